Context: an optimization exercise on an open-source flow, tuned for small area. The choices shown serve that exercise and are no tape-out recipe. The RTL was checked by simulation tests, not by an equivalence proof against the original design. Runs are listed by start time; runs that overlapped did not see each other's results, and the first one shown may already differ from the original design. Some runs may be left out. An edit can pass the tests and still lose a function that they never use. Power figures rest on the tool's default switching activity, not on a simulated workload.

`design/flow/run.sh`:
```
#!/bin/bash
# synth_recipe.tcl (not shown) runs the flow's synth.tcl, then flattens the netlist and writes it again
# the make line also repeats each setting of config.mk as NAME=value (left out here)
make -C /OpenROAD-flow-scripts/flow DESIGN_CONFIG=/design/flow/config.mk WORK_HOME=/design/flow/orfs CLKGATE_MAP_FILE= SYNTH_SCRIPT=/design/flow/synth_recipe.tcl finish
```
`design/flow/config.mk`:
```
export PLATFORM = sky130hd
export DESIGN_NAME = rv32i_core
export DESIGN_NICKNAME = rv32i_core
export VERILOG_FILES = /design/flow/design.v
export SDC_FILE = /design/flow/constraint.sdc
export NUM_CORES = 4
export LEC_CHECK = 0
export CAP_MARGIN = 20
export CORE_MARGIN = 2
export CORE_UTILIZATION = 40
export SLEW_MARGIN = 20
```
`design/flow/design.v`:
```
module reg_file (
    input  logic        clk,
    input  logic        reset_i,
    input  logic [4:0]  ra_i,
    input  logic        ra_en_i,
    input  logic [4:0]  rb_i,
    input  logic        we_i,
    input  logic        vset_i,
    input  logic [4:0]  wa_i,
    input  logic [15:0] wd_i,
    output logic [15:0] rda_o,
    output logic [15:0] rdb_o
);
    logic [15:0] h0 [1:31];
    logic [15:0] h1 [1:31];
    logic [31:1] vld;
    always_ff @(posedge clk) begin
        for (int r = 1; r < 32; r++) begin
            h0[r] <= h1[r];
            h1[r] <= (we_i && wa_i == 5'(r)) ? wd_i : h0[r];
        end
    end
    always_ff @(posedge clk) begin
        if (reset_i) begin
            vld <= '0;
        end else begin
            for (int r = 1; r < 32; r++) begin
                if (we_i && vset_i && wa_i == 5'(r)) vld[r] <= 1'b1;
            end
        end
    end
    always_comb begin
        rda_o = '0;
        rdb_o = '0;
        for (int r = 1; r < 32; r++) begin
            rda_o = rda_o | ({16{ra_en_i && vld[r] && ra_i == 5'(r)}} & h0[r]);
            rdb_o = rdb_o | ({16{vld[r] && rb_i == 5'(r)}} & h0[r]);
        end
    end
endmodule
module rv32i_core (
    input  logic        clk,
    input  logic        reset_i,
    input  logic        imem_ready_i,
    input  logic [31:0] imem_data_i,
    output logic [31:0] imem_addr_o,
    output logic        commit_valid_o,
    output logic [31:0] commit_pc_o,
    output logic [4:0]  commit_rd_o,
    output logic        commit_reg_write_o,
    output logic [31:0] commit_wdata_o,
    output logic        commit_mem_write_o,
    output logic [31:0] commit_store_addr_o,
    output logic [31:0] commit_store_data_o
);
    logic        ph;         
    logic        irv;        
    logic        busy;       
    logic        sltp;       
    logic        carry;      
    logic        eqlo;       
    logic        ltr;        
    logic [31:7] ir;         
    logic [3:0]  iop;        
    logic [29:0] pc;         
    logic [15:0] tmp;        
    logic [15:0] tmp2;       
    logic [6:0] f_opc;
    logic [2:0] f_f3;
    logic [6:0] f_f7;
    logic       f_legal;
    assign f_opc = imem_data_i[6:0];
    assign f_f3  = imem_data_i[14:12];
    assign f_f7  = imem_data_i[31:25];
    always_comb begin
        case (f_opc)
            7'b0110011: f_legal = (f_f7 == 7'b0000000 && (f_f3 == 3'b000 || f_f3 == 3'b111 ||
                                   f_f3 == 3'b110 || f_f3 == 3'b100 || f_f3 == 3'b010)) ||
                                  (f_f7 == 7'b0100000 && f_f3 == 3'b000);
            7'b0010011: f_legal = (f_f3 == 3'b000);
            7'b0110111: f_legal = 1'b1;
            7'b1100011: f_legal = (f_f3[2:1] == 2'b00);
            7'b1101111: f_legal = 1'b1;
            7'b0100011: f_legal = (f_f3 == 3'b010);
            default:    f_legal = 1'b0;
        endcase
    end
    logic is_op, is_addi, is_lui, is_br, is_jal, is_st;
    logic [2:0] f3;
    logic [4:0] rd;
    logic is_slt, is_logic, sub, wr_cls, rd_nz, sgn;
    assign is_op   = !iop[3] &&  iop[2] &&  iop[1] && !iop[0];
    assign is_addi = !iop[3] && !iop[2] &&  iop[1];
    assign is_lui  = !iop[3] &&  iop[2] &&  iop[1] &&  iop[0];
    assign is_br   =  iop[3] && !iop[0];
    assign is_jal  =  iop[3] &&  iop[0];
    assign is_st   = !iop[3] &&  iop[2] && !iop[1];
    assign f3       = ir[14:12];
    assign rd       = ir[11:7];
    assign sgn      = ir[31];
    assign is_slt   = is_op && f3 == 3'b010;
    assign is_logic = is_op && f3[2];
    assign sub      = is_op && ((f3 == 3'b000 && ir[30]) || f3 == 3'b010);
    assign wr_cls   = is_op || is_addi || is_lui || is_jal;
    assign rd_nz    = rd != 5'd0;
    logic [15:0] imm_lo, imm_hi, imm;
    always_comb begin
        if (is_lui) begin
            imm_lo = {ir[15:12], 12'b0};
            imm_hi = ir[31:16];
        end else if (is_jal) begin
            imm_lo = {ir[15:12], ir[20], ir[30:21], 1'b0};
            imm_hi = {{11{sgn}}, sgn, ir[19:16]};
        end else if (is_br) begin
            imm_lo = {{3{sgn}}, sgn, ir[7], ir[30:25], ir[11:8], 1'b0};
            imm_hi = {16{sgn}};
        end else if (is_st) begin
            imm_lo = {{4{sgn}}, ir[31:25], ir[11:7]};
            imm_hi = {16{sgn}};
        end else begin
            imm_lo = {{4{sgn}}, ir[31:20]};
            imm_hi = {16{sgn}};
        end
    end
    assign imm = ph ? imm_hi : imm_lo;
    logic [15:0] rda, rdb, wd;
    logic        we;
    assign we = wr_cls && rd_nz && ((irv && !ph) || busy || sltp);
    reg_file u_rf (
        .clk     (clk),
        .reset_i (reset_i),
        .ra_i    (ir[19:15]),
        .ra_en_i (!is_lui),
        .rb_i    (ir[24:20]),
        .we_i    (we),
        .vset_i  (busy),
        .wa_i    (rd),
        .wd_i    (wd),
        .rda_o   (rda),
        .rdb_o   (rdb)
    );
    logic [29:0] pc4;
    logic [31:0] pc4b;
    logic [15:0] pch, opa, opb, res;
    logic [16:0] sum;
    logic        cin, lt, eq_half, taken;
    assign pc4  = pc + 30'd1;
    assign pc4b = {pc4, 2'b00};
    assign pch  = ph ? pc[29:14] : {pc[13:0], 2'b00};
    assign opa = (is_br || is_jal) ? pch : rda;
    assign opb = is_op ? rdb : imm;
    assign cin = ph ? carry : sub;
    assign sum = {1'b0, opa} + {1'b0, opb ^ {16{sub}}} + {16'b0, cin};
    always_comb begin
        if (is_logic) begin
            case (f3[1:0])
                2'b11:   res = opa & opb;
                2'b10:   res = opa | opb;
                default: res = opa ^ opb;
            endcase
        end else begin
            res = sum[15:0];
        end
    end
    assign lt = (opa[15] ^ opb[15]) ? opa[15] : sum[15];
    always_comb begin
        if (is_jal)      wd = ph ? pc4b[31:16] : pc4b[15:0];
        else if (is_slt) wd = {15'b0, ltr && sltp};
        else             wd = res;
    end
    assign eq_half = (rda == rdb);
    assign taken   = is_jal || (is_br && ((eqlo && eq_half) ^ ir[12]));
    logic [29:0] tgt, npc;
    logic        ir_load;
    assign tgt     = {sum[15:0], tmp[15:2]};
    assign npc     = taken ? tgt : pc4;
    assign ir_load = imem_ready_i && f_legal && (!irv || (busy && !is_slt));
    assign imem_addr_o = {2'b00, busy ? npc : pc};
    always_ff @(posedge clk) begin
        if (reset_i) begin
            ph   <= 1'b0;
            irv  <= 1'b0;
            busy <= 1'b0;
            sltp <= 1'b0;
            pc   <= 30'd0;
        end else begin
            ph   <= !ph;
            busy <= irv && !ph;
            sltp <= busy && is_slt;
            if (busy) irv <= ir_load;
            else if (!irv) irv <= ir_load;
            if (busy) pc <= npc;
            else if (!irv && imem_ready_i && !f_legal) pc <= pc4;
        end
    end
    always_ff @(posedge clk) begin
        if (ir_load) begin
            ir  <= imem_data_i[31:7];
            iop <= {imem_data_i[6:4], imem_data_i[2]};
        end
    end
    always_ff @(posedge clk) begin
        carry <= sum[16];
        eqlo  <= eq_half;
        ltr   <= lt;
        tmp   <= res;
        tmp2  <= rdb;
    end
    logic [15:0] lo_part;
    always_comb begin
        if (is_jal)      lo_part = pc4b[15:0];
        else if (is_slt) lo_part = {15'b0, lt};
        else             lo_part = tmp;
    end
    assign commit_valid_o      = busy;
    assign commit_pc_o         = {pc, 2'b00};
    assign commit_rd_o         = rd;
    assign commit_reg_write_o  = wr_cls && rd_nz;
    assign commit_mem_write_o  = is_st;
    assign commit_wdata_o      = {wd, lo_part};
    assign commit_store_addr_o = {wd, lo_part};
    assign commit_store_data_o = {rdb, tmp2};
endmodule
```
`design/flow/constraint.sdc`:
```
create_clock -name core_clock -period 8.0 [get_ports {clk}]
set_input_delay 1.6000 -clock core_clock [delete_from_list [all_inputs] [get_ports {clk}]]
set_output_delay 1.6000 -clock core_clock [all_outputs]
set_load 0.01 [all_outputs]
```
==> run notes, run 1 <==
The worst clock skew is 0.06149 ns. The origin of the worst setup path is ir[22]. The count of standard-cell rows is between 100 and 150. The share of synthesized area occupied by flip-flops and latches is between 50 and 60%.

Port buffering added just under 200 buffers. The Yosys warning count came out at 4. The startpoint identified for the worst register-to-register timing path is ir[18].

The most used standard cell by instance count after synthesis is dfxtp_1. The die width came out at 329.9 um. The number of antenna violations at the first check in global routing is 23. In this run the mean area of a mapped cell was ~9 sq um. The final clock period utilization by the worst path came out at between 90% and 100%. The clock period minus final worst setup slack came out at just under 8 ns. The number of violations reported at the end of detailed-routing iteration 0 came out at roughly 5700.

For this design, the slowest cell found on the critical path is or4_4. The largest fanout on the critical path came out at 15. Summed over its instances, the top area cell type makes up between 50% and 60% of the synthesized netlist area. Once detail routing completed, the nets flagged for antenna violations numbered 0. The setup slack of the critical path after layout is about 0.12 ns. The die footprint is 0.1088 sq mm. The source-to-sink clock delay at the later pin of the worst-skew pair is 0.77 ns. The power per cell area came out at around 220 mW/mm^2. The primary flip-flop cell chosen by synthesis mapping is dfxtp_1. The run finished with no timing, DRC or antenna violations. The number of synthesized flops with an enable pin is 29.

The remaining design rule violation count came out at 0. The via total after detailed routing is 40700. The number of cells traversed by the worst hold path is 0. The worst hold slack after final layout is between 0.3 and 0.4 ns. The largest area contributor in the synthesized netlist is dfxtp_1. The level count of the clock H-tree is 3. The reg-to-reg setup timing slack is around 2.0 ns. The worst hold path belongs to the class reg -> reg. The number of hold violations in the final report came out at 0. Global routing used approximately 45% of the available tracks across all layers.

By count the netlist is led by 1092 x dfxtp_1, 586 x nand2_1, 435 x o21ai_0. The total overflow left after global routing is 0. The cell sitting at the root of the clock tree is a clkbuf_16. After synthesis, the cell types taking the most area are dfxtp_1 51%, nand2_1 5.2%, o21ai_0 5.1%, a22oi_1 4.6%, a21oi_1 3.2%. The die span in y is 329.9 um. Setup violations remaining at the end of the flow were counted as 0. The placeable core region is roughly 0.11 sq mm. In this run the deepest clock path goes through 3 buffers. The number of clock buffers inserted by TritonCTS is ~110. The total leakage power is between 20 and 25 nW.

Setup repair after global routing could not meet its margin everywhere. The worst setup path is of the reg -> out kind. The clock sink count came out at around 1100. The global-route wire length before repair came out at between 300000 and 400000 um. The average detailed-routed wire length per instance came out at around 38 um. The clock transition at the registers of the reported paths came out at 0.07 ns. The number of pins with negative max-slew slack in the final report came out at 0.

The critical path endpoint category is a primary output. The number of search-and-repair iterations in the first detailed-routing pass is 9. The share of synthesized registers carrying an async set or reset is 0%. The worst setup slack after placement is -0.1005 ns.

The number of vias per cell came out at 6.299. The top achievable clock speed came out at ~130 MHz. The clock tree from TritonCTS is built. The data arrival time of the worst path came out at ~6.3 ns. The HPWL after detailed placement came out at between 150000 and 200000 um. The share of post-route cells with drive strength above 1 came out at about 17%. The worst pin sits at a relative slew slack of about 18%.

Counting cells, the worst reg-to-reg path comes to 22. The number of buffers added to fix hold violations after cts came out at 0. The endpoint of the worst setup timing path is commit_wdata_o[28].

The number of global-route vias before repair is about 37000. The signed area change from the synthesized netlist to the final layout came out at 25.42%. In this run, synthesis produced a sequential element count of between 1000 and 1500. The most numerous cell on the critical path is buf_4. The starting density of the core is 40.36%.

The number of nets in the layout came out at slightly above 5000. The synthesized netlist occupies a cell area of roughly 0.042 sq mm. The count of cell types in the netlist came out at between 80 and 90.

The cell area after layout is between 0.05 and 0.06 sq mm. The total design power came out at 0.01164 W. The number of max-cap violations came out at 0. Counting every instance in the synthesized netlist gives 4592. The actual slew at the worst max-slew pin is ~1.2 ns.

The placed instances occupy a cell area of approximately 0.048 sq mm. The pin count of the biggest net entering global routing came out at 65. between 200 and 250 I/O pins were placed. The endpoint of the worst-slack reg-to-reg timing path is u_rf.h1[27][15].

The post-detailed-routing wire length is ~250000 um. The largest single stage delay on the critical path is 0.57 ns. The maximum ir drop on the vdd rail is between 0.2 and 0.3 mV.

The placer congestion estimate came out at between 1 and 1.5. The share of the core filled with cells in the final layout came out at about half. STA classifies the critical path startpoint as a register. At the worst endpoint, the required time is 6.40 ns.
## cell type report
class                      count  area (sq um)
tap                         1391          1740
antenna                       21         52.55
timing repair buffer         650          5986
fill                        9816         51970
multi-input combinational   2982         18500
sequential                  1121         22730
clock inverter                56         728.2
clock buffer                 158          3239
inverter                      83         315.3
## worst min-delay path by stage
stage                         start              end  slack, ns
finish              u_rf.h1[16][15]  u_rf.h0[16][15]       0.31
global route        u_rf.h1[16][15]  u_rf.h0[16][15]       0.31
CTS                 u_rf.h1[16][14]  u_rf.h0[16][14]       0.30
detailed placement  u_rf.h1[24][15]  u_rf.h0[24][15]       0.31
global placement     u_rf.h1[16][9]   u_rf.h0[16][9]       0.31
floorplan            u_rf.h1[10][0]   u_rf.h0[10][0]       0.31
## cell usage in the layout (no fill, tap or decap), types with 18 or more instances in the layout
master	instances
clkbuf_1	23
and3b_1	25
diode_2	21
nor3_1	28
a22oi_1	255
nand3_1	127
clkbuf_8	20
dfxtp_1	1090
a211oi_1	29
clkdlybuf4s50_1	180
ha_1	46
a22o_1	44
nand2_2	22
nand2_1	563
a21oi_1	254
and4_1	25
buf_6	20
clkinv_2	18
buf_12	38
nor2_1	303
nand4_1	56
o21ai_0	426
and2_1	26
xnor2_1	47
xor2_1	35
a222oi_1	18
mux2i_1	53
mux2_2	23
edfxtp_1	29
buf_4	388
inv_1	79
o211ai_1	25
a221oi_1	25
a32oi_1	33
clkbuf_16	117
and3_1	91
## power by group
part           switching, W  internal (W)
clock               0.00243       0.00316
sequential        0.0000294       0.00563
combinational      0.000240      0.000151
total               0.00270       0.00895
## stage by stage
step | cells | TNS, ns
floorplan | 4595 | 0
global placement | 6189 | -0.2156
detailed placement | 6189 | -0.2000
CTS | 6413 | 0
global route | 6441 | -0.06730
finish | 6462 | 0
## layer usage
layer  GRT usage, %  vias to the layer above  share of wire (%)
li1               -                    17060                  -
met1          56.08                    19800                 39
met2          64.89                     2871                 41
met3          14.00                      951                 11
met4          30.92                       16                8.5
met5              0                        -              0.094
## registers in the layout, indices dropped and copies added, names as in the netlist
signal / count
u_rf.h0: 496
u_rf.h1: 496
u_rf.vld: 31
pc: 30
ir: 25
tmp2: 16
tmp: 16
iop: 4
busy: 1
carry: 1
eqlo: 1
irv: 1
ltr: 1
ph: 1
sltp: 1
## critical path: cells and delay by family, from the launching register on
kind / cells / cell delay [ns]
AOI/OAI and AO/OA: 12 / 1.97
xor gates and xnor gates: 1 / 0.15
adders and majority gates: 1 / 0.38
buffers and inverters: 9 / 1.44
DFF: 1 / 0.39
and+or+nand+nor: 5 / 1.20
## repair_timing
| item | CTS | global route |
|---|---|---|
| setup buffers | 9 | 25 |
| resized for setup | 101 | 128 |
| cloned | 1 | 3 |
| endpoints found under the setup margin | 56 | 53 |
| pin swaps | 12 | 37 |
## logic make-up (layout without fill, tap and decap cells)
family | count (synthesis) | count (layout) | share of synthesized area (%)
compound gates | 1313 | 1313 | 19.88
xor+xnor | 86 | 86 | 1.773
fa+ha+maj | 50 | 50 | 1.508
buf+inv | 492 | 947 | 5.053
flops | 1121 | 1121 | 53.50
mux | 81 | 81 | 2.005
other cells | 1 | 25 | 0.008826
simple gates | 1448 | 1448 | 16.28
==> run 2, diff against run 1 <==
==> design/flow/flow/run.sh (new file) <==
#!/bin/bash
# Layout flow: the standard flow (standard.sh), with two changes:
#  - synthesis maps the logic with an area-oriented ABC script (flow/abc_area.script);
#    registers are mapped before ABC runs, so they are the standard synthesis's;
#  - port buffers are the smallest buffer cell.
# Each tool's output goes to a log file in this folder (flow_*.log) and under orfs/logs.
set -euo pipefail
here=$(pwd)
rm -rf "$here/scripts_copy"
cp -r "$FLOW_HOME/scripts" "$here/scripts_copy"
cp "$here/flow/abc_area.script" "$here/scripts_copy/abc_speed.script"
export SCRIPTS_DIR="$here/scripts_copy"
export BUFFER_PORTS_ARGS="-buffer_cell sky130_fd_sc_hd__buf_1"
bash standard.sh synth > "$here/flow_synth.log" 2>&1
bash standard.sh > "$here/flow_layout.log" 2>&1
==> design/flow/flow/abc_area.script (new file) <==
&get -n
&st
&syn2
&dch
&nf -R 1000
&st
&dch
&nf -R 1000
&put
==> design/flow/standard.sh (new file) <==
#!/bin/bash
# synth_recipe.tcl (not shown) runs the flow's synth.tcl, then flattens the netlist and writes it again
# the make line also repeats each setting of config.mk as NAME=value (left out here)
make -C /OpenROAD-flow-scripts/flow DESIGN_CONFIG=/design/flow/config.mk WORK_HOME=/design/flow/orfs CLKGATE_MAP_FILE= SYNTH_SCRIPT=/design/flow/synth_recipe.tcl "${@:-finish}"
--- a/design/flow/config.mk
+++ b/design/flow/config.mk
@@ -10,2 +10,3 @@
 export CORE_UTILIZATION = 40
+export CTS_BUF_LIST = sky130_fd_sc_hd__clkbuf_4 sky130_fd_sc_hd__clkbuf_8
 export SLEW_MARGIN = 20
removed: design/flow/run.sh
==> run 2 against run 1 <==
Net effect: the layout now fails its checks (negative setup slack); final cell count fell by 8.6%; clock power down 5.5%; sequential share of layout area grew 5.7 points; sequential power grew 0.9%; final area down 12%; setup slack worse by 0.16 ns; critical path depth unchanged; combinational power is 35% higher; maximum frequency is 1.9% lower; largest power group unchanged.
==> run notes, run 2 <==
The peak per-stage delay on the critical path is about 0.43 ns. The internal power contribution is slightly below 0.009 W. STA classifies the critical path endpoint as a primary output.

The clock period minus final worst setup slack is between 8 and 9 ns. After the first detailed-routing iteration, the DRC count stood at 5853. The source-to-sink clock delay at the later pin of the worst-skew pair came out at 0.88 ns. The worst clock skew is roughly 0.063 ns. The die footprint is between 0.09 and 0.1 sq mm. The average detailed-routed wire length per instance came out at between 30 and 40 um. The register area came out at between 0.02 and 0.025 sq mm. The actual slew at the worst max-slew pin is about 1.1 ns.

In this run the worst hold path is classified as reg -> reg. The clock transition at the registers of the reported paths came out at ~0.070 ns. The commonest non-fill, non-tap cell in the layout is dfxtp_1. The clock sink count is 1121. Yosys mapped the design onto roughly 50 distinct sky130hd cell types. By area the synthesized netlist is led by dfxtp_1 57%, o21ai_0 6.7%, nand2_1 5.7%, a22oi_1 4.2%, a21oi_1 3.2%. The critical path in this run is classified as reg -> out. The share of synthesized area occupied by flip-flops and latches came out at between 50% and 60%. In the final layout, the registers with the most flip-flops are u_rf.h0: 496 flops, u_rf.h1: 496 flops, u_rf.vld: 31 flops. Once detail routing completed, the nets flagged for antenna violations numbered 0. The multi-input logic area is approximately 0.016 sq mm.

The clock tree from TritonCTS is built. The buffer type at the clock tree root is clkbuf_8. Entering global routing, the biggest net connects 66 pins. The worst hold slack after final layout is approximately 0.29 ns. The die span in y is around 310 um. The HPWL after detailed placement came out at around 120000 um. Counting flops with a built-in enable in the synthesized netlist gives 29. In this run the deepest clock path goes through 3 buffers. Total power for the finished layout comes to ~0.012 W. The global-route total usage across every layer is between 30% and 40%. The switching part of the total came out at 23.10%. The number of search-and-repair iterations in the first detailed-routing pass is 17. The worst relative slew slack came out at around a quarter. The share of post-route cells with drive strength above 1 came out at ~15%. The count of standard-cell rows is around 110. The net switching power is about 0.0027 W. The number of pins with negative max-slew slack in the final report was 0. The number of global-route vias before repair came out at 33200.

The primary flip-flop cell chosen by synthesis mapping is dfxtp_1. approximately 200 I/O pins were placed. The final layout contains routed wiring with a total length of about 180000 um. The average instance in the mapped netlist occupies about 9.8 sq um. The commonest cells after synthesis are 1092 x dfxtp_1, 582 x nand2_1, 514 x o21ai_0.

The fraction of post-synthesis cell area in the top cell type by area is between 50% and 60%. The clock power share came out at between 40% and 50%. The total leakage power came out at between 15 and 20 nW.

The via total after detailed routing is between 30000 and 40000. The required time of the worst setup path is about 6.4 ns. The worst setup path is launched from a register. The sequential group share of total power is between 40 and 50%. The number of max-cap violations is 0. The total area inside the core boundary comes to ~0.095 sq mm.

The number of antenna violations at the first check in global routing came out at 5. Across the VDD grid, the largest voltage drop is about 0.13 mV. The power per cell area came out at 244.8 mW/mm^2. In the post-route analysis, the smallest setup slack over all paths is -0.03986 ns. After synthesis the cells add up to roughly 0.038 sq mm. The Yosys warning count came out at 4. The starting density of the core came out at 40.34%.

The top achievable clock speed is between 100 and 150 MHz. Setup violations remaining at the end of the flow were counted as 6. The die width is ~310 um. The largest area contributor in the synthesized netlist is dfxtp_1.

The share of synthesized registers carrying an async set or reset is 0%. The number of clock buffers inserted by TritonCTS is between 150 and 200. The share of the core filled with cells in the final layout came out at ~50%. At the worst endpoint, the arrival time is 6.44 ns.

In this run the tool buffered the top-level ports with approximately 200 buffer cells. In this run the worst path has a maximum fanout of 8. Counting flops and latches in the post-synthesis netlist gives between 1000 and 1500. The number of hold violations in the final report is 0. The overall overflow remaining after global route came out at 0. The level count of the clock H-tree is 4. The largest individual stage delay along the critical path comes from the cell edfxtp_1. The run finished, with violations left.

The post-synthesis cell count is ~3900. The placer congestion estimate came out at 1.045. The number of nets in the layout is 4589. The signed area change from the synthesized netlist to the final layout came out at 22.91%. Yosys instantiated no cell more often than dfxtp_1. Setup repair after global routing could not meet its margin everywhere.

The first global-routing pass estimated about 250000 um of wire. The final clock period utilization by the worst path is 100.5%. The number of vias per cell came out at 6.053. The combinational share of power is between 4 and 5%.

In the layout the commonest cells are 1090 x dfxtp_1, 579 x nand2_1, 497 x o21ai_0. The count of filler cells inserted in the layout is 8924. The remaining design rule violation count is 0.

Counting stages on the worst path, the most repeated cell is a21oi_2. The checks that failed were negative setup slack.
-- run 2: cells by family (layout without fill, tap and decap cells) --
logic type	count (synthesis)	in the layout	synth area share [%]
other	1	7	0.009799
AO/OA/AOI/OAI	1323	1323	21.92
adder cells (fa/ha/maj)	50	50	1.674
AND/OR/NAND/NOR	1190	1190	13.47
buffers and inverters	140	872	1.775
flip-flops	1121	1121	59.40
XOR/XNOR	73	73	1.671
multiplexers	3	3	0.07847
-- run 2: worst max-delay path, delay by kind of cell (launching register included) --
kind / cells / cell delay (ns)
AO/OA/AOI/OAI: 14 / 2.31
buffers and inverters: 4 / 0.49
flip-flops: 1 / 0.43
AND/OR/NAND/NOR: 7 / 1.50
XOR/XNOR: 1 / 0.07
adder cells (fa/ha/maj): 2 / 0.80
-- run 2: what timing repair did --
item	CTS	global route
pin swaps	35	34
resized for setup	66	63
endpoints found under the setup margin	28	46
setup buffers	26	19
hold buffers	0	0
-- run 2: path summary, 6_finish.rpt --
check	cells after the start	start	slack, ns	endpoint
worst max-delay path	28	iop[3]	-0.04	commit_store_addr_o[28]
worst min-delay path	0	u_rf.h1[4][14]	0.29	u_rf.h0[4][14]
worst max register to register	28	ir[24]	1.90	u_rf.h1[12][15]
worst min register to register	0	u_rf.h1[4][14]	0.29	u_rf.h0[4][14]
-- run 2: cell type report --
type / instances / area share [%]
Clock inverter: 35 / 1.162
Sequential cell: 1121 / 48.33
Timing Repair Buffer: 467 / 6.273
Antenna cell: 3 / 0.01596
Multi-Input combinational cell: 2643 / 33.00
Tap cell: 1265 / 3.365
Inverter: 99 / 0.8007
Clock buffer: 271 / 7.052
-- run 2: power groups by stage --
stage | clock, W | combinational [W] | sequential, W
floorplan | 0 | 0.000281 | 0.00582
global placement | 0 | 0.000483 | 0.00583
detailed placement | 0 | 0.000483 | 0.00583
CTS | 0.00534 | 0.000505 | 0.00570
global route | 0.00558 | 0.000573 | 0.00571
finish | 0.00528 | 0.000529 | 0.00571
-- run 2: per-layer routing --
| metal | vias up | wire length [um] | track usage, % |
|---|---|---|---|
| li1 | 15560 | - | - |
| met1 | 16850 | 70980 | 46.01 |
| met2 | 2553 | 75360 | 53.69 |
| met3 | 777 | 21990 | 11.74 |
| met4 | 2 | 13660 | 21.85 |
| met5 | - | 46 | 0.3385 |
-- run 2: stage by stage --
step / TNS, ns / cells / area (sq um) / setup slack [ns]
6_report: -0.1275 / 5904 / 47040 / -0.03986
5_1_grt: -3.236 / 5902 / 47030 / -0.2894
4_1_cts: 0 / 5882 / 46620 / 0.005537
3_5_place_dp: -0.1623 / 5550 / 42340 / -0.08130
3_3_place_gp: -0.2708 / 5550 / 42340 / -0.1360
2_1_floorplan: -0.003230 / 3904 / 38450 / -0.003230
==> run 3, diff against run 2 <==
--- a/design/flow/design.v
+++ b/design/flow/design.v
@@ -2,3 +2,2 @@
     input  logic        clk,
-    input  logic        reset_i,
     input  logic [4:0]  ra_i,
@@ -7,3 +6,3 @@
     input  logic        we_i,
-    input  logic        vset_i,
+    input  logic        clr_i,
     input  logic [4:0]  wa_i,
@@ -15,3 +14,2 @@
     logic [15:0] h1 [1:31];
-    logic [31:1] vld;
     always_ff @(posedge clk) begin
@@ -19,12 +17,3 @@
             h0[r] <= h1[r];
-            h1[r] <= (we_i && wa_i == 5'(r)) ? wd_i : h0[r];
-        end
-    end
-    always_ff @(posedge clk) begin
-        if (reset_i) begin
-            vld <= '0;
-        end else begin
-            for (int r = 1; r < 32; r++) begin
-                if (we_i && vset_i && wa_i == 5'(r)) vld[r] <= 1'b1;
-            end
+            h1[r] <= (clr_i || (we_i && wa_i == 5'(r))) ? wd_i : h0[r];
         end
@@ -35,4 +24,4 @@
         for (int r = 1; r < 32; r++) begin
-            rda_o = rda_o | ({16{ra_en_i && vld[r] && ra_i == 5'(r)}} & h0[r]);
-            rdb_o = rdb_o | ({16{vld[r] && rb_i == 5'(r)}} & h0[r]);
+            rda_o = rda_o | ({16{ra_en_i && ra_i == 5'(r)}} & h0[r]);
+            rdb_o = rdb_o | ({16{rb_i == 5'(r)}} & h0[r]);
         end
@@ -56,2 +45,3 @@
     logic        ph;         
+    logic        clr;        
     logic        irv;        
@@ -64,2 +54,3 @@
     logic [3:0]  iop;        
+    logic        nop;        
     logic [29:0] pc;         
@@ -130,3 +121,2 @@
         .clk     (clk),
-        .reset_i (reset_i),
         .ra_i    (ir[19:15]),
@@ -135,3 +125,3 @@
         .we_i    (we),
-        .vset_i  (busy),
+        .clr_i   (clr),
         .wa_i    (rd),
@@ -166,3 +156,4 @@
     always_comb begin
-        if (is_jal)      wd = ph ? pc4b[31:16] : pc4b[15:0];
+        if (clr)         wd = 16'b0;
+        else if (is_jal) wd = ph ? pc4b[31:16] : pc4b[15:0];
         else if (is_slt) wd = {15'b0, ltr && sltp};
@@ -176,3 +167,3 @@
     assign npc     = taken ? tgt : pc4;
-    assign ir_load = imem_ready_i && f_legal && (!irv || (busy && !is_slt));
+    assign ir_load = imem_ready_i && (!irv || (busy && !is_slt));
     assign imem_addr_o = {2'b00, busy ? npc : pc};
@@ -181,2 +172,3 @@
             ph   <= 1'b0;
+            clr  <= 1'b1;
             irv  <= 1'b0;
@@ -187,2 +179,3 @@
             ph   <= !ph;
+            clr  <= clr && !ph;
             busy <= irv && !ph;
@@ -192,3 +185,2 @@
             if (busy) pc <= npc;
-            else if (!irv && imem_ready_i && !f_legal) pc <= pc4;
         end
@@ -197,4 +189,5 @@
         if (ir_load) begin
-            ir  <= imem_data_i[31:7];
-            iop <= {imem_data_i[6:4], imem_data_i[2]};
+            ir  <= {imem_data_i[31:12], f_legal ? imem_data_i[11:7] : 5'd0};
+            iop <= f_legal ? {imem_data_i[6:4], imem_data_i[2]} : 4'b0010;
+            nop <= !f_legal;
         end
@@ -214,3 +207,3 @@
     end
-    assign commit_valid_o      = busy;
+    assign commit_valid_o      = busy && !nop;
     assign commit_pc_o         = {pc, 2'b00};
--- a/design/flow/flow/run.sh
+++ b/design/flow/flow/run.sh
@@ -1,6 +1,7 @@
 #!/bin/bash
-# Layout flow: the standard flow (standard.sh), with two changes:
+# Layout flow: the standard flow (standard.sh), with these changes:
 #  - synthesis maps the logic with an area-oriented ABC script (flow/abc_area.script);
 #    registers are mapped before ABC runs, so they are the standard synthesis's;
-#  - port buffers are the smallest buffer cell.
+#  - port buffers are the smallest buffer cell;
+#  - clock tree: small clock buffers, larger sink clusters, no dummy loads.
 # Each tool's output goes to a log file in this folder (flow_*.log) and under orfs/logs.
@@ -13,2 +14,3 @@
 export BUFFER_PORTS_ARGS="-buffer_cell sky130_fd_sc_hd__buf_1"
+export CTS_ARGS="-sink_clustering_enable -repair_clock_nets -dont_use_dummy_load -buf_list {sky130_fd_sc_hd__clkbuf_8} -sink_clustering_size 16 -sink_clustering_max_diameter 50"
 bash standard.sh synth > "$here/flow_synth.log" 2>&1
--- a/design/flow/config.mk
+++ b/design/flow/config.mk
@@ -10,3 +10,3 @@
 export CORE_UTILIZATION = 40
-export CTS_BUF_LIST = sky130_fd_sc_hd__clkbuf_4 sky130_fd_sc_hd__clkbuf_8
+export SETUP_SLACK_MARGIN = 0.15
 export SLEW_MARGIN = 20
==> run 3 against run 2 <==
Net effect: the run now finishes clean; wire length is 4.3% higher; via count is 3.8% lower; first-iteration DRC count is 16% higher; clock power is 44% lower; critical path depth stayed put; global-route usage is 2.4 points higher; synthesized cell count is 16% lower; critical path type unchanged; largest cell class unchanged; largest power group unchanged; highest routed layer unchanged.
==> run notes, run 3 <==
Counting buffers and inverters, the worst setup path is 28 cells deep. In the synthesized netlist, the number of instances is between 3000 and 4000. The initial utilization of the core area, before any placement, comes to approximately two fifths. The area growth from synthesis to layout is 18.23%. Port buffering added approximately 200 buffers. The count of standard-cell rows came out at around 110.

The cell depth of the worst flop-to-flop path is 29. Along the worst path, the maximum fanout reaches 7. The placeable core region came out at between 0.09 and 0.1 sq mm. The final clock period utilization by the worst path came out at 97.03%. The cell area after layout is ~0.044 sq mm. Timing would allow up to ~130 MHz.

The synthesized design devotes to its leading area cell type between 50% and 60% of total area. After detailed routing, the number of vias per cell comes to about 6.8. The commonest non-fill, non-tap cell in the layout is dfxtp_1. The total leakage power came out at approximately 16 nW. Counting instances in the post-synthesis netlist gives the leading cell types as 1062 x dfxtp_1, 550 x a22o_1, 221 x a22oi_1. The remaining design rule violation count is 0.

Dividing total power by cell area gives a power density of 213.8 mW/mm^2. Summing the sequential cell areas from Yosys gives 59.73% of the chip area. The endpoint of the worst-slack reg-to-reg timing path is u_rf.h1[5][14]. The number of global-route vias before repair came out at 31230.

Clock tree synthesis inserted a total of between 100 and 150 buffers. The count of cell types in the netlist came out at a little over 50. The required time of the worst setup path came out at 6.40 ns.

The post-route non-filler standard cell count is approximately 5100. Data on the critical path arrives at its endpoint at between 6 and 7 ns. The slowest stage of the critical path is the a222oi_1 cell. The critical path is of the reg -> out type.

The worst setup path is launched from a register. Setup repair after global routing could not meet its margin everywhere. The post-synthesis register bit count came out at between 1000 and 1500.

Tracing the worst setup path back leads to its startpoint at ir[23]. The average detailed-routed wire length per instance came out at around 38 um. The number of antenna violations at the first check in global routing is 12. The worst setup slack after placement came out at about 0.44 ns.

Sorting the synthesized cells by area gives the leading types as dfxtp_1 57%, a22o_1 13%, a22oi_1 4.5%, a222oi_1 2.5%, edfxtp_1 2.4%. Among all cell types in the netlist, the one instantiated most often is dfxtp_1. In this run, placement finished with an instance count of approximately 4900. The actual slew at the worst max-slew pin is around 1.2 ns.

The number of synthesized flops with an enable pin came out at 30. The die span in y is 308.6 um. The mean area per synthesized cell is between 10 and 15 sq um. The instance area at placement is approximately 0.042 sq mm. Clock tree synthesis selected as its root buffer the cell clkbuf_8.

The clock sink count came out at approximately 1100. The clock arrives with roughly 0.14 ns of skew. The number of nets in the layout is between 3000 and 4000. The largest registers in the layout are u_rf.h0: 496 flops, u_rf.h1: 496 flops, pc: 30 flops. The H-tree was split into 3 levels.

The placer congestion estimate is ~1.0. The critical path endpoint category is a primary output. The clock period could shrink to a little under 8 ns. The total standard cell area after synthesis is 0.03710 sq mm. The most used flip-flop cell after synthesis is dfxtp_1. The reg-to-reg setup timing slack came out at 2.00 ns. The count of buffer and inverter cells on the critical path is 5.

The clock reaches the later pin of the worst-skew pair after 0.85 ns. The first routing iteration left 6790 violations. The maximum buffer depth of the clock tree came out at 3. The pin count of the biggest net entering global routing is 45. The peak per-stage delay on the critical path is around 0.67 ns. The top-level I/O count came out at roughly 200. Among the stages of the critical path, the cell type that occurs most often is a21oi_2. Of the cells placed in the final design, the portion with a size suffix greater than 1 is 15.17%. The largest area contributor in the synthesized netlist is dfxtp_1.

The endpoint of the worst setup timing path is commit_wdata_o[27]. Across the run, the number of max-cap violations was 0. The post-detailed-routing wire length came out at ~190000 um.

Adding up every negative setup slack in the final design gives 0 ns. The maximum ir drop on the vdd rail came out at approximately 0.14 mV. The clock transition at the registers of the reported paths came out at around 0.10 ns.

The global-route total usage across every layer came out at 38.62%. The total design power is approximately 0.0094 W. Broken down by cell family, the worst path's largest delay share belongs to compound AO/OA/AOI/OAI gates. The Yosys warning count came out at 4. The class of the most critical hold timing path is reg -> reg. The setup slack of the critical path after layout is approximately 0.24 ns. The overall overflow remaining after global route came out at 0. The via total after detailed routing is roughly 34000. The die footprint came out at 0.09521 sq mm.

TritonCTS built the clock tree. The number of hold violations in the final report is 0. In this run the horizontal extent of the chip is about 300 um. The flow ran to the end and the layout has no timing, DRC or antenna violations. Headroom to the max-slew limit came out at 16.84%. The startpoint identified for the worst register-to-register timing path is ir[23]. The global-route wire length before repair is roughly 260000 um. The number of pins with negative max-slew slack in the final report is 0. The share of synthesized registers carrying an async set or reset is 0%. The number of search-and-repair iterations in the first detailed-routing pass came out at 10. The antenna violation net count after detailed routing came out at 0. In the layout the commonest cells are 1061 x dfxtp_1, 550 x a22o_1, 246 x buf_4.

Setup violations remaining at the end of the flow were counted as 0. The HPWL after detailed placement is approximately 120000 um.
==> run 3: changes by cell type after synthesis, moves of 23 or more <==
cell      previous run  this run
nand2_1            582       137
nand4_1             69        46
a21oi_1            248       146
o22ai_1             35        68
dfxtp_1           1092      1062
clkinv_1            99        71
o21ai_0            514       131
a22o_1              59       550
and3_1              46        10
a221oi_1            82        41
nor2_1             301       207
==> run 3: worst min-delay path by stage <==
stage | slack [ns] | end | cells past startpoint | startpoint
after floorplan | 0.31 | u_rf.h0[10][0] | 0 | u_rf.h1[10][0]
after global placement | 0.31 | u_rf.h0[19][1] | 0 | u_rf.h1[19][1]
after detailed placement | 0.31 | u_rf.h0[12][7] | 0 | u_rf.h1[12][7]
after CTS | 0.22 | u_rf.h0[9][9] | 0 | u_rf.h1[9][9]
after global routing | 0.21 | u_rf.h0[9][9] | 0 | u_rf.h1[9][9]
final | 0.24 | u_rf.h0[9][9] | 0 | u_rf.h1[9][9]
==> run 3: final cells by class <==
class | instances | area, sq um
Fill cell | 8562 | 47930
Sequential cell | 1092 | 22170
Multi-Input combinational cell | 2070 | 15370
Timing Repair Buffer | 472 | 3067
Tap cell | 1243 | 1555
Clock buffer | 104 | 1431
Inverter | 71 | 266.5
Antenna cell | 4 | 10.01
==> run 3: where the power goes <==
part | internal [W] | switching, W
sequential | 0.00549 | 0.0000389
clock | 0.00115 | 0.00181
combinational | 0.000221 | 0.000672
==> run 3: what timing repair did <==
action,in CTS,in global routing
hold endpoints to repair,0,0
setup buffers,23,23
cloned,2,0
pin swaps,5,45
resized for setup,38,90
hold buffers,0,0
setup endpoints to repair,34,50
==> run 3: layer usage <==
layer  up-vias  part of all wire (%)  global-route usage, %
li1      13820                     -                      -
met1     16660                    37                  49.62
met2      3049                    40                  54.64
met3       836                    14                  13.10
met4        10                   8.5                  26.13
met5         -                 0.073                      0
==> run 3: per-stage QoR <==
step	utilization, %	hold WS (ns)
6_report	47.78	0.2390
3_5_place_dp	45.22	0.3121
4_1_cts	47.18	0.2205
2_1_floorplan	-	0.3096
5_1_grt	47.78	0.2068
3_3_place_gp	45.22	0.3095
==> run 3: cell families after synthesis <==
| kind of cell | Yosys count | synth area share, % |
|---|---|---|
| muxes | 1 | 0.02698 |
| and+or+nand+nor | 602 | 7.564 |
| DFF | 1092 | 59.73 |
| adders and majority gates | 50 | 1.727 |
| AOI/OAI and AO/OA | 1348 | 27.89 |
| xor gates and xnor gates | 64 | 1.511 |
| other | 1 | 0.01011 |
| buffers and inverters | 112 | 1.548 |
==> run 4, diff against run 3 <==
--- a/design/flow/design.v
+++ b/design/flow/design.v
@@ -5,2 +5,3 @@
     input  logic [4:0]  rb_i,
+    input  logic        rb_en_i,
     input  logic        we_i,
@@ -25,3 +26,3 @@
             rda_o = rda_o | ({16{ra_en_i && ra_i == 5'(r)}} & h0[r]);
-            rdb_o = rdb_o | ({16{rb_i == 5'(r)}} & h0[r]);
+            rdb_o = rdb_o | ({16{rb_en_i && rb_i == 5'(r)}} & h0[r]);
         end
@@ -48,6 +49,7 @@
     logic        busy;       
-    logic        sltp;       
+    logic        pend;       
+    logic [4:0]  prd;        
+    logic        plt;        
     logic        carry;      
     logic        eqlo;       
-    logic        ltr;        
     logic [31:7] ir;         
@@ -116,5 +118,14 @@
     assign imm = ph ? imm_hi : imm_lo;
-    logic [15:0] rda, rdb, wd;
-    logic        we;
-    assign we = wr_cls && rd_nz && ((irv && !ph) || busy || sltp);
+    logic [15:0] rda, rdb, rfa, rfb, wd;
+    logic [4:0]  wa;
+    logic        we, exec_lo, wr_lo, land, fwd_a, fwd_b;
+    assign exec_lo = irv && !ph;
+    assign wr_lo   = exec_lo && wr_cls && rd_nz && !is_slt;
+    assign land    = pend && !ph && !wr_lo;
+    assign we      = (wr_cls && rd_nz && busy) || wr_lo || land;
+    assign wa      = land ? prd : rd;
+    assign fwd_a   = pend && !ph && !is_lui && ir[19:15] == prd;
+    assign fwd_b   = pend && !ph && ir[24:20] == prd;
+    assign rda     = {rfa[15:1], rfa[0] | (fwd_a && plt)};
+    assign rdb     = {rfb[15:1], rfb[0] | (fwd_b && plt)};
     reg_file u_rf (
@@ -122,10 +133,11 @@
         .ra_i    (ir[19:15]),
-        .ra_en_i (!is_lui),
+        .ra_en_i (!is_lui && !fwd_a),
         .rb_i    (ir[24:20]),
+        .rb_en_i (!fwd_b),
         .we_i    (we),
         .clr_i   (clr),
-        .wa_i    (rd),
+        .wa_i    (wa),
         .wd_i    (wd),
-        .rda_o   (rda),
-        .rdb_o   (rdb)
+        .rda_o   (rfa),
+        .rdb_o   (rfb)
     );
@@ -157,4 +169,5 @@
         if (clr)         wd = 16'b0;
+        else if (land)   wd = {15'b0, plt};
         else if (is_jal) wd = ph ? pc4b[31:16] : pc4b[15:0];
-        else if (is_slt) wd = {15'b0, ltr && sltp};
+        else if (is_slt) wd = 16'b0;
         else             wd = res;
@@ -167,3 +180,3 @@
     assign npc     = taken ? tgt : pc4;
-    assign ir_load = imem_ready_i && (!irv || (busy && !is_slt));
+    assign ir_load = imem_ready_i && (!irv || busy);
     assign imem_addr_o = {2'b00, busy ? npc : pc};
@@ -175,3 +188,3 @@
             busy <= 1'b0;
-            sltp <= 1'b0;
+            pend <= 1'b0;
             pc   <= 30'd0;
@@ -181,5 +194,6 @@
             busy <= irv && !ph;
-            sltp <= busy && is_slt;
             if (busy) irv <= ir_load;
             else if (!irv) irv <= ir_load;
+            if (busy && is_slt && rd_nz) pend <= 1'b1;
+            else if (land || (wr_lo && rd == prd)) pend <= 1'b0;
             if (busy) pc <= npc;
@@ -196,4 +210,7 @@
         carry <= sum[16];
+        if (busy && is_slt) begin
+            prd <= rd;
+            plt <= lt;
+        end
         eqlo  <= eq_half;
-        ltr   <= lt;
         tmp   <= res;
--- a/design/flow/config.mk
+++ b/design/flow/config.mk
@@ -10,3 +10,3 @@
 export CORE_UTILIZATION = 40
-export SETUP_SLACK_MARGIN = 0.15
+export SETUP_SLACK_MARGIN = 0.2
 export SLEW_MARGIN = 20
==> run 4 against run 3 <==
Net effect: clock-buffer cell count is 4 higher; global-route usage is 0.62 points higher; synthesized cell count is 3.1% higher; register-to-register slack worse by 0.99 ns; combinational power is about 40% higher; area after synthesis is 2.9% higher; highest routed layer unchanged; critical path depth is 9 higher; via count is 2.9% higher; clock power is 2% higher; final cell count is 4.6% higher; clock skew is 0.00075 ns lower; final area is 6.1% higher; largest power group unchanged; the layout now fails its checks (negative setup slack).
==> run notes, run 4 <==
The worst relative slew slack is under 10%. The clock transition at the registers of the reported paths is roughly 0.090 ns. In this run the worst hold path is classified as reg -> reg. The number of antenna violations at the first check in global routing is 4. The setup slack of the critical path after layout came out at -0.7208 ns.

The number of buffers added to fix hold violations after cts is 0. The post-detailed-routing wire length came out at 200400 um. The via total after detailed routing came out at about 35000.

The average detailed-routed wire length per instance came out at roughly 38 um. The power per cell area came out at between 200 and 250 mW/mm^2. The complex-gate fraction of the synthesized area is between 20% and 30%.

At the pin with the least slew margin, the transition time is roughly 1.4 ns. The run finished, with violations left. Routability-driven placement finished with a final weighted congestion of 1.003. The mean area per synthesized cell is around 11 sq um. The mapped netlist covers 0.03820 sq mm. The tree is rooted in a clkbuf_8. In this run the worst path has a maximum fanout of 7. The maximum ir drop on the vdd rail is around 0.12 mV. The initial utilization of the core area, before any placement, comes to 40.26%. Counting flops and latches in the post-synthesis netlist gives 1097. The H-tree generated during clock tree synthesis spans 3 levels. The pin count of the biggest net entering global routing is between 50 and 60. For this design the static power due to leakage is between 15 and 20 nW. The critical path endpoint category is a primary output.

In the synthesized netlist the dominant register cell turns out to be dfxtp_1. The count of cell types in the netlist came out at 57. The fraction of synthesized cell area in xor and xnor cells came out at 1.720%. The worst path uses 109.0% of the clock period. The maximum buffer depth of the clock tree came out at 3. The most numerous cell on the critical path is a21o_1. After detailed routing, the number of vias per cell comes to roughly 6.7.

The Yosys step of the flow raised 4 warnings. STA classifies the critical path startpoint as a register. During I/O placement, the number of pins put on the boundary was 203. The signed area change from the synthesized netlist to the final layout came out at 21.89%. The number of hold violations in the final report is 0. The number of clock buffers added by TritonCTS is about 110. The share of the core filled with cells in the final layout came out at 49.07%. Among all stages on the critical path, the largest delay is contributed by edfxtp_1. In the synthesized netlist, the number of instances is 3373.

The global-route wire length before repair came out at approximately 270000 um. For this run the aggregate overflow at the end of global routing stands at 0. The share of post-route cells with drive strength above 1 came out at about 19%. The remaining design rule violation count came out at 0. The HPWL after detailed placement came out at between 100000 and 150000 um. After synthesis, flip-flops and latches occupy approximately 60% of the total area. The antenna violation net count after detailed routing came out at 0. The synthesized netlist devotes 8.193% of its cell area to simple gates. Counting instances in the post-synthesis netlist gives the leading cell types as 1061 x dfxtp_1, 545 x a22o_1, 218 x nor2_1. By area, the combinational part of the netlist is dominated by compound AO/OA/AOI/OAI gates.

The number of global-route vias before repair was about 32000. The path type of the worst setup path is reg -> out. The tool flagged a number of max-cap violations equal to 0. The clock sink count came out at around 1100. The number of violations reported at the end of detailed-routing iteration 0 came out at approximately 6200. The count of buffers added on input and output ports is between 150 and 200. After synthesis, the cell types taking the most area are dfxtp_1 56%, a22o_1 12%, a22oi_1 3.2%, edfxtp_1 2.8%, mux2i_1 2.8%.

A clean result was blocked by negative setup slack. Row generation in the floorplan step produced around 110 rows. The finished cells cover 0.04655 sq mm.

The number of search-and-repair iterations in the first detailed-routing pass is 13. Multiplexer cells account for between 2 and 3% of the synthesized area. The die width is between 300 and 400 um. The number of nets in the layout is 4103. The instance area at placement is 0.04323 sq mm. The clock period minus final worst setup slack came out at slightly below 9 ns. The source-to-sink clock delay at the later pin of the worst-skew pair came out at roughly 0.86 ns. The largest area contributor in the synthesized netlist is dfxtp_1.

Setup repair after global routing could not meet its margin everywhere. The share of synthesized area in the top cell type comes to between 50% and 60%. In the final layout, the registers with the most flip-flops are u_rf.h0: 496 flops, u_rf.h1: 496 flops, pc: 30 flops. The number of synthesized flops with an enable pin came out at 36. In the global route stage, overall resource usage came out at 39.24%. The share of synthesized registers carrying an async set or reset is 0%. The region available for standard cell placement spans approximately 0.095 sq mm.

For this run, the slowest stage of the critical path takes roughly 0.42 ns. The floorplan step defined a die boundary enclosing 0.09798 sq mm. Between clock sinks in the finished design, the worst skew comes to approximately 0.13 ns. The clock tree from TritonCTS is built. The die span in y is 313.0 um. The most used standard cell by instance count after synthesis is dfxtp_1. The required time of the worst setup path is ~6.4 ns. Derived from the worst setup path, the maximum achievable clock frequency is 114.7 MHz.

Leaving out fill and tap cells, the most frequent cells in the layout are 1059 x dfxtp_1, 545 x a22o_1, 303 x buf_4. The data arrival time of the worst path is ~7 ns. The number of pins with negative max-slew slack in the final report is 0.

Leaving out fill and tap cells, the most frequent cell in the layout is dfxtp_1. Setup violations remaining at the end of the flow were counted as 24. The area share of fa/ha/maj cells after synthesis is ~1.7%.
run 4: cell count changes after synthesis, moves of 9 or more:
cell	before	now
mux2i_1	1	106
a22oi_1	221	162
nand2_1	137	194
o21ai_0	131	97
xor2_1	20	43
a222oi_1	92	75
o22ai_1	68	51
o221ai_1	6	21
a21boi_0	16	2
and2_0	4	16
xnor2_1	44	32
nor2_1	207	218
a211o_1	0	9
o211ai_1	6	15
run 4: timing repair:
action / CTS / global route
pin swaps: 39 / 80
cloned: 0 / 6
endpoints found under the setup margin: 56 / 58
resized for setup: 103 / 195
setup buffers: 25 / 55
run 4: cell type report:
cell class              instances  area [sq um]
clock buffers                 108          1486
flip-flops and latches       1097         22330
well taps                    1265          1583
inverters                      64         256.5
diodes                          6         15.01
repair buffers                571          4240
multi-input cells            2174         16610
fillers                      8722         48320
repair inverters                2         32.53
run 4: path summary, 6_finish.rpt:
kind | start | to | slack, ns | cells past startpoint
worst min-delay path | u_rf.h1[9][0] | u_rf.h0[9][0] | 0.27 | 0
worst max register to register | prd[1] | u_rf.h1[28][13] | 1.01 | 39
worst min register to register | u_rf.h1[9][0] | u_rf.h0[9][0] | 0.27 | 0
worst max-delay path | prd[1] | commit_wdata_o[29] | -0.72 | 37
run 4: per-stage QoR:
step | setup WS [ns] | cells | hold WS [ns] | total power, W | setup TNS (ns)
detailed placement | -0.2438 | 5087 | 0.3121 | 0.006762 | -2.008
finish | -0.7208 | 5287 | 0.2652 | 0.009861 | -13.47
global route | -1.090 | 5282 | 0.2536 | 0.01011 | -22.55
floorplan | -3.295 | 3376 | 0.3096 | 0.006226 | -818.58
CTS | -0.6334 | 5220 | 0.2698 | 0.009723 | -11.82
global placement | -0.1243 | 5087 | 0.3095 | 0.006763 | -0.7393
run 4: logic make-up after synthesis:
group,after synthesis
buffers and inverters,105
adders and majority gates,50
and+or+nand+nor,678
other,1
xor gates and xnor gates,75
muxes,113
DFF,1097
AOI/OAI and AO/OA,1254
run 4: metal layers:
metal  part of all wire [%]  vias to the layer above  GRT usage, %
met4                    7.4                        7         23.75
met3                     12                      712         11.74
met1                     39                    17370         50.92
met5                   0.14                        -         2.031
met2                     42                     2944         57.22
li1                       -                    14330             -
run 4: where the power goes:
| part | internal (W) | switching, W |
|---|---|---|
| combinational | 0.000400 | 0.000851 |
| sequential | 0.00554 | 0.0000518 |
| clock | 0.00119 | 0.00183 |
run 4: critical path, delay by kind of cell, from the launching register on:
kind                     cells  cell delay (ns)
XOR/XNOR                     3             0.53
AO/OA/AOI/OAI               15             2.57
buffers and inverters        8             1.24
adder cells (fa/ha/maj)      1             0.26
flip-flops                   1             0.42
AND/OR/NAND/NOR             10             1.29
==> run 5, diff against run 4 <==
--- a/design/flow/design.v
+++ b/design/flow/design.v
@@ -5,3 +5,2 @@
     input  logic [4:0]  rb_i,
-    input  logic        rb_en_i,
     input  logic        we_i,
@@ -26,3 +25,3 @@
             rda_o = rda_o | ({16{ra_en_i && ra_i == 5'(r)}} & h0[r]);
-            rdb_o = rdb_o | ({16{rb_en_i && rb_i == 5'(r)}} & h0[r]);
+            rdb_o = rdb_o | ({16{rb_i == 5'(r)}} & h0[r]);
         end
@@ -128,4 +127,4 @@
     assign fwd_b   = pend && !ph && ir[24:20] == prd;
-    assign rda     = {rfa[15:1], rfa[0] | (fwd_a && plt)};
-    assign rdb     = {rfb[15:1], rfb[0] | (fwd_b && plt)};
+    assign rda     = fwd_a ? {15'b0, plt} : rfa;
+    assign rdb     = fwd_b ? {15'b0, plt} : rfb;
     reg_file u_rf (
@@ -133,5 +132,4 @@
         .ra_i    (ir[19:15]),
-        .ra_en_i (!is_lui && !fwd_a),
+        .ra_en_i (!is_lui),
         .rb_i    (ir[24:20]),
-        .rb_en_i (!fwd_b),
         .we_i    (we),
==> run 5 against run 4 <==
Net effect: still fails the layout checks on negative setup slack; setup slack improved by 0.59 ns; area after synthesis fell by 1.3%; final cell count fell by 1.2%; sequential power barely moved; via count fell by 3.2%; first-iteration DRC count fell by 4.0%; register-to-register slack improved by 0.68 ns; global-route usage fell by 2.6 points; die area fell by 1.3%; sequential share of layout area rose by 0.96 points; flip-flop and latch count did not move; critical path depth fell by 16; critical path type unchanged; critical endpoint is now commit_store_addr_o[31]; highest routed layer unchanged.
==> run notes, run 5 <==
The clock transition at the registers of the reported paths came out at approximately 0.10 ns. The final layout contains routed wiring with a total length of about 180000 um. The worst clock skew came out at 0.1048 ns. VDD sags by at most approximately 0.11 mV.

Setup violations remaining at the end of the flow were counted as 10. The violated checks flagged are negative setup slack. Among all stages on the critical path, the largest delay is contributed by a31oi_1.

The number of hold violations in the final report was 0. The post-synthesis cell count is 3326. The die width is 311.0 um.

The kind of cell adding the most delay to the critical path is compound AO/OA/AOI/OAI gates. The worst flop-to-flop path startpoint is ir[20]. The switching part of the total is around a quarter. The number of search-and-repair iterations in the first detailed-routing pass is 10. The first global-routing pass estimated between 200000 and 300000 um of wire.

The peak per-stage delay on the critical path is between 0.9 and 1 ns. Summing over every cut layer, the via total after detailed routing is about 34000. The pin count of the biggest net entering global routing is 48. The detailed router finished its first iteration with approximately 6000 violations. The maximum buffer depth of the clock tree is 3. Across every metal layer, demand over resource in global routing totals roughly 37%. The placeable core region is a little over 0.09 sq mm. The top-level I/O count came out at between 200 and 250. Setup repair after global routing could not meet its margin everywhere. The number of max-cap violations is 0.

The clock sink count is roughly 1100. The share of synthesized area occupied by flip-flops and latches came out at between 50% and 60%. The critical path is of the reg -> out type. The cell sitting at the root of the clock tree is a clkbuf_8. Ranked by total cell area, the synthesized netlist is headed by dfxtp_1 56%, a22o_1 13%, a22oi_1 4.7%, edfxtp_1 2.9%, a222oi_1 2.7%. The launching element type of the critical path is a register. The startpoint of the most critical hold path is u_rf.h1[29][15]. The Yosys warning count is 4.

The required time of the worst setup path came out at roughly 6.4 ns. The area growth from synthesis to layout is 21.05%. The most critical setup path has its startpoint at ir[20]. TritonCTS built the clock tree. In this run the mean area of a mapped cell was 11.34 sq um. The run finished, with violations left. The synthesized netlist contains 58 unique library cells.

The starting density of the core is between 40% and 50%. The floorplan step defined a die boundary enclosing about 0.097 sq mm. The worst path uses 101.6% of the clock period. Detailed placement finished with a half-perimeter wire length of roughly 130000 um.

The total leakage power is ~17 nW. The internal power of the cells totals roughly 0.007 W. Per report_power, the sequential group accounts for 58.5% of the total. For the final routed database, the setup TNS stands at -0.6350 ns. The placer congestion estimate came out at between 1 and 1.5. The biggest area contributor in the post-synthesis netlist is dfxtp_1. The total standard cell area after synthesis is 0.03770 sq mm. The number of buffers and inverters on the critical path is 4. The worst relative slew slack is around 17%. The source-to-sink clock delay at the later pin of the worst-skew pair is 0.82 ns.

The largest fanout on the critical path came out at 10. The largest registers in the layout are u_rf.h0: 496 flops, u_rf.h1: 496 flops, pc: 30 flops. The floorplan has between 100 and 150 rows.

Once detail routing completed, the nets flagged for antenna violations numbered 0. The combinational share of power came out at between 10% and 20%. Traced cell by cell, the critical path runs through buf_4 -> nand2b_4 -> buf_4 -> nor2_4 -> buf_4 -> a22oi_1 -> nand3_1 -> a21oi_1 -> a31oi_1 -> o22ai_1 -> xnor2_1 -> ha_1 -> nand2_1 -> nor3_2 -> a2111oi_2 -> xor2_1 -> nand2_1 -> o31a_1 -> a21oi_4 -> nor2_4 -> buf_6. The number of global-route vias before repair is between 30000 and 40000. The number of clock buffers inserted by TritonCTS came out at roughly 100. The clock network burns 30.5% of the power. The number of vias per cell is 6.553. The worst setup path is captured at a primary output.

In the synthesized netlist the dominant register cell turns out to be dfxtp_1. The average detailed-routed wire length per instance is between 30 and 40 um. The level count of the clock H-tree came out at 3. The post-route netlist has 17.95% of its cells at a drive strength greater than 1. For the worst setup path, the data arrival time is around 6.5 ns. The total overflow left after global routing is 0. The total design power is about 0.0095 W. For this design the ratio of total power to cell area is between 200 and 250 mW/mm^2. The post-synthesis register bit count is 1097. The actual slew at the worst max-slew pin is between 1 and 1.5 ns. By instance count, the leading cell after synthesis is dfxtp_1.

For this run, the post-layout net count is about 4000. The cell that appears most often on the critical path is buf_4. Of all flip-flops after synthesis, the portion carrying an async set or reset was 0%. The net switching power came out at approximately 0.0025 W. For this run, the top clock speed supported by timing is ~120 MHz. The top cell types in the final layout, fill and taps aside, are 1060 x dfxtp_1, 540 x a22o_1, 331 x buf_4. The die span in y came out at 311.0 um. The number of antenna violations at the first check in global routing came out at 8.

In the routed design, unresolved DRC markers number 0. The library cell used most frequently in the layout, excluding fill and tap cells, is dfxtp_1. The count of port buffers added during placement is 198.

By count the netlist is led by 1061 x dfxtp_1, 541 x a22o_1, 234 x a22oi_1. In this run the worst hold path is classified as reg -> reg. After synthesis, the largest area contributor takes up a little under three fifths of total cell area. The synthesized design contains 36 enable-type register cells. Counting I/O delays and the setup requirement, the final critical path takes 8.130 ns.

The setup slack of the critical path after layout is -0.1305 ns. The number of pins with negative max-slew slack in the final report came out at 0.
==> run 5: path summary, 6_finish.rpt <==
kind / cells past startpoint / endpoint / slack [ns]
max reg2reg: 31 / u_rf.h1[29][10] / 1.69
min: 0 / u_rf.h0[29][15] / 0.27
min reg2reg: 0 / u_rf.h0[29][15] / 0.27
max: 21 / commit_store_addr_o[31] / -0.13
==> run 5: final cells by class <==
class,instances,area [sq um]
fill,8699,47690
sequential,1097,22330
multi-input combinational,2118,15940
timing repair buffer,578,4125
tap,1254,1569
clock buffer,101,1390
inverter,73,282.8
antenna,2,5.005
==> run 5: through the flow <==
step,util [%],instances,area [sq um],worst slack (ns),hold WS (ns)
floorplan,-,3329,37880,0.01536,0.3096
global placement,45.62,5044,42570,-0.4902,0.3095
detailed placement,45.65,5045,42600,-0.4533,0.3121
CTS,48.19,5197,44980,0.1018,0.2684
global route,48.90,5222,45640,-0.3074,0.2623
finish,48.90,5223,45640,-0.1305,0.2676
==> run 5: cells by family after synthesis <==
logic type	share of synthesized area, %
other cells	0.009946
compound gates	27.68
buf+inv	1.543
xor+xnor	1.673
fa+ha+maj	1.699
simple gates	7.712
mux	0.4779
flops	59.20
==> run 5: routing by layer <==
| metal | up-vias | routed length (um) | global-route usage, % |
|---|---|---|---|
| li1 | 14230 | - | - |
| met1 | 16970 | 76870 | 52.06 |
| met2 | 2590 | 75690 | 52.03 |
| met3 | 431 | 23140 | 9.624 |
| met4 | 8 | 8842 | 15.79 |
| met5 | - | 50 | 0 |
==> run 5: timing repair <==
| action | CTS | global route |
|---|---|---|
| setup endpoints to repair | 52 | 48 |
| hold buffers | 0 | 0 |
| setup buffers | 49 | 23 |
| pin swaps | 42 | 56 |
| gates cloned | 2 | 1 |
| gates resized for setup | 136 | 123 |
==> run 5: power by group through the flow <==
stage                     clock network [W]  registers, W  logic [W]
after floorplan                           0       0.00569   0.000454
after global placement                    0       0.00570   0.000900
after detailed placement                  0       0.00569   0.000901
after CTS                           0.00292       0.00557   0.000964
after global routing                0.00313       0.00557    0.00108
final                               0.00290       0.00557    0.00104
==> run 5: worst reg2reg max path, delay by kind of cell (launching register included) <==
kind            cells  cell delay, ns
xor+xnor            2            0.36
compound gates     12            1.90
fa+ha+maj           2            0.72
mux                 1            0.20
buf+inv             6            1.16
flops               1            0.51
simple gates        8            1.32
==> run 6, diff against run 5 <==
--- a/design/flow/flow/run.sh
+++ b/design/flow/flow/run.sh
@@ -14,3 +14,3 @@
 export BUFFER_PORTS_ARGS="-buffer_cell sky130_fd_sc_hd__buf_1"
-export CTS_ARGS="-sink_clustering_enable -repair_clock_nets -dont_use_dummy_load -buf_list {sky130_fd_sc_hd__clkbuf_8} -sink_clustering_size 16 -sink_clustering_max_diameter 50"
+export CTS_ARGS="-sink_clustering_enable -repair_clock_nets -dont_use_dummy_load -root_buf sky130_fd_sc_hd__clkbuf_16 -buf_list {sky130_fd_sc_hd__clkbuf_4 sky130_fd_sc_hd__clkbuf_8} -sink_clustering_buffer sky130_fd_sc_hd__clkbuf_4 -sink_clustering_size 10 -sink_clustering_max_diameter 40"
 bash standard.sh synth > "$here/flow_synth.log" 2>&1
==> run 6 against run 5 <==
Net effect: the run now finishes clean; setup slack gained 0.30 ns; clock-buffer cell count grew 51; register-to-register slack gained 0.22 ns; final cell count grew 0.78%; combinational power is essentially flat; die area is the same; hold slack lost 0.021 ns; synthesized cell count is the same; via count grew 0.78%; critical path depth shrank 1; flip-flop and latch count is the same.
==> run notes, run 6 <==
The run finished with no timing, DRC or antenna violations. The worst flop-to-flop path startpoint is ir[20]. The worst setup slack after placement came out at -0.4533 ns.

Summed over all failing endpoints, the final setup total negative slack is 0 ns. The worst clock skew came out at between 0.1 and 0.15 ns. The final clock period utilization by the worst path is 97.88%.

By count the netlist is led by 1061 x dfxtp_1, 541 x a22o_1, 234 x a22oi_1. Leaving out fill and tap cells, the most frequent cells in the layout are 1060 x dfxtp_1, 541 x a22o_1, 331 x buf_4. The clock period minus final worst setup slack came out at 7.830 ns. The post-route netlist has 18.56% of its cells at a drive strength greater than 1. The global-route total usage across every layer is a little under two fifths. In the post-route analysis, the smallest setup slack over all paths is ~0.17 ns. The origin of the worst setup path is ir[20]. Clock latency on the worst-skew pair, taken at its later pin, is 0.73 ns. The top-level I/O count came out at 203. The global-route wire length before repair came out at around 250000 um. In this run the tightest slew margin relative to its limit is around an eighth. The actual slew at the worst max-slew pin is roughly 1.3 ns. The most used standard cell by instance count after synthesis is dfxtp_1. The number of nets in the layout is approximately 4100. The count of cell types in the netlist is 58. Entering global routing, the biggest net connects 77 pins. Across all layers, the routed design uses about 34000 vias.

Static timing analysis puts the maximum clock frequency at 127.7 MHz. The die width came out at 311.0 um. The post-route non-filler standard cell count is between 5000 and 6000. Sorting the synthesized cells by area gives the leading types as dfxtp_1 56%, a22o_1 13%, a22oi_1 4.7%, edfxtp_1 2.9%, a222oi_1 2.7%. The cell total after placement is between 5000 and 6000. The largest total area in the synthesized netlist belongs to dfxtp_1. The worst setup path is captured at a primary output. The post-synthesis cell count came out at 3326. The number of search-and-repair iterations in the first detailed-routing pass came out at 8.

The level count of the clock H-tree is 4. The maximum buffer depth of the clock tree came out at 3. The remaining design rule violation count is 0. The antenna violation net count after detailed routing came out at 0.

Setup violations remaining at the end of the flow were counted as 0. The fraction of post-synthesis cell area in the top cell type by area came out at 56.34%. Data on the critical path arrives at its endpoint at between 6 and 7 ns. The post-synthesis register bit count came out at approximately 1100. The primary flip-flop cell chosen by synthesis mapping is dfxtp_1. In this run the worst path has a maximum fanout of 9. The largest registers in the layout are u_rf.h0: 496 flops, u_rf.h1: 496 flops, pc: 30 flops.

The total standard cell area after synthesis is 0.03770 sq mm. The setup path with the least slack is of type reg -> out. The mean area per synthesized cell came out at roughly 11 sq um.

In this run, the number of DRC markers left after iteration 0 of detailed routing was 6019. The post-detailed-routing wire length is ~180000 um. The number of vias per cell is roughly 6.6.

The count of filler cells inserted in the layout came out at ~8800. The count of port buffers added during placement is about 200. The number of pins with negative max-slew slack in the final report came out at 0. The launching element type of the critical path is a register. The number of max-cap violations came out at 0. The HPWL after detailed placement is between 100000 and 150000 um. The area growth from synthesis to layout is 20.06%.

The number of clock buffers inserted by TritonCTS came out at 152. The starting density of the core came out at approximately two fifths. The clock sink count is 1097. The average detailed-routed wire length per instance came out at roughly 35 um. The number of synthesized flops with an enable pin is 36. IR analysis of the VDD net gives a maximum drop of ~0.12 mV. The number of global-route vias before repair came out at about 31000. The die span in y is ~310 um. The share of synthesized registers carrying an async set or reset came out at 0%.

In this run the static leakage power is roughly 17 nW. Measured on the finished design, the core utilization comes to between 40% and 50%. The required time of the worst setup path came out at 6.40 ns. The worst hold path begins at u_rf.h1[3][5]. The Yosys warning count came out at 4. The library cell used most frequently in the layout, excluding fill and tap cells, is dfxtp_1.

The number of hold violations in the final report is 0. The count of standard-cell rows came out at between 100 and 150. The placer congestion estimate came out at 1.044.

The share of synthesized area occupied by flip-flops and latches came out at between 50% and 60%. The number of antenna violations at the first check in global routing is 2. The clock transition at the registers of the reported paths came out at ~0.10 ns. The region available for standard cell placement spans 0.09333 sq mm.

The buffer type at the clock tree root is clkbuf_16. Setup repair after global routing could not meet its margin everywhere. The power per cell area came out at 207.0 mW/mm^2. TritonCTS built the clock tree. The overall overflow remaining after global route is 0. The tightest min-delay check is of the reg -> reg type. The die footprint came out at 0.09673 sq mm.
run 6: timing repair:
action                     in CTS  in global routing
setup buffers                  44                 21
setup endpoints to repair      43                 48
gates resized for setup       129                109
pin swaps                      31                 52
hold buffers                    0                  0
gates cloned                    0                  1
run 6: cell type report:
class	count	area (sq um)	share of cell area [%]
inverters	73	287.8	0.6357
clock buffers	152	1259	2.781
well taps	1254	1569	3.466
flip-flops and latches	1097	22330	49.32
multi-input cells	2118	15890	35.11
diodes	1	2.502	0.005528
repair buffers	569	3933	8.687
run 6: logic make-up (layout without fill, tap and decap cells):
family	Yosys count	after routing	synth area share (%)
fa+ha+maj	50	50	1.699
simple gates	630	630	7.712
other cells	1	5	0.009946
flops	1097	1097	59.20
compound gates	1345	1345	27.68
mux	17	17	0.4779
xor+xnor	72	72	1.673
buf+inv	114	794	1.543
run 6: critical path, stage by stage (launching register included):
cell and delay (ns):
edfxtp_1 0.49, nand2_2 0.16, buf_4 0.17, nor2_1 0.08, buf_4 0.20, buf_4 0.23
a222oi_1 0.32, nand3_1 0.12, a2111oi_0 0.61, a31oi_1 0.58, o22ai_1 0.48, xnor2_1 0.12
ha_1 0.39, a21oi_1 0.46, a31oi_4 0.15, xor2_2 0.17, mux2_4 0.28, a21oi_4 0.15
nor2_4 0.05, buf_12 0.16, buf_6 0.12
run 6: path summary, 6_finish.rpt:
| check | to | slack [ns] | cells past startpoint |
|---|---|---|---|
| min reg2reg | u_rf.h0[3][5] | 0.25 | 0 |
| min | u_rf.h0[3][5] | 0.25 | 0 |
| max | commit_wdata_o[30] | 0.17 | 20 |
| max reg2reg | u_rf.h1[2][14] | 1.91 | 21 |
run 6: metrics by stage:
step	power, W	cell area (sq um)	hold slack (ns)
CTS	0.009353	44680	0.2564
finish	0.009373	45270	0.2466
detailed placement	0.006596	42600	0.3121
global placement	0.006596	42570	0.3095
global route	0.009679	45260	0.2567
floorplan	0.006145	37880	0.3096
run 6: power by group:
group          switching [W]  internal, W
Clock                0.00180     0.000983
Sequential         0.0000385      0.00553
Combinational       0.000709     0.000312
run 6: metal layers:
layer	wire [um]	global-route usage (%)
met1	76450	51.85
met2	75470	51.96
met3	23530	10.32
met4	8737	16.00
met5	13	0
==> run 7, diff against run 6 <==
--- a/design/flow/design.v
+++ b/design/flow/design.v
@@ -51,2 +51,3 @@
     logic        plt;        
+    logic        hz;         
     logic        carry;      
@@ -117,6 +118,6 @@
     assign imm = ph ? imm_hi : imm_lo;
-    logic [15:0] rda, rdb, rfa, rfb, wd;
+    logic [15:0] rda, rdb, wd, wdc;
     logic [4:0]  wa;
-    logic        we, exec_lo, wr_lo, land, fwd_a, fwd_b;
-    assign exec_lo = irv && !ph;
+    logic        we, exec_lo, wr_lo, land;
+    assign exec_lo = irv && !ph && !(hz && pend);
     assign wr_lo   = exec_lo && wr_cls && rd_nz && !is_slt;
@@ -125,6 +126,2 @@
     assign wa      = land ? prd : rd;
-    assign fwd_a   = pend && !ph && !is_lui && ir[19:15] == prd;
-    assign fwd_b   = pend && !ph && ir[24:20] == prd;
-    assign rda     = fwd_a ? {15'b0, plt} : rfa;
-    assign rdb     = fwd_b ? {15'b0, plt} : rfb;
     reg_file u_rf (
@@ -138,4 +135,4 @@
         .wd_i    (wd),
-        .rda_o   (rfa),
-        .rdb_o   (rfb)
+        .rda_o   (rda),
+        .rdb_o   (rdb)
     );
@@ -166,8 +163,7 @@
     always_comb begin
-        if (clr)         wd = 16'b0;
-        else if (land)   wd = {15'b0, plt};
-        else if (is_jal) wd = ph ? pc4b[31:16] : pc4b[15:0];
-        else if (is_slt) wd = 16'b0;
-        else             wd = res;
-    end
+        if (is_jal)      wdc = ph ? pc4b[31:16] : pc4b[15:0];
+        else if (is_slt) wdc = 16'b0;
+        else             wdc = res;
+    end
+    assign wd = (clr || land) ? {15'b0, land && plt} : wdc;
     assign eq_half = (rda == rdb);
@@ -191,3 +187,3 @@
             clr  <= clr && !ph;
-            busy <= irv && !ph;
+            busy <= exec_lo;
             if (busy) irv <= ir_load;
@@ -201,2 +197,5 @@
         if (ir_load) begin
+            hz  <= (busy && is_slt && rd_nz)
+                   ? (imem_data_i[19:15] == rd  || imem_data_i[24:20] == rd)
+                   : (pend && (imem_data_i[19:15] == prd || imem_data_i[24:20] == prd));
             ir  <= {imem_data_i[31:12], f_legal ? imem_data_i[11:7] : 5'd0};
@@ -227,4 +226,4 @@
     assign commit_mem_write_o  = is_st;
-    assign commit_wdata_o      = {wd, lo_part};
-    assign commit_store_addr_o = {wd, lo_part};
+    assign commit_wdata_o      = {wdc, lo_part};
+    assign commit_store_addr_o = {wdc, lo_part};
     assign commit_store_data_o = {rdb, tmp2};
--- a/design/flow/flow/run.sh
+++ b/design/flow/flow/run.sh
@@ -14,3 +14,3 @@
 export BUFFER_PORTS_ARGS="-buffer_cell sky130_fd_sc_hd__buf_1"
-export CTS_ARGS="-sink_clustering_enable -repair_clock_nets -dont_use_dummy_load -root_buf sky130_fd_sc_hd__clkbuf_16 -buf_list {sky130_fd_sc_hd__clkbuf_4 sky130_fd_sc_hd__clkbuf_8} -sink_clustering_buffer sky130_fd_sc_hd__clkbuf_4 -sink_clustering_size 10 -sink_clustering_max_diameter 40"
+export CTS_ARGS="-sink_clustering_enable -repair_clock_nets -dont_use_dummy_load -buf_list {sky130_fd_sc_hd__clkbuf_8} -sink_clustering_size 16 -sink_clustering_max_diameter 50"
 bash standard.sh synth > "$here/flow_synth.log" 2>&1
==> run 7 against run 6 <==
Net effect: still clean; clock skew is 0.022 ns higher; final cell count is 2.8% lower; non-clock buffer count is 128 lower; wire length is 12% higher; synthesized cell count is 0.63% higher; sequential share of layout area is 1.7 points higher; register-to-register slack worse by 0.04 ns; core utilization is 1.4 points lower; area after synthesis is 0.34% lower; power is 5.4% higher; critical path type unchanged; highest routed layer is now met4.
==> run notes, run 7 <==
Leaving out fill and tap cells, the most frequent cells in the layout are 1058 x dfxtp_1, 485 x a22o_1, 232 x buf_4. The count of port buffers added during placement came out at 198. The number of global-route vias before repair came out at ~32000.

The endpoint identified for the worst register-to-register timing path is u_rf.h1[5][13]. The internal power contribution came out at just over 0.007 W. The number of pins with negative max-slew slack in the final report is 0. Yosys attributes the largest share of cell area to dfxtp_1 57%, a22o_1 11%, a22oi_1 3.8%, a222oi_1 3.3%, edfxtp_1 3.0%. After detailed routing, the number of vias per cell comes to ~7. The actual slew at the worst max-slew pin came out at 1.253 ns. The global-route wire length before repair is 275500 um.

The clock power share came out at approximately 30%. The met2 track demand over resource in global routing is between 50% and 60%. STA classifies the critical path endpoint as a primary output. After the last flow step, the layout net total stands at slightly below 4000. The die width came out at about 310 um. 203 I/O pins were placed. The clock transition at the registers of the reported paths is ~0.070 ns. The library cell used most frequently in the layout, excluding fill and tap cells, is dfxtp_1. Fill cells in the final layout number 8821. The die footprint came out at roughly 0.096 sq mm. The number of cells traversed by the worst hold path is 0. Sorting the synthesized cells by how often they occur yields 1061 x dfxtp_1, 485 x a22o_1, 227 x nand2_1. The share of post-route cells with drive strength above 1 is around 14%. The layer flagged by global routing as most heavily used is met2. The number of clock buffers inserted by TritonCTS is 106. Dividing the detail-routed wire length by the instance count gives a little over 40 um. The top achievable clock speed came out at around 130 MHz. The clock sink count came out at between 1000 and 1500. The fraction of post-synthesis cell area in the top cell type by area came out at between 50% and 60%. Summing over every cut layer, the via total after detailed routing is around 35000.

The largest registers in the layout are u_rf.h0: 496 flops, u_rf.h1: 496 flops, pc: 30 flops. The worst setup slack after placement came out at about 0.40 ns. The setup slack of the critical path after layout came out at 0.2514 ns. The required time of the worst setup path is roughly 6.4 ns. In the synthesized netlist the dominant register cell turns out to be dfxtp_1.

The total leakage power came out at 16.06 nW. Measured in cells, the most critical reg-to-reg path has a length of 22. The flow ran to the end and the layout has no timing, DRC or antenna violations.

The tree is rooted in a clkbuf_8. The most used standard cell by instance count after synthesis is dfxtp_1. The share of synthesized area occupied by flip-flops and latches came out at 59.48%. The post-detailed-routing wire length came out at around 210000 um.

The count of standard-cell rows came out at between 100 and 150. The cell area that synthesis handed to floorplanning was ~0.038 sq mm. The number of synthesized flops with an enable pin is 37. The number of max-cap violations is 0.

The clock tree from TritonCTS is built. The worst setup path is of the reg -> out kind. The net switching power came out at between 0.002 and 0.003 W.

The data arrival time of the worst path is roughly 6.2 ns. The Yosys warning count came out at 4. The global-route total usage across every layer is 41.05%.

The die span in y is just over 300 um. The share of synthesized registers carrying an async set or reset is 0%. The final setup violation count is 0. The switching part of the total is between 20% and 30%. The maximum ir drop on the vdd rail came out at about 0.17 mV. Across all register-to-register paths, the minimum setup slack is between 1.5 and 2 ns. Headroom to the max-slew limit came out at around 16%. The source-to-sink clock delay at the later pin of the worst-skew pair is ~0.86 ns. The clock period minus final worst setup slack is around 7.7 ns. The number of violations reported at the end of detailed-routing iteration 0 came out at 7100.

The placer congestion estimate is ~1.1. Counting flops and latches in the post-synthesis netlist gives about 1100. The post-synthesis cell count came out at between 3000 and 4000. The netlist uses 57 different library cells. The number of hold violations in the final report is 0. The startpoint identified for the worst register-to-register timing path is ir[22]. A synthesized cell averages 11.23 sq um. The biggest area contributor in the post-synthesis netlist is dfxtp_1. The number of antenna violations at the first check in global routing came out at 11. The pin count of the biggest net entering global routing is 43.

The level count of the clock H-tree came out at 3. Setup repair after global routing left no endpoint under its margin. The final clock period utilization by the worst path came out at a little under 100%. The class of the most critical hold timing path is reg -> reg.

The antenna violation net count after detailed routing is 0. The final total negative setup slack is 0 ns. The HPWL after detailed placement is ~140000 um. The largest fanout on the critical path came out at 8. The sequential group share of total power is 57.4%. The worst hold path begins at u_rf.h1[2][3]. The maximum buffer depth of the clock tree came out at 3. For this run, design rule violations remaining after detail routing come to 0. Global routing finished with a remaining overflow of 0. STA classifies the critical path startpoint as a register. The path with the worst hold slack has its endpoint at u_rf.h0[2][3].

The starting density of the core came out at roughly two fifths. The met1 usage in global routing is between 50% and 60%. The met3 usage in global routing came out at between 10 and 15%. The placeable core region came out at between 0.09 and 0.1 sq mm.

The combinational share of power is 12.5%. The area growth from synthesis to layout is 16.69%. The number of search-and-repair iterations in the first detailed-routing pass came out at 12. The worst clock skew is roughly 0.13 ns. Dividing total power by cell area gives a power density of roughly 230 mW/mm^2.
run 7: cell count changes in the layout (fill, tap and decap cells not counted), sizes merged, moves of 15 or more:
cell | previous run | this run
a22o | 541 | 485
a21boi | 16 | 1
a22oi | 234 | 192
nand3 | 78 | 49
clkbuf | 159 | 107
o21ai | 100 | 153
buf | 562 | 440
a222oi | 102 | 124
a32o | 1 | 32
nand2 | 171 | 227
o22ai | 77 | 37
nor2 | 196 | 219
nand4 | 31 | 70
run 7: metrics by stage:
stage | total power, W | hold slack (ns) | area (sq um) | std cells | utilization [%]
CTS | 0.009803 | 0.2432 | 43470 | 5090 | 46.65
global route | 0.01013 | 0.2400 | 43840 | 5113 | 47.04
finish | 0.009880 | 0.2469 | 43850 | 5119 | 47.06
floorplan | 0.006334 | 0.3096 | 37600 | 3350 | -
global placement | 0.006916 | 0.3096 | 41710 | 4973 | 44.76
detailed placement | 0.006914 | 0.3121 | 41740 | 4974 | 44.79
run 7: per-layer routing:
metal / vias up / share of wire (%)
met5: - / 0
met2: 2991 / 40
met4: 0 / 6.8
met3: 697 / 14
met1: 17540 / 40
li1: 14030 / -
run 7: final cells by class:
type / count / area [sq um] / area share [%]
Sequential cell: 1098 / 22360 / 50.99
Multi-Input combinational cell: 2146 / 15550 / 35.46
Timing Repair Buffer: 441 / 2648 / 6.038
Tap cell: 1254 / 1569 / 3.578
Clock buffer: 106 / 1459 / 3.327
Inverter: 66 / 247.7 / 0.5650
Antenna cell: 8 / 20.02 / 0.04565
run 7: how the worst max path moves through the flow:
| stage | startpoint | endpoint | cells past startpoint |
|---|---|---|---|
| final | ir[22] | commit_store_addr_o[29] | 19 |
| after detailed placement | iop[3] | commit_store_addr_o[30] | 24 |
| after global placement | iop[3] | commit_wdata_o[30] | 24 |
| after floorplan | iop[3] | commit_wdata_o[31] | 24 |
| after global routing | ir[22] | commit_wdata_o[28] | 24 |
| after CTS | iop[3] | commit_store_addr_o[30] | 25 |
run 7: power groups by stage:
| stage | sequential [W] | clock [W] | combinational [W] |
|---|---|---|---|
| floorplan | 0.00576 | 0 | 0.000571 |
| global placement | 0.00579 | 0 | 0.00113 |
| detailed placement | 0.00579 | 0 | 0.00112 |
| CTS | 0.00567 | 0.00299 | 0.00114 |
| global route | 0.00567 | 0.00320 | 0.00126 |
| finish | 0.00567 | 0.00298 | 0.00123 |
run 7: cell families after synthesis:
logic type                 share of synthesized area [%]
AOI/OAI and AO/OA                                  26.57
xor gates and xnor gates                           1.841
adders and majority gates                          1.518
buffers and inverters                              1.478
DFF                                                59.48
muxes                                             0.1332
other                                           0.009979
and+or+nand+nor                                    8.967
run 7: worst max-delay path: stages, from the launching register on:
cell	delay (ns)
edfxtp_1	0.49
buf_2	0.25
or3b_4	0.47
nor2_2	0.51
buf_4	0.37
a222oi_1	0.13
nand4_1	0.11
or3_1	0.44
o21ai_0	0.32
xor2_1	0.24
ha_1	0.43
nand2_1	0.12
or3_1	0.36
o211ai_1	0.15
a21oi_2	0.12
xnor2_1	0.23
nand2_1	0.08
o21ai_0	0.15
a21o_1	0.21
buf_1	0.17
run 7: timing repair:
| action | in CTS | in global routing |
|---|---|---|
| hold buffers | 0 | 0 |
| gates cloned | 0 | 1 |
| gates resized for setup | 52 | 50 |
| hold endpoints to repair | 0 | 0 |
| endpoints found under the setup margin | 56 | 52 |
| pin swaps | 5 | 15 |
| setup buffers | 10 | 19 |
==> run 8, diff against run 7 <==
--- a/design/flow/flow/run.sh
+++ b/design/flow/flow/run.sh
@@ -14,3 +14,3 @@
 export BUFFER_PORTS_ARGS="-buffer_cell sky130_fd_sc_hd__buf_1"
-export CTS_ARGS="-sink_clustering_enable -repair_clock_nets -dont_use_dummy_load -buf_list {sky130_fd_sc_hd__clkbuf_8} -sink_clustering_size 16 -sink_clustering_max_diameter 50"
+export CTS_ARGS="-sink_clustering_enable -repair_clock_nets -dont_use_dummy_load -root_buf sky130_fd_sc_hd__clkbuf_16 -buf_list {sky130_fd_sc_hd__clkbuf_4 sky130_fd_sc_hd__clkbuf_8} -sink_clustering_buffer sky130_fd_sc_hd__clkbuf_4 -sink_clustering_size 10 -sink_clustering_max_diameter 40"
 bash standard.sh synth > "$here/flow_synth.log" 2>&1
==> run 8 against run 7 <==
Net effect: area after synthesis unchanged; final area fell by 0.35%; power is 1.9% lower; clock skew shrank 0.018 ns; non-clock buffer count grew 6; critical path depth grew 4; clock power down 6%; critical path type unchanged; synthesized cell count did not move; register-to-register slack got worse by 0.13 ns; global-route usage grew 0.18 points.
==> run notes, run 8 <==
The cell total after placement is 4974. The synthesized design spends more area on one cell type than any other, namely dfxtp_1. The placeable core region is 0.09319 sq mm. The final total negative setup slack came out at 0 ns. The met2 track demand over resource in global routing is between 50 and 60%.

For this run the aggregate overflow at the end of global routing stands at 0. The data arrival time of the worst path is 6.13 ns. The post-route non-filler standard cell count is between 5000 and 6000. The required time of the worst setup path came out at roughly 6.4 ns.

The number of hold violations in the final report was 0. The reg-to-reg setup timing slack is between 1.5 and 2 ns. Along the worst hold path, the cell count comes to 0.

The final clock period utilization by the worst path is 96.62%. The clock transition at the registers of the reported paths is 0.10 ns. At the end of the flow, the number of nets in the layout was 3989. The count of cell types in the netlist came out at 57. The total design power is a little under 0.01 W. After detailed routing, the average wire length per cell comes to about 40 um. The critical path in this run is classified as reg -> out. The launching element type of the critical path is a register. The fraction of post-synthesis cell area in the top cell type by area came out at around 57%. The tightest hold path in the finished design has a slack of between 0.2 and 0.25 ns. The worst clock skew is around 0.11 ns. The post-synthesis register bit count came out at 1098.

The source-to-sink clock delay at the later pin of the worst-skew pair is ~0.75 ns. The most common cell in the synthesized netlist is dfxtp_1. The largest registers in the layout are u_rf.h0: 496 flops, u_rf.h1: 496 flops, pc: 30 flops. The clock sink count is ~1100.

The most numerous cell on the critical path is buf_4. The layer with the highest usage after global routing is met2. Setup repair after global routing could not meet its margin everywhere. The tree is rooted in a clkbuf_16. The sequential group share of total power is about three fifths. Detailed placement ended at an HPWL of 136300 um. The worst relative slew slack is around 16%.

The clock period minus final worst setup slack came out at 7.730 ns. The library cell used most frequently in the layout, excluding fill and tap cells, is dfxtp_1. After technology mapping, the gate count stands at approximately 3300.

TritonCTS built the clock tree. STA classifies the critical path endpoint as a primary output. The internal portion of the total power is slightly below 0.007 W.

The count of port buffers added during placement came out at around 200. In the final layout, the share of cells above drive strength 1 is between 15 and 20%. The die width came out at roughly 310 um. The total leakage power came out at 16.06 nW.

In the layout the commonest cells are 1058 x dfxtp_1, 485 x a22o_1, 237 x buf_4. The count of standard-cell rows came out at 112. The number of global-route vias before repair came out at 32660.

The top achievable clock speed is approximately 130 MHz. The tightest min-delay check is of the reg -> reg type. Broken down by cell family, the worst path's largest delay share belongs to simple AND/OR/NAND/NOR gates.

Along the worst path, the maximum fanout reaches 7. The met1 usage in global routing is between 50% and 60%. The power per cell area is between 200 and 250 mW/mm^2. In the synthesized netlist the dominant register cell turns out to be dfxtp_1. The die span in y came out at 310.5 um. Traced cell by cell, the critical path runs through buf_4 -> or3b_4 -> nor2_2 -> buf_4 -> a22oi_1 -> nand4_1 -> nor2_1 -> nand4_1 -> o211ai_1 -> buf_4 -> xor2_1 -> or2_1 -> and2_0 -> and3_1 -> nor2_2 -> or3_1 -> o211ai_1 -> a21oi_1 -> xnor2_1 -> nand2_1 -> o21ai_0 -> a21o_1 -> buf_1. The Yosys warning count came out at 4. The worst register-to-register path begins at ir[23]. about 200 I/O pins were placed. The maximum ir drop on the vdd rail came out at 0.1776 mV.

The post-detailed-routing wire length came out at between 200000 and 250000 um. The combinational share of power came out at about 13%. The worst hold path endpoint is u_rf.h0[19][15]. The cell with the biggest individual delay on the critical path is edfxtp_1. The remaining design rule violation count came out at 0. The number of max-cap violations is 0. The worst hold path begins at u_rf.h1[19][15]. The pre-antenna-repair detailed-routing pass consisted of 10 iterations. The initial utilization of the core area, before any placement, comes to roughly two fifths. The final setup violation count came out at 0.

By area the synthesized netlist is led by dfxtp_1 57%, a22o_1 11%, a22oi_1 3.8%, a222oi_1 3.3%, edfxtp_1 3.0%. The number of antenna violations at the first check in global routing came out at 9. For this run, asynchronously set or reset flops after synthesis account for 0%.

The via total after detailed routing is approximately 36000. The net switching power is between 0.002 and 0.003 W. The maximum buffer depth of the clock tree came out at 3. The actual slew at the worst max-slew pin came out at around 1.3 ns.

The number of violations reported at the end of detailed-routing iteration 0 came out at between 7000 and 8000. The clock power share came out at between 20% and 30%. The mean area per synthesized cell came out at 11.23 sq um. The pin count of the biggest net entering global routing is 43. The placer congestion estimate came out at around 1.1.

The flow ran to the end and the layout has no timing, DRC or antenna violations. The count of buffer and inverter cells on the critical path came out at 4. Counting cells, the worst reg-to-reg path comes to 26. The global-route total usage across every layer came out at roughly two fifths. The antenna violation net count after detailed routing came out at 0. Cells fill 46.89% of the core in the end. The total standard cell area after synthesis is between 0.03 and 0.04 sq mm. For this run, the slowest stage of the critical path takes 0.53 ns.

The share of synthesized area occupied by flip-flops and latches came out at 59.48%. The number of pins with negative max-slew slack in the final report came to 0. CTS built an H-tree with a depth of 4. The first global-routing pass estimated between 200000 and 300000 um of wire.

The signed area change from the synthesized netlist to the final layout is 16.29%. The number of clock buffers inserted by TritonCTS is 150. The met3 usage in global routing came out at 15.06%. The endpoint of the worst-slack reg-to-reg timing path is u_rf.h1[28][13]. In the routed layout, each cell is associated on average with a via count of 6.913. The number of synthesized flops with an enable pin came out at 37. Counting instances in the post-synthesis netlist gives the leading cell types as 1061 x dfxtp_1, 485 x a22o_1, 227 x nand2_1. In this run switching power makes up ~29% of total power. The die footprint is between 0.09 and 0.1 sq mm.
-- run 8: layout make-up --
type,instances,area [sq um]
Fill cell,8883,49490
Multi-Input combinational cell,2146,15540
Timing Repair Buffer,447,2716
Clock buffer,150,1244
Inverter,66,247.7
Sequential cell,1098,22360
Antenna cell,8,20.02
Tap cell,1254,1569
-- run 8: timing repair --
action,CTS,global route
setup buffers,10,25
setup endpoints to repair,54,52
hold buffers,0,0
resized for setup,46,51
pin swaps,3,13
cloned,0,1
-- run 8: metal layers --
layer | up-vias | wire (um)
li1 | 14190 | -
met1 | 17680 | 81830
met2 | 3126 | 81610
met3 | 735 | 29230
met4 | 0 | 14550
met5 | - | 0
-- run 8: cells by family (layout without fill, tap and decap cells) --
kind of cell	Yosys count	in the layout	synth area share (%)
simple gates	726	727	8.967
buf+inv	107	663	1.478
flops	1098	1098	59.48
compound gates	1286	1286	26.57
xor+xnor	79	79	1.841
mux	5	5	0.1332
other cells	1	12	0.009979
fa+ha+maj	45	45	1.518
-- run 8: power by group through the flow --
stage / registers [W] / clock network, W / logic, W
finish: 0.00567 / 0.00279 / 0.00123
floorplan: 0.00576 / 0 / 0.000571
global route: 0.00568 / 0.00303 / 0.00125
detailed placement: 0.00579 / 0 / 0.00112
CTS: 0.00567 / 0.00281 / 0.00114
global placement: 0.00579 / 0 / 0.00113
-- run 8: worst max path at each step --
stage	start	slack, ns	endpoint	cells after the start
2_1_floorplan	iop[3]	0.29	commit_wdata_o[31]	24
4_1_cts	ir[22]	0.20	commit_store_addr_o[30]	23
6_report	ir[23]	0.27	commit_store_addr_o[29]	23
3_3_place_gp	iop[3]	0.37	commit_wdata_o[30]	24
3_5_place_dp	iop[3]	0.40	commit_store_addr_o[30]	24
5_1_grt	ir[23]	0.18	commit_store_addr_o[0]	21
-- run 8: stage by stage --
stage / area [sq um] / setup WS (ns)
2_1_floorplan: 37600 / 0.2937
3_3_place_gp: 41710 / 0.3732
3_5_place_dp: 41740 / 0.3971
4_1_cts: 43230 / 0.2032
5_1_grt: 43680 / 0.1780
6_report: 43700 / 0.2704
-- run 8: worst reg2reg max path: stages (launching register included) --
cell      delay, ns
edfxtp_1       0.53
buf_4          0.20
or3b_4         0.46
nor2_2         0.52
buf_4          0.30
a22oi_1        0.09
nand4_1        0.13
nor2_1         0.05
nand4_1        0.34
o211ai_1       0.18
buf_4          0.19
xor2_1         0.19
or2_1          0.20
and2_0         0.25
and3_1         0.23
nor2_2         0.06
or3_1          0.37
o211ai_1       0.13
a21oi_1        0.15
xnor2_1        0.23
nand2_1        0.07
o21ai_0        0.15
a21o_1         0.21
buf_4          0.14
and2_1         0.18
buf_4          0.38
a22o_1         0.24
==> run 9, diff against run 8 <==
--- a/design/flow/flow/run.sh
+++ b/design/flow/flow/run.sh
@@ -14,3 +14,3 @@
 export BUFFER_PORTS_ARGS="-buffer_cell sky130_fd_sc_hd__buf_1"
-export CTS_ARGS="-sink_clustering_enable -repair_clock_nets -dont_use_dummy_load -root_buf sky130_fd_sc_hd__clkbuf_16 -buf_list {sky130_fd_sc_hd__clkbuf_4 sky130_fd_sc_hd__clkbuf_8} -sink_clustering_buffer sky130_fd_sc_hd__clkbuf_4 -sink_clustering_size 10 -sink_clustering_max_diameter 40"
+export CTS_ARGS="-sink_clustering_enable -repair_clock_nets -dont_use_dummy_load -buf_list {sky130_fd_sc_hd__clkbuf_8} -sink_clustering_size 16 -sink_clustering_max_diameter 50"
 bash standard.sh synth > "$here/flow_synth.log" 2>&1
--- a/design/flow/config.mk
+++ b/design/flow/config.mk
@@ -10,3 +10,4 @@
 export CORE_UTILIZATION = 40
-export SETUP_SLACK_MARGIN = 0.2
+export PLACE_DENSITY = 0.7
+export SETUP_SLACK_MARGIN = 0.1
 export SLEW_MARGIN = 20
==> run 9 against run 8 <==
Net effect: sequential power barely moved; area after synthesis did not move; power rose by 1.9%; synthesized cell count did not move; hold slack got worse by 0.011 ns; core utilization rose by 0.22 points; critical path depth fell by 3; setup slack got worse by 0.15 ns; largest power group unchanged.
==> run notes, run 9 <==
The run finished with no timing, DRC or antenna violations. The largest area contributor in the synthesized netlist is dfxtp_1. The clock transition at the registers of the reported paths came out at 0.08 ns. The number of hold violations in the final report came out at 0. The share of synthesized area occupied by flip-flops and latches came out at about three fifths. The die is about 310 um wide.

From synthesis to final layout, the design area changed by 16.84%. The count of port buffers added during placement is between 150 and 200. The clock sink count came out at around 1100. The first global-routing pass estimated 276400 um of wire. Yosys instantiated no cell more often than dfxtp_1. After synthesis the cells add up to 0.03758 sq mm. The number of vias per cell came out at slightly below 7.

The level count of the clock H-tree came out at 3. The overall overflow remaining after global route came out at 0. The top achievable clock speed came out at approximately 130 MHz. The mean area per synthesized cell is roughly 11 sq um. Summed over all nets, the half-perimeter wirelength after detailed placement is approximately 140000 um. The number of synthesized flops with an enable pin came out at 37. The number of global-route vias before repair came to 33060. The commonest cells after synthesis are 1061 x dfxtp_1, 485 x a22o_1, 227 x nand2_1.

The starting density of the core is between 40% and 50%. The worst hold path begins at u_rf.h1[25][0]. The critical path endpoint category is a primary output. The number of violations reported at the end of detailed-routing iteration 0 came out at 7239. The average detailed-routed wire length per instance came out at 40.46 um.

The path type of the worst setup path is reg -> out. The source-to-sink clock delay at the later pin of the worst-skew pair came out at around 0.84 ns. The number of clock buffers inserted by TritonCTS came out at between 100 and 150. The number of pins with negative max-slew slack in the final report is 0.

The buffer type at the clock tree root is clkbuf_8. The worst hold slack after final layout is roughly 0.23 ns. The most numerous cell on the critical path is buf_4. The count of standard-cell rows came out at 112. The count of cell types in the netlist is between 50 and 60. The cell with the biggest individual delay on the critical path is edfxtp_1. The total leakage power came out at approximately 16 nW. The worst relative slew slack is between 10% and 20%. The number of search-and-repair iterations in the first detailed-routing pass came out at 12. The class of the most critical hold timing path is reg -> reg. Subtracting the final worst setup slack from the clock period gives between 7 and 8 ns.

The peak per-stage delay on the critical path is 0.57 ns. The core region is between 0.09 and 0.1 sq mm. By area the synthesized netlist is led by dfxtp_1 57%, a22o_1 11%, a22oi_1 3.8%, a222oi_1 3.3%, edfxtp_1 3.0%. Routability-driven placement finished with a final weighted congestion of approximately 1.1. Yosys printed 4 warnings.

The commonest non-fill, non-tap cell in the layout is dfxtp_1. The worst clock skew came out at ~0.14 ns. Once detail routing completed, the nets flagged for antenna violations numbered 0. The die span in y came out at approximately 310 um.

The global-route total usage across every layer came out at 41.07%. Walking the worst path, the cells encountered are nand3b_1 -> buf_4 -> nor2_2 -> buf_4 -> a22o_1 -> a21oi_1 -> and4_1 -> nand4_1 -> buf_4 -> xor2_1 -> nand4_1 -> nor4_2 -> nand2_1 -> a21o_1 -> o21ai_4 -> clkinv_1 -> buf_12 -> a21oi_1 -> a22o_1 -> buf_1. The largest fanout on the critical path is 21. The worst register-to-register path has a setup slack of around 1.7 ns. The post-synthesis cell count came out at 3347.

The number of max-cap violations is 0. The final clock period utilization by the worst path is between 90 and 100%. Data on the critical path is required at its endpoint by between 6 and 7 ns. The worst hold path endpoint is u_rf.h0[25][0]. The top cell types in the final layout, fill and taps aside, are 1060 x dfxtp_1, 485 x a22o_1, 236 x buf_4. TritonCTS built the clock tree. The number of cells traversed by the worst hold path is 0. Setup repair after global routing could not meet its margin everywhere. The number of nets in the layout came out at roughly 3900. The via total after detailed routing is 35650. The share of post-route cells with drive strength above 1 came out at 13.83%. In the synthesized netlist the async set-or-reset flop fraction comes to 0%.

The data arrival time of the worst path came out at 6.28 ns. The launching element type of the critical path is a register. The pin count of the biggest net entering global routing is 43.

The post-synthesis register bit count is 1098. At the pin with the least slew margin, the transition time is roughly 1.3 ns. The fraction of post-synthesis cell area in the top cell type by area is 56.52%.

Dividing total power by cell area gives a power density of between 200 and 250 mW/mm^2. The die footprint came out at between 0.09 and 0.1 sq mm. For the worst flop-to-flop path, the logic depth is 21. The primary flip-flop cell chosen by synthesis mapping is dfxtp_1.

Setup violations remaining at the end of the flow were counted as 0. The post-detailed-routing wire length is between 200000 and 250000 um. The worst-case IR drop observed on VDD is between 0.15 and 0.2 mV. The count of filler cells inserted in the layout is 8663.

The maximum buffer depth of the clock tree is 3. The number of antenna violations at the first check in global routing is 12. The worst flop-to-flop path startpoint is ir[22]. The top-level I/O count is between 200 and 250. In this run the critical register-to-register path is captured at u_rf.h1[11][9].

The remaining design rule violation count is 0. For the final routed database, the setup TNS stands at 0 ns. The largest registers in the layout are u_rf.h0: 496 flops, u_rf.h1: 496 flops, pc: 30 flops.
==> run 9: cell count changes in the layout (fill, tap and decap cells not counted), moves of 3 or more <==
cell / previous run / this run
and2_1: 4 / 1
o21ai_0: 144 / 138
and2_0: 19 / 23
nor2_2: 80 / 75
xnor2_2: 1 / 4
clkbuf_4: 133 / 0
buf_6: 4 / 1
o21ai_1: 4 / 8
clkbuf_8: 16 / 105
nor2_4: 43 / 48
==> run 9: routing by layer <==
layer | vias to the layer above | part of all wire, % | global-route usage [%]
met3 | 911 | 13 | 14.46
met4 | 16 | 7.9 | 26.25
met2 | 3168 | 40 | 58.27
met5 | - | 0.13 | 0.8399
li1 | 14050 | - | -
met1 | 17510 | 38 | 52.77
==> run 9: final cells by class <==
type                            count  area [sq um]  area share [%]
Sequential cell                  1098         22360           50.92
Multi-Input combinational cell   2146         15530           35.37
Antenna cell                        9         22.52         0.05130
Tap cell                         1254          1569           3.574
Timing Repair Buffer              446          2733           6.224
Inverter                           66         251.5          0.5728
Clock buffer                      105          1445           3.291
==> run 9: repair_timing <==
item | CTS | global route
gates cloned | 0 | 1
setup buffers | 6 | 26
setup endpoints to repair | 52 | 52
gates resized for setup | 29 | 63
hold buffers | 0 | 0
pin swaps | 5 | 17
==> run 9: stage by stage <==
| step | area (sq um) | cells | utilization (%) | total power, W | setup WS, ns |
|---|---|---|---|---|---|
| floorplan | 37600 | 3350 | - | 0.006334 | 0.2937 |
| global placement | 41790 | 4975 | 44.84 | 0.006908 | 0.5609 |
| detailed placement | 41790 | 4975 | 44.84 | 0.006909 | 0.5705 |
| CTS | 43380 | 5086 | 46.55 | 0.009782 | 0.1100 |
| global route | 43890 | 5118 | 47.10 | 0.01009 | 0.06193 |
| finish | 43910 | 5124 | 47.11 | 0.009871 | 0.1157 |
==> run 9: worst max-delay path, delay by kind of cell, from the launching register on <==
kind | cells | cell delay [ns]
flops | 1 | 0.57
xor+xnor | 1 | 0.36
buf+inv | 6 | 1.42
compound gates | 6 | 1.02
simple gates | 7 | 2.06
==> run 9: where the power goes <==
part	internal, W	leakage, nW	switching (W)
Clock	0.00116	0.755	0.00182
Combinational	0.000304	6.41	0.000901
Sequential	0.00558	8.91	0.000105
==> run 9: logic make-up (layout without fill, tap and decap cells) <==
group	count (synthesis)	count (layout)	synth area share [%]
DFF	1098	1098	59.48
xor gates and xnor gates	79	79	1.841
muxes	5	5	0.1332
buffers and inverters	107	617	1.478
and+or+nand+nor	726	727	8.967
adders and majority gates	45	45	1.518
AOI/OAI and AO/OA	1286	1286	26.57
other	1	13	0.009979
==> run 9: worst max-delay path by stage <==
stage | depth (start not counted) | to | slack, ns | startpoint
after CTS | 20 | commit_store_addr_o[0] | 0.11 | ir[24]
after floorplan | 24 | commit_wdata_o[31] | 0.29 | iop[3]
after global routing | 25 | commit_store_addr_o[28] | 0.06 | ir[22]
after global placement | 26 | commit_store_addr_o[30] | 0.56 | iop[1]
final | 20 | imem_addr_o[29] | 0.12 | ir[22]
after detailed placement | 24 | commit_wdata_o[30] | 0.57 | iop[1]
==> run 10, diff against run 9 <==
--- a/design/flow/flow/run.sh
+++ b/design/flow/flow/run.sh
@@ -14,3 +14,3 @@
 export BUFFER_PORTS_ARGS="-buffer_cell sky130_fd_sc_hd__buf_1"
-export CTS_ARGS="-sink_clustering_enable -repair_clock_nets -dont_use_dummy_load -buf_list {sky130_fd_sc_hd__clkbuf_8} -sink_clustering_size 16 -sink_clustering_max_diameter 50"
+export CTS_ARGS="-sink_clustering_enable -repair_clock_nets -dont_use_dummy_load -root_buf sky130_fd_sc_hd__clkbuf_16 -buf_list {sky130_fd_sc_hd__clkbuf_4 sky130_fd_sc_hd__clkbuf_8} -sink_clustering_buffer sky130_fd_sc_hd__clkbuf_4 -sink_clustering_size 10 -sink_clustering_max_diameter 40"
 bash standard.sh synth > "$here/flow_synth.log" 2>&1
--- a/design/flow/config.mk
+++ b/design/flow/config.mk
@@ -10,4 +10,3 @@
 export CORE_UTILIZATION = 40
-export PLACE_DENSITY = 0.7
-export SETUP_SLACK_MARGIN = 0.1
+export SETUP_SLACK_MARGIN = 0.15
 export SLEW_MARGIN = 20
==> run 10 against run 9 <==
Net effect: clock skew is 0.038 ns lower; core utilization down 0.31 points; sequential share of layout area increased by 0.34 points; wire length is 0.66% lower; flip-flop and latch count unchanged; final cell count rose by 0.70%; hold slack better by 0.0095 ns; first-iteration DRC count increased by 3.8%; synthesized cell count unchanged; combinational power barely moved; global-route usage increased by 0.15 points; largest cell class unchanged; critical path depth is 3 higher.
==> run notes, run 10 <==
In the post-synthesis netlist, the biggest area contributors are dfxtp_1 57%, a22o_1 11%, a22oi_1 3.8%, a222oi_1 3.3%, edfxtp_1 3.0%. Static timing analysis puts the maximum clock frequency at between 100 and 150 MHz. During synthesis, Yosys emitted a total of 4 warnings. The combinational share of power is 12.7%. The power per cell area came out at roughly 220 mW/mm^2. The source-to-sink clock delay at the later pin of the worst-skew pair came out at 0.74 ns. After synthesis, the mean cell area works out to ~11 sq um. The placeable core region is about 0.093 sq mm. The final total negative setup slack came out at 0 ns.

The worst setup path is captured at a primary output. The fraction of post-synthesis cell area in the top cell type by area came out at 56.52%. In the final layout, the registers with the most flip-flops are u_rf.h0: 496 flops, u_rf.h1: 496 flops, pc: 30 flops.

The total design power came out at about 0.0097 W. The switching part of the total is 28.99%. The net switching power came out at about 0.0028 W.

The tree is rooted in a clkbuf_16. The average detailed-routed wire length per instance is between 30 and 40 um. In the synthesized netlist the dominant register cell turns out to be dfxtp_1. The post-synthesis register bit count is roughly 1100.

Setup repair after global routing left no endpoint under its margin. The tool flagged a number of max-cap violations equal to 0. The internal power contribution came out at around 0.007 W. The sequential group share of total power is around three fifths. The cell depth of the worst flop-to-flop path came out at 25. The required time of the worst setup path came out at 6.40 ns.

The top-level I/O count is between 200 and 250. VDD sags by at most ~0.18 mV. The pin count of the biggest net entering global routing came out at 43. The count of nets left with antenna violations once routing finished came out at 0. The share of synthesized area occupied by flip-flops and latches came out at about 59%. In the synthesized netlist the async set-or-reset flop fraction comes to 0%.

After the last flow step, the layout net total stands at approximately 4000. The run finished with no timing, DRC or antenna violations. The die width is about 310 um.

The cell total after placement came out at slightly below 5000. The worst path in the final design needs a cycle of ~7.8 ns, including I/O delays and setup. The routed design has 206000 um of wire. The final setup violation count came out at 0. The library cells used most frequently in the layout, excluding fill and tap cells, are 1058 x dfxtp_1, 485 x a22o_1, 236 x buf_4. The clock power share came out at between 20% and 30%. The remaining design rule violation count is 0. The global-route wire length before repair came out at approximately 280000 um. For the pin with the worst max-slew slack, the measured transition is 1.285 ns. The library cell used most frequently in the layout, excluding fill and tap cells, is dfxtp_1.

The level count of the clock H-tree came out at 4. The worst relative slew slack is roughly 14%. The share of post-route cells with drive strength above 1 is between 10 and 15%. Dividing the final minimum period by the clock period gives 97.18%. In the routed layout, each cell is associated on average with a via count of a little under 7. After the first detailed-routing iteration, the DRC count stood at 7514. The congestion estimate from routability-driven global placement came to about 1.1.

The count of port buffers added during placement is 198. The HPWL after detailed placement is around 140000 um. The mapped netlist covers between 0.03 and 0.04 sq mm.

Detailed routing inserted a total of around 36000 vias. Counting flops with a built-in enable in the synthesized netlist gives 37. The signed area change from the synthesized netlist to the final layout came out at 16.08%. By instance count, the leading cell after synthesis is dfxtp_1.

The count of standard-cell rows came out at around 110. The starting density of the core is 40.32%. The number of hold violations in the final report was 0. At the worst endpoint, the arrival time is around 6 ns. The die footprint is 0.09641 sq mm. The worst setup slack after placement came out at 0.3971 ns. The clock transition at the registers of the reported paths came out at 0.10 ns. The post-route non-filler standard cell count is approximately 5200.

The global-route total usage across every layer came out at 41.22%. TritonCTS built the clock tree. The launching element type of the critical path is a register. The overall overflow remaining after global route is 0. Across the routed clock network, the largest skew measured is 0.1053 ns. The total leakage power is 16.03 nW. The number of global-route vias before repair came out at roughly 33000. The number of pins with negative max-slew slack in the final report was 0.

The number of cells traversed by the worst hold path is 0. The die span in y is about 310 um. The number of buffers added to fix hold violations after cts is 0.

The count of cell types in the netlist is 57. In the synthesized netlist, the cells that appear most often are 1061 x dfxtp_1, 485 x a22o_1, 227 x nand2_1. The synthesized design spends more area on one cell type than any other, namely dfxtp_1. The clock sink count came out at approximately 1100. Synthesis produced a netlist whose cell count is 3347. Buffers inserted during clock tree synthesis total 150. The setup slack of the critical path after layout is about 0.23 ns. The largest fanout on the critical path came out at 16. The first detailed-routing pass took 15 iterations. In this run the deepest clock path goes through 3 buffers.

The number of antenna violations at the first check in global routing came out at 8. The path class of the tightest hold or removal check is reg -> reg. The worst hold slack after final layout came out at around 0.24 ns. The worst setup path is of the reg -> out kind.
==> run 10: changes by cell type in the layout (fill, tap and decap cells not counted), sizes merged <==
cell	previous run	this run
buf	444	441
clkbuf	107	151
clkinv	65	66
clkinvlp	1	0
diode	9	5
nor2b	39	38
==> run 10: logic make-up after synthesis <==
| logic type | after synthesis | share of synthesized area (%) |
|---|---|---|
| flip-flops | 1098 | 59.48 |
| multiplexers | 5 | 0.1332 |
| adder cells (fa/ha/maj) | 45 | 1.518 |
| buffers and inverters | 107 | 1.478 |
| AO/OA/AOI/OAI | 1286 | 26.57 |
| AND/OR/NAND/NOR | 726 | 8.967 |
| XOR/XNOR | 79 | 1.841 |
| other | 1 | 0.009979 |
==> run 10: critical path, stage by stage, from the launching register on <==
cell and delay [ns]:
edfxtp_1 0.53, buf_4 0.19, nand3b_1 0.21, buf_4 0.21, nor2_4 0.52, buf_4 0.36
a22oi_1 0.09, nand2_1 0.11, a21oi_1 0.05, nand4_1 0.10, or3_1 0.46, buf_4 0.25
xnor2_2 0.16, nand4_1 0.25, nor4_2 0.34, buf_4 0.17, nand2_1 0.11, a21o_1 0.23
o21ai_4 0.17, clkinv_1 0.15, buf_12 0.18, o21a_1 0.18, a21oi_2 0.21, buf_1 0.18
==> run 10: final cells by class <==
class,instances,area [sq um]
multi-input cells,2145,15520
diodes,5,12.51
fillers,8891,49570
well taps,1254,1569
clock buffers,150,1244
inverters,66,247.7
repair buffers,442,2669
flip-flops and latches,1098,22360
==> run 10: repair_timing <==
action / in CTS / in global routing
pin swaps: 3 / 11
endpoints found under the setup margin: 54 / 52
gates resized for setup: 40 / 55
setup buffers: 10 / 19
==> run 10: per-stage QoR <==
step	utilization (%)	cell area (sq um)
6_report	46.81	43620
5_1_grt	46.80	43610
4_1_cts	46.36	43200
3_5_place_dp	44.79	41740
3_3_place_gp	44.76	41710
2_1_floorplan	-	37600
==> run 10: power groups by stage <==
stage                     combinational [W]  sequential [W]  clock, W
after floorplan                    0.000571         0.00576         0
after detailed placement            0.00112         0.00579         0
final                               0.00122         0.00567   0.00277
after global placement              0.00113         0.00579         0
after CTS                           0.00114         0.00567   0.00281
after global routing                0.00125         0.00568   0.00303
==> run 10: layer usage <==
layer | GRT usage (%) | share of wire [%] | up-vias
met5 | 0 | 0 | -
met4 | 24.10 | 6.7 | 0
met3 | 14.89 | 14 | 694
met2 | 56.42 | 40 | 3062
met1 | 55.38 | 40 | 17600
li1 | - | - | 14150
==> run 10: path summary, 6_finish.rpt <==
kind | endpoint | from | slack [ns]
setup / recovery | imem_addr_o[21] | ir[23] | 0.23
hold / removal | u_rf.h0[19][15] | u_rf.h1[19][15] | 0.24
setup reg to reg | u_rf.h1[28][13] | ir[23] | 1.72
hold reg to reg | u_rf.h0[19][15] | u_rf.h1[19][15] | 0.24

## port drivers added, routing unchanged
The flow's constraints put no driver on any port. The routed layouts listed below were extracted and timed again, unchanged, in two steps.
Step 1: set_driving_cell puts a clkbuf_16 on clk and a buf_2 on each other input, an assumption about the parent block.
Step 2 moves the port delays by t, midway between the first and last clock arrival at a register: inputs arrive t later, outputs are due t later. That takes back most of the time a late clock gives input paths.
a / b / c = ideal / step 1 / step 2; a / b = the first two.
run | t (ns) | setup WS [ns] | worst data-port slew with drivers (ns) | cell pins on the clock port's net
run 1 | 0.815 | 0.115 / 0.037 / 0.852 | 0.06 | 1
run 2 | 0.914 | -0.040 / -0.106 / 0.808 | 0.08 | 1
run 3 | 0.855 | 0.238 / 0.168 / 1.023 | 0.11 | 1
run 4 | 0.857 | -0.721 / -0.789 / 0.067 | 0.05 | 1
run 5 | 0.829 | -0.130 / -0.196 / 0.633 | 0.05 | 1
run 6 | 0.746 | 0.170 / 0.104 / 0.850 | 0.05 | 1
run 7 | 0.861 | 0.251 / 0.183 / 1.044 | 0.07 | 1
run 8 | 0.763 | 0.270 / 0.199 / 0.962 | 0.06 | 1
run 9 | 0.832 | 0.116 / 0.054 / 0.886 | 0.07 | 1
run 10 | 0.755 | 0.226 / 0.154 / 0.909 | 0.07 | 1
